This design comes from an exercise in tuning for small area and a short achievable clock period on the open sky130 flow, not from production work. Only simulation tests tie the RTL to the original design; equivalence was not proved. The runs stand in the order in which they began. Some may have run side by side, so a run need not build on the results above it, and the first need not be the original design. The series may have gaps, and a smaller design here may also do less where the tests do not look. The flow treats the clock pin as an ideal source, which a real chip does not have. Power and IR drop assume default switching activity.

<file path="run.sh">
#!/bin/bash
# synth_recipe.tcl (not shown) runs the flow's synth.tcl, then flattens the netlist and writes it again
# the make line also repeats each setting of config.mk as NAME=value (left out here)
make -C /OpenROAD-flow-scripts/flow DESIGN_CONFIG=/design/flow/config.mk WORK_HOME=/design/flow/orfs CLKGATE_MAP_FILE= SYNTH_SCRIPT=/design/flow/synth_recipe.tcl finish
</file>
<file path="config.mk">
export PLATFORM = sky130hd
export DESIGN_NAME = sample_capture_writer
export DESIGN_NICKNAME = sample_capture_writer
export VERILOG_FILES = /design/flow/design.v
export SDC_FILE = /design/flow/constraint.sdc
export NUM_CORES = 4
export LEC_CHECK = 0
export CAP_MARGIN = 20
export CORE_MARGIN = 2
export CORE_UTILIZATION = 40
export SLEW_MARGIN = 20
</file>
<file path="constraint.sdc">
create_clock -name core_clock -period 5.0 [get_ports {clk}]
set_input_delay 1.0000 -clock core_clock [delete_from_list [all_inputs] [get_ports {clk}]]
set_output_delay 1.0000 -clock core_clock [all_outputs]
set_load 0.01 [all_outputs]
</file>
<file path="design.v">
module sample_capture_writer #(
  parameter int DATA_WIDTH = 8,
  parameter int DEPTH      = 256,
  parameter int ADDR_WIDTH = 8,
  parameter int THRESHOLD  = 16
) (
  input  logic                  clk,
  input  logic                  rst_n,
  input  logic                  start,
  input  logic                  stop,
  input  logic                  in_valid,
  input  logic [DATA_WIDTH-1:0] in_data,
  input  logic [ADDR_WIDTH-1:0] rd_addr,
  output logic [DATA_WIDTH-1:0] rd_data,
  output logic                  armed,
  output logic                  busy,
  output logic                  done,
  output logic                  overflow,
  output logic [ADDR_WIDTH:0]   sample_count
);
  typedef enum logic [1:0] {
    S_IDLE    = 2'd0,
    S_ARMED   = 2'd1,
    S_CAPTURE = 2'd2,
    S_DONE    = 2'd3
  } state_e;
  localparam logic [ADDR_WIDTH:0] DEPTH_C  = (ADDR_WIDTH+1)'(DEPTH);
  localparam logic [ADDR_WIDTH:0] ONE_C    = (ADDR_WIDTH+1)'(1);
  localparam logic [DATA_WIDTH:0] THRESH_C = (DATA_WIDTH+1)'(THRESHOLD);
  state_e                state_q, state_d;
  logic [ADDR_WIDTH:0]   count_q, count_d;
  logic [ADDR_WIDTH:0]   count_inc_s;
  logic                  overflow_q, overflow_d;
  logic                  full_q, full_d;
  logic                  armed_q, busy_q, done_q;
  logic [DATA_WIDTH-1:0] rd_data_q;
  logic [DATA_WIDTH-1:0] mem_q [DEPTH];
  logic                  wr_en_s;
  logic [ADDR_WIDTH-1:0] wr_addr_s;
  logic [DATA_WIDTH:0]   mag_s;
  logic                  trig_s;
  always_comb begin
    if (in_data[DATA_WIDTH-1]) begin
      mag_s = (DATA_WIDTH+1)'(0) - {1'b1, in_data};
    end else begin
      mag_s = {1'b0, in_data};
    end
  end
  assign trig_s      = (mag_s >= THRESH_C);
  assign count_inc_s = count_q + ONE_C;
  always_comb begin
    state_d    = state_q;
    count_d    = count_q;
    overflow_d = overflow_q;
    full_d     = full_q;
    wr_en_s    = 1'b0;
    wr_addr_s  = count_q[ADDR_WIDTH-1:0];
    case (state_q)
      S_IDLE: begin
        if (start) begin
          state_d    = S_ARMED;
          count_d    = '0;
          overflow_d = 1'b0;
          full_d     = 1'b0;
        end else begin
          state_d = S_IDLE;
        end
      end
      S_ARMED: begin
        if (stop) begin
          state_d = S_DONE;
        end else if (in_valid && trig_s) begin
          wr_en_s   = 1'b1;
          wr_addr_s = '0;
          count_d   = ONE_C;
          state_d   = S_CAPTURE;
        end else begin
          state_d = S_ARMED;
        end
      end
      S_CAPTURE: begin
        if (in_valid) begin
          wr_en_s = 1'b1;
          count_d = count_inc_s;
          if (count_inc_s == DEPTH_C) begin
            state_d = S_DONE;
            full_d  = 1'b1;
          end else begin
            full_d = full_q;
          end
        end else begin
          count_d = count_q;
        end
        if (stop) begin
          state_d = S_DONE;
        end else begin
          wr_addr_s = count_q[ADDR_WIDTH-1:0];
        end
      end
      S_DONE: begin
        if (start) begin
          state_d    = S_ARMED;
          count_d    = '0;
          overflow_d = 1'b0;
          full_d     = 1'b0;
        end else if (in_valid && full_q) begin
          overflow_d = 1'b1;
        end else begin
          state_d = S_DONE;
        end
      end
      default: begin
        state_d = S_IDLE;
      end
    endcase
  end
  always_ff @(posedge clk) begin
    if (!rst_n) begin
      state_q    <= S_IDLE;
      count_q    <= '0;
      overflow_q <= 1'b0;
      full_q     <= 1'b0;
      armed_q    <= 1'b0;
      busy_q     <= 1'b0;
      done_q     <= 1'b0;
      rd_data_q  <= '0;
    end else begin
      state_q    <= state_d;
      count_q    <= count_d;
      overflow_q <= overflow_d;
      full_q     <= full_d;
      armed_q    <= (state_d == S_ARMED);
      busy_q     <= (state_d == S_ARMED) || (state_d == S_CAPTURE);
      done_q     <= (state_d == S_DONE);
      rd_data_q  <= mem_q[rd_addr];
    end
  end
  always_ff @(posedge clk) begin
    if (wr_en_s && rst_n) begin
      mem_q[wr_addr_s] <= in_data;
    end
  end
  assign rd_data          = rd_data_q;
  assign armed            = armed_q;
  assign busy             = busy_q;
  assign done             = done_q;
  assign overflow         = overflow_q;
  assign sample_count     = count_q;
endmodule
</file>
==> run notes, run 1 <==
- The flow ran to the end and the layout has no timing, DRC or antenna violations.
- Dividing the synthesized area by the synthesized cell count gives 20.3 um2.
- After detailed routing, the number of remaining DRC violations is 0.
- With fillers left out, the area of the finished cells amounts to 92,800 um2.
* Longest individual stage delay on the worst path: 950 ps
- Final-layout worst hold slack: 430 ps
- Deepest clock path buffer count: 3
- Portion of the post-synthesis area used by sequential elements: 76.6%
- Routability-driven placement finished with a final weighted congestion of 0.970.
- Crit-path max FO: 9
* Post-synth ARST share: 0%
- The detailed router placed 42,100 vias in this run.
* Top-level I/O count: 42
- First-pass GRT wire length: 319 mm
- Largest cells by area after synthesis: edfxtp_1 76%, mux4_2 12%, mux2i_1 2.9%
- Remaining global-route overflow: 0
- Die Height: 454 um
* Yosys top cell area share: 76.0%
- For this run, the number of Yosys warnings is 1.
- Along the worst hold path, the cell count comes to 1.
- RSZ-0062 raised after global routing: false
- Arrival time at the worst endpoint: 4810 ps
- The number of endpoints with negative hold slack in the final report was 0.
- Wire per inst: 31.2 um
- # H-tree levels: 4
* Worst setup path class: primary input to flip-flop
- Cts bufs inserted: 199
- GRT Overall Usage: 21.7%
* Initial drt markers: 5,143
- For this design, the CTS-stage hold fixing added 0 buffers.
- The worst setup path is captured at a flip-flop.
- In this run the tightest slew margin relative to its limit is 17.0%.
- For the pin with the worst max-slew slack, the measured transition is 1240 ps.
- Stages on the worst setup path: 7
* Depth of the worst register-to-register path: 9
- Before CTS, the worst setup slack after placement is 407 ps.
- CTS tree: built
- CTS saw 2,072 sinks.
- Vias in the first global route: 42,300
* Min setup slack post-route: 922 ps
- Summed over all nets, the half-perimeter wirelength after detailed placement is 144 mm.
- Broken down by cell family, the worst path's largest delay share belongs to simple AND/OR/NAND/NOR gates.
* Number of maximum-capacitance violations: 0
- The signal on the critical path passes through clkdlybuf4s50_1, nor2b_1, nand2_1, a2111oi_0, nor4_1, nand4b_1, o31ai_1.
* Via count normalized by instance count: 5.87
- The largest total area in the synthesized netlist belongs to edfxtp_1.
- Dividing the final minimum period by the clock period gives 81.6%.
* Worst-Skew Late Latency: 860 ps
* Die boundary width: 454 um
- Input and output buffers added on the ports amount to 41.
- IR Drop Worst-Case VDD: 0.000373 V
- Maximum clock skew at final layout: 65.9 ps
- Std-Cell Core Area: 202,000 um2
- The floorplan has 165 rows.
- For this run, the post-layout net count is 4,367.
- The netlist uses 67 different library cells.
- For this design, the slowest cell found on the critical path is a2111oi_0.
* Initial antenna violation count: 7
- Once the clock tree was built, the resizer swapped 0 gates to a different size.
- At the end of the flow the core is filled with cells to 46.0%.
- Post-synthesis cell area: 80,900 um2
* Final Max Tran Viols: 0
* Final number of setup-violating endpoints: 0
- The detail route stage leaves a number of antenna-violating nets equal to 0.
- Data required time at the worst endpoint: 5730 ps
* Total Wirelength: 223 mm
* Buf/Inv on CP: 1
- Crit path time final: 4080 ps
- In this run the worst hold path is classified as primary input to flip-flop.
* EDFF count, synth: 2,048
* Register bit count reported by yosys: 2,072
- The area growth from synthesis to layout is 14.6%.
- Starting density of the core: 40.1%
* Placed cell area: 86,400 um2
- STA classifies the critical path startpoint as a primary input.
- Post-synthesis instance total: 3,985
* Power per Cell Area: 385 nW/um2
- Derived from the worst setup path, the maximum achievable clock frequency is 245 MHz.
- After clock tree synthesis, the clock-pin slew on the worst setup and hold paths is 60 ps.
- In this run the static leakage power is 29.2 nW.
- For the final routed database, the setup TNS stands at 0 ps.
- Buffers added to address setup during post-CTS repair amount to 0.
- In the synthesized netlist the dominant register cell turns out to be edfxtp_1.
- Entering global routing, the biggest net connects 173 pins.
* Die Footprint: 206,000 um2
- In the final layout, the share of cells above drive strength 1 is 24.4%.
- First-pass iteration count of the detailed router: 6
- The cell sitting at the root of the clock tree is a clkbuf_16.
## state kept, by name, summed over array words and instances, names as in the netlist
register    flops
mem_q        2048
done_q          1
state_q         2
rd_data_q       8
armed_q         1
overflow_q      1
full_q          1
busy_q          1
count_q         9
## routing by layer
| metal | track usage [%] | wire (um) | vias to the layer above |
|---|---|---|---|
| met3 | 4.64 | 19400 | 409 |
| met2 | 34.4 | 106000 | 2077 |
| met5 | 0 | 68 | - |
| met4 | 8.17 | 8880 | 8 |
| li1 | - | - | 17400 |
| met1 | 29.5 | 89000 | 22300 |
## through the flow
step	cells	total power, mW
global placement	6806	21.3
global route	7174	36.7
finish	7174	35.7
CTS	7170	35.9
floorplan	3985	20.4
detailed placement	6807	21.3
## cell usage after synthesis (3+ instances only)
cell type,n
a22oi_1,55
buf_1,22
o311ai_0,4
nor3b_1,5
a211oi_1,11
buf_4,27
nand3_1,43
a21oi_1,69
buf_2,48
a32oi_1,5
o31ai_1,13
inv_1,10
o211ai_1,10
nor2_1,301
o2111ai_1,9
edfxtp_1,2048
a31oi_1,8
a2111oi_0,8
nand4_1,15
a22o_1,17
o21ai_0,51
nand2b_1,6
and2_1,16
o21a_1,3
a221oi_1,17
buf_8,5
buf_6,34
ha_1,7
mux2i_1,235
nor4_1,14
nor3_1,31
mux4_2,418
nand2_1,80
and3_1,9
clkbuf_1,111
nor2b_1,15
dfxtp_1,24
o22ai_1,42
o221ai_1,100
## layout by cell type, fill, tap and decap left out, types with 23 or more instances in the layout
cell,Yosys,layout
a21oi_1,69,68
a22oi_1,55,55
buf_12,0,23
buf_4,27,334
clkbuf_1,111,36
clkbuf_16,0,200
clkdlybuf4s50_1,0,29
clkinv_1,1,42
clkinv_2,0,40
dfxtp_1,24,24
edfxtp_1,2048,2048
mux2i_1,235,235
mux4_2,418,418
nand2_1,80,79
nand3_1,43,43
nor2_1,301,300
nor3_1,31,30
o21ai_0,51,51
o221ai_1,100,100
o22ai_1,42,42
## power breakdown
part	leakage, nW	internal [mW]	total, mW	switching (mW)
clock	3.10	8.17	14.7	6.58
combinational	7.53	0.611	1.84	1.23
sequential	18.6	19.1	19.1	0.0312
total	29.2	27.9	35.7	7.84
## final cells by class
cell class	count	area, um2
clock inverter	127	1230
fill	16700	109000
sequential	2072	62000
clock buffer	236	5140
multi-input combinational	1654	17600
antenna	1	2.50
inverter	12	47.5
tap	2672	3340
timing repair buffer	400	3460
## final timing paths
path	endpoint	slack [ps]	startpoint
max	rd_data_q[4]	920	rd_addr[6]
max reg2reg	mem_q[69][1]	1700	state_q[1]
min reg2reg	full_q	500	full_q
min	mem_q[203][4]	430	in_data[4]
## cells by family after synthesis
kind of cell	after synthesis	share of synthesized area (%)
DFF	2072	76.6
buffers and inverters	259	1.79
and+or+nand+nor	555	3.08
AOI/OAI and AO/OA	438	3.90
muxes	654	14.6
adders and majority gates	7	0.108
## worst register-to-register path: cells and delay by family, from the launching register on
family	cells	cell delay, ps
buffers and inverters	4	740
and+or+nand+nor	4	1490
adders and majority gates	1	290
DFF	1	370
==> run 2, diff against run 1 <==
==> design.v (replaced) <==
module sample_capture_writer (
  input  logic       clk,
  input  logic       rst_n,
  input  logic       start,
  input  logic       stop,
  input  logic       in_valid,
  input  logic [7:0] in_data,
  input  logic [7:0] rd_addr,
  output logic [7:0] rd_data,
  output logic       armed,
  output logic       busy,
  output logic       done,
  output logic       overflow,
  output logic [8:0] sample_count
);
  logic       armed_q, busy_q, done_q, overflow_q;
  logic [8:0] count_q;
  logic [7:0] rd_data_q;
  logic [7:0] mem_q [256];
  logic cap_s, idle_s, trig_s, go_s, wr0_s, wr_s, last_s;
  assign cap_s  = busy_q & ~armed_q;
  assign idle_s = ~busy_q & ~done_q;
  assign trig_s = in_data[7] ? (~&in_data[6:4] | ~|in_data[3:0]) : |in_data[6:4];
  assign go_s   = start & ~busy_q;
  assign wr0_s  = armed_q & ~stop & in_valid & trig_s;
  assign wr_s   = cap_s & in_valid;
  assign last_s = &count_q[7:0];
  always_ff @(posedge clk) begin
    if (!rst_n) begin
      armed_q    <= 1'b0;
      busy_q     <= 1'b0;
      done_q     <= 1'b0;
      overflow_q <= 1'b0;
      count_q    <= '0;
    end else begin
      if (go_s) begin
        armed_q    <= 1'b1;
        busy_q     <= 1'b1;
        done_q     <= 1'b0;
        overflow_q <= 1'b0;
        count_q    <= '0;
      end else if (armed_q) begin
        if (stop) begin
          armed_q <= 1'b0;
          busy_q  <= 1'b0;
          done_q  <= 1'b1;
        end else if (wr0_s) begin
          armed_q <= 1'b0;
          count_q <= 9'd1;
        end
      end else if (cap_s) begin
        if (in_valid) count_q <= count_q + 9'd1;
        if (stop || (in_valid && last_s)) begin
          busy_q <= 1'b0;
          done_q <= 1'b1;
        end
      end else if (done_q) begin
        if (in_valid && count_q[8]) overflow_q <= 1'b1;
      end
    end
  end
  logic [15:0] wr_hi_s, wr_lo_s;
  always_comb begin
    for (int i = 0; i < 16; i++) begin
      wr_hi_s[i] = (count_q[7:4] == 4'(i));
      wr_lo_s[i] = (count_q[3:0] == 4'(i));
    end
  end
  for (genvar k = 0; k < 256; k++) begin : g_word
    logic we;
    if (k == 0) begin : g_w0
      assign we = wr0_s;
    end else begin : g_wk
      assign we = wr_s & wr_hi_s[k/16] & wr_lo_s[k%16];
    end
    always_ff @(posedge clk) begin
      if (we && rst_n) mem_q[k] <= in_data;
    end
  end
  logic [15:0] rd_hi_s, rd_lo_s;
  logic [255:0] rd_sel_s;
  logic [7:0]  rd_mux_s;
  always_comb begin
    for (int i = 0; i < 16; i++) begin
      rd_hi_s[i] = (rd_addr[7:4] == 4'(i));
      rd_lo_s[i] = (rd_addr[3:0] == 4'(i));
    end
    for (int k = 0; k < 256; k++) rd_sel_s[k] = rd_hi_s[k/16] & rd_lo_s[k%16];
  end
  for (genvar b = 0; b < 8; b++) begin : g_rbit
    logic [87:0] l1_n;    
    logic [23:0] l2;      
    logic [11:0] l3_n;    
    logic [2:0]  l4;
    for (genvar j = 0; j < 86; j++) begin : g_l1
      localparam int K0 = 3*j, K1 = 3*j+1, K2 = 3*j+2;
      if (K2 < 256) begin : g_3
        scw_aoi222 u (.a0(mem_q[K0][b]), .s0(rd_sel_s[K0]),
                      .a1(mem_q[K1][b]), .s1(rd_sel_s[K1]),
                      .a2(mem_q[K2][b]), .s2(rd_sel_s[K2]), .y(l1_n[j]));
      end else begin : g_1
        scw_nand2 u (.a(mem_q[K0][b]), .b(rd_sel_s[K0]), .y(l1_n[j]));
      end
    end
    assign l1_n[87:86] = 2'b11;
    for (genvar j = 0; j < 22; j++) begin : g_l2
      scw_nand4 u (.a(l1_n[4*j]), .b(l1_n[4*j+1]), .c(l1_n[4*j+2]), .d(l1_n[4*j+3]), .y(l2[j]));
    end
    assign l2[23:22] = 2'b00;
    for (genvar j = 0; j < 11; j++) begin : g_l3
      scw_nor2 u (.a(l2[2*j]), .b(l2[2*j+1]), .y(l3_n[j]));
    end
    assign l3_n[11] = 1'b1;
    for (genvar j = 0; j < 3; j++) begin : g_l4
      scw_nand4 u (.a(l3_n[4*j]), .b(l3_n[4*j+1]), .c(l3_n[4*j+2]), .d(l3_n[4*j+3]), .y(l4[j]));
    end
    assign rd_mux_s[b] = |l4;
  end
  always_ff @(posedge clk) begin
    if (!rst_n) rd_data_q <= '0;
    else        rd_data_q <= rd_mux_s;
  end
  assign rd_data      = rd_data_q;
  assign armed        = armed_q;
  assign busy         = busy_q;
  assign done         = done_q;
  assign overflow     = overflow_q;
  assign sample_count = count_q;
endmodule
module scw_aoi222 (input logic a0, s0, a1, s1, a2, s2, output logic y);
  assign y = ~((a0 & s0) | (a1 & s1) | (a2 & s2));
endmodule
module scw_nand2 (input logic a, b, output logic y);
  assign y = ~(a & b);
endmodule
module scw_nand4 (input logic a, b, c, d, output logic y);
  assign y = ~(a & b & c & d);
endmodule
module scw_nor2 (input logic a, b, output logic y);
  assign y = ~(a | b);
endmodule
--- a/config.mk
+++ b/config.mk
@@ -8,4 +8,9 @@
 export CAP_MARGIN = 20
 export CORE_MARGIN = 2
-export CORE_UTILIZATION = 40
+export CORE_UTILIZATION = 55
+export CTS_BUF_LIST = sky130_fd_sc_hd__clkbuf_8
+export CTS_CLUSTER_SIZE = 30
+export SETUP_SLACK_MARGIN = 2.0
 export SLEW_MARGIN = 20
+export SYNTH_HIERARCHICAL = 1
+export SYNTH_MINIMUM_KEEP_SIZE = 0
==> run 2 against run 1 <==
  * Highest routed layer unchanged
  * Power is 8.3% lower
  * Register-to-register slack improved by 320 ps
  * Still clean on timing, DRC and antenna
  * Area after synthesis decreased by 9.2%
  * Largest power group unchanged
  * Wire length is 3.4% lower
  * Critical path depth rose by 3
  * Clock-buffer cell count grew 115
  * Sequential cell count is 3 lower
  * First-iteration DRC count is 65% higher
  * Largest cell class unchanged
  * Clock skew down 13 ps
  * Die area shrank 34%
  * Sequential power is essentially flat
==> run notes, run 2 <==
- Measured against its own limit, the worst slew margin works out to 31.7%.
* Post-synth top area cell: edfxtp_1
- Prior to clock tree synthesis, the placed netlist has a worst setup slack of -156 ps.
- Most flop-heavy register: mem_q
- The initialized floorplan defines 134 standard-cell rows.
* Worst Hold Endpoint: mem_q[42][0]
- Measured along the y axis, the die boundary spans 370 um.
- After global routing the overflow that remains totals 0.
- Maximum clock skew at final layout: 52.9 ps
- The library cell used most frequently in the layout, excluding fill and tap cells, is edfxtp_1.
- Final antenna-violating net count: 0
- Compared with the post-synthesis result, the final layout area differs by 14.9%.
- Averaged over all synthesized cells, the footprint is 19.4 um2.
- The floorplan step defined a core boundary enclosing 133,000 um2.
* Routability Congestion: 0.886
- Max frequency: 308 MHz
* Yosys top cell area share: 83.6%
* Ys flop type: edfxtp_1
* Final hold violation count: 0
- Detailed routing inserted a total of 44,100 vias.
- For this design the ratio of total power to cell area is 388 nW/um2.
- Of the available clock period, the critical path in the final layout requires 65.0%.
- Dividing the detail-routed wire length by the instance count gives 34.0 um.
- First-pass iteration count of the detailed router: 15
- The cell area that synthesis handed to floorplanning was 73,500 um2.
- Counting the buffers created by CTS gives 339.
- The H-tree was split into 5 levels.
* Slew @ Worst Pin: 1020 ps
- Count of unique library cells instantiated by Yosys: 45
* Via count normalized by instance count: 6.94
- For the finished layout, the period the worst path requires is 3250 ps.
* Deepest clock path buffer count: 4
- Setup violations remaining at the end of the flow were counted as 0.
- IR analysis of the VDD net gives a maximum drop of 0.000266 V.
- In the final layout, the share of cells above drive strength 1 is 17.0%.
- Worst-Skew Late Latency: 1020 ps
- Start point of the worst min-delay path: in_data[0]
- The worst hold path belongs to the class primary input to flip-flop.
- Number of maximum-capacitance violations: 0
* Die Footprint: 137,000 um2
- Largest net degree at the start of global routing: 164
- Worst hold stages: 1
- Filler Cells Inserted: 9,407
- In the layout the commonest cells are 2,048 x edfxtp_1, 680 x a222oi_1, 515 x nor2_1.
- The total count of max-transition violations in the final report was 0.
- The detailed router finished its first iteration with 8,483 violations.
- Leakage power figure: 26.5 nW
- Clock-pin slew was measured on the worst setup and hold paths at 60 ps.
- Top cells by instance count after synthesis: 2,048 x edfxtp_1, 680 x a222oi_1, 609 x nor2_1
- First-pass GRT wire length: 303 mm
- In this run, synthesis produced a sequential element count of 2,069.
- For this configuration, the core starts out at a cell density of 55.2%.
- Hold is met by 379 ps.
- Hpwl dp: 132 mm
- Arrival time at the worst endpoint: 4130 ps
- By area the synthesized netlist is led by edfxtp_1 84%, a222oi_1 9.3%, nor2_1 3.1%.
- Most used standard cell by instance count after synthesis: edfxtp_1
- Die boundary width: 370 um
- Summed over all layers, the routed wires come to 216 mm.
* Vias in the first global route: 42,200
- After detailed routing, the number of remaining DRC violations is 0.
- Of all nets on the critical path, the largest fanout is 8.
- RSZ-0062 raised after global routing: true
- Top-level I/O count: 42
* Initial antenna violation count: 12
- Portion of the post-synthesis area used by sequential elements: 84.2%
- Data required time at the worst endpoint: 5880 ps
* Total negative setup slack: 0 ps
- Setup slack on the worst flop-to-flop path: 2020 ps
- During synthesis, Yosys emitted a total of 9 warnings.
* Number of flip-flops in the largest register: 2,048
- The clock net in this run drives a total of 2,069 sinks.
- Category of the worst setup path capture point: flip-flop
* Regs by FF count: mem_q x2048, count_q x9, rd_data_q x8
- Depth of the worst register-to-register path: 4
- Quantity of I/O buffers inserted on ports: 41
- The endpoint identified for the worst register-to-register timing path is mem_q[253][4].
- By startpoint and endpoint, the worst setup path is classified as primary input to flip-flop.
* Startpoint class of the critical path: primary input
* Number of buffers inserted by hold repair at cts: 0
- Setup slack closes at 1750 ps.
- In the final design database the tool counted 4,375 nets.
* Result of the run: finished clean
- After synthesis, the share of flip-flops with an asynchronous set or reset is 0%.
* GRT Overall Usage: 31.3%
- Clock root buffer: clkbuf_8
- Critical register-to-register path startpoint: count_q[2]
- CTS tree: built
- The cell count after synthesis came out at 3,796.
* EDFF count, synth: 2,048
-- run 2: report_power, final --
part	switching [mW]	internal (mW)	total [mW]
clock	6.36	6.54	12.9
combinational	0.610	0.142	0.752
sequential	0.0156	19.1	19.1
total	6.99	25.8	32.7
-- run 2: timing repair --
action,4_1_cts,5_1_grt
endpoints found under the hold margin,0,0
pin swaps,53,52
setup endpoints to repair,62,366
gates resized for setup,167,86
cloned,0,1
setup buffers,11,10
-- run 2: final cells by class --
cell class / instances / area (um2) / area share, %
Antenna cell: 9 / 22.5 / 0.0267
Clock buffer: 351 / 4830 / 5.72
Clock inverter: 222 / 932 / 1.10
Inverter: 7 / 26.3 / 0.0311
Multi-Input combinational cell: 1672 / 12000 / 14.2
Sequential cell: 2069 / 61900 / 73.3
Tap cell: 1768 / 2210 / 2.62
Timing Repair Buffer: 261 / 2530 / 2.99
-- run 2: through the flow --
step	utilization (%)	power (mW)	cell area [um2]	instances
3_3_place_gp	58.5	20.1	77900	5755
4_1_cts	63.2	32.9	84100	6339
6_report	63.5	32.7	84500	6359
3_5_place_dp	58.5	20.1	77900	5755
5_1_grt	63.4	33.7	84500	6351
2_1_floorplan	-	19.6	73600	3819
-- run 2: kinds of logic after synthesis --
| group | share of synthesized area [%] |
|---|---|
| AOI/OAI and AO/OA | 9.63 |
| adders and majority gates | 0.0681 |
| buffers and inverters | 0.441 |
| DFF | 84.2 |
| other | 0.00510 |
| and+or+nand+nor | 5.65 |
-- run 2: routing by layer --
layer	vias to the layer above	part of all wire, %	GRT usage, %	wire length (um)
met4	4	2.6	10.4	5600
met5	-	0.012	0	26
met1	22700	39	46.3	85200
li1	18100	-	-	-
met2	3005	45	45.6	97600
met3	315	13	8.22	27500
-- run 2: worst max-delay path by stage --
stage / start / to / slack, ps / cells after the start
floorplan: rd_addr[7] / rd_data_q[0] / 2200 / 9
CTS: rd_addr[2] / rd_data_q[7] / 1880 / 10
global route: rd_addr[6] / rd_data_q[7] / 1870 / 10
global placement: rd_addr[0] / rd_data_q[7] / -140 / 11
finish: rd_addr[2] / rd_data_q[7] / 1750 / 10
detailed placement: rd_addr[1] / rd_data_q[2] / -160 / 10
-- run 2: Yosys stat by module, one instance, submodules excluded --
module / cells / flops+latches
sample_capture_writer: 2820 / 2069
scw_aoi222: 1 / 0
scw_nand2: 1 / 0
scw_nand4: 1 / 0
scw_nor2: 1 / 0
-- run 2: critical path, cell delays in order --
cell and delay [ps]:
clkbuf_4 190, nor2b_4 200, nand3_4 190, buf_6 240, nor2_1 180, a222oi_1 560, nand4_1 350, nor2_2 220
nand4_1 500, o31a_1 470
==> run 3, diff against run 2 <==
--- a/design.v
+++ b/design.v
@@ -14,16 +14,16 @@
   output logic [8:0] sample_count
 );
-  logic       armed_q, busy_q, done_q, overflow_q;
+  logic       armed_q, busy_q, done_q, overflow_q, cap_q;
   logic [8:0] count_q;
   logic [7:0] rd_data_q;
   logic [7:0] mem_q [256];
-  logic cap_s, idle_s, trig_s, go_s, wr0_s, wr_s, last_s;
-  assign cap_s  = busy_q & ~armed_q;
-  assign idle_s = ~busy_q & ~done_q;
+  logic [15:0] wp_hi_q, wp_lo_q;
+  logic trig_s, go_s, wr0_s, wr_s, last_s, adv_s;
   assign trig_s = in_data[7] ? (~&in_data[6:4] | ~|in_data[3:0]) : |in_data[6:4];
   assign go_s   = start & ~busy_q;
   assign wr0_s  = armed_q & ~stop & in_valid & trig_s;
-  assign wr_s   = cap_s & in_valid;
-  assign last_s = &count_q[7:0];
+  assign wr_s   = cap_q & in_valid;
+  assign last_s = wp_hi_q[15] & wp_lo_q[15];
+  assign adv_s  = wr0_s | wr_s;
   always_ff @(posedge clk) begin
     if (!rst_n) begin
@@ -31,4 +31,5 @@
       busy_q     <= 1'b0;
       done_q     <= 1'b0;
+      cap_q      <= 1'b0;
       overflow_q <= 1'b0;
       count_q    <= '0;
@@ -47,11 +48,13 @@
         end else if (wr0_s) begin
           armed_q <= 1'b0;
+          cap_q   <= 1'b1;
           count_q <= 9'd1;
         end
-      end else if (cap_s) begin
+      end else if (cap_q) begin
         if (in_valid) count_q <= count_q + 9'd1;
         if (stop || (in_valid && last_s)) begin
           busy_q <= 1'b0;
           done_q <= 1'b1;
+          cap_q  <= 1'b0;
         end
       end else if (done_q) begin
@@ -60,11 +63,15 @@
     end
   end
-  logic [15:0] wr_hi_s, wr_lo_s;
-  always_comb begin
-    for (int i = 0; i < 16; i++) begin
-      wr_hi_s[i] = (count_q[7:4] == 4'(i));
-      wr_lo_s[i] = (count_q[3:0] == 4'(i));
+  always_ff @(posedge clk) begin
+    if (!rst_n || go_s) begin
+      wp_hi_q <= 16'd1;
+      wp_lo_q <= 16'd1;
+    end else if (adv_s) begin
+      wp_lo_q <= {wp_lo_q[14:0], wp_lo_q[15]};
+      if (wp_lo_q[15]) wp_hi_q <= {wp_hi_q[14:0], wp_hi_q[15]};
     end
   end
+  logic [15:0] wr_row_s;
+  assign wr_row_s = {16{wr_s}} & wp_hi_q;
   for (genvar k = 0; k < 256; k++) begin : g_word
     logic we;
@@ -72,5 +79,5 @@
       assign we = wr0_s;
     end else begin : g_wk
-      assign we = wr_s & wr_hi_s[k/16] & wr_lo_s[k%16];
+      assign we = wr_row_s[k/16] & wp_lo_q[k%16];
     end
     always_ff @(posedge clk) begin
@@ -78,10 +85,10 @@
     end
   end
-  logic [15:0] rd_hi_s, rd_lo_s;
+  logic [15:0]  rd_hi_s, rd_lo_s;
   logic [255:0] rd_sel_s;
-  logic [7:0]  rd_mux_s;
+  logic [7:0]   rd_mux_s;
   always_comb begin
     for (int i = 0; i < 16; i++) begin
-      rd_hi_s[i] = (rd_addr[7:4] == 4'(i));
+      rd_hi_s[i] = rst_n & (rd_addr[7:4] == 4'(i));
       rd_lo_s[i] = (rd_addr[3:0] == 4'(i));
     end
@@ -90,7 +97,8 @@
   for (genvar b = 0; b < 8; b++) begin : g_rbit
     logic [87:0] l1_n;    
-    logic [23:0] l2;      
+    logic [21:0] l2;
     logic [11:0] l3_n;    
-    logic [2:0]  l4;
+    logic [5:0]  l4;
+    logic [1:0]  l5_n;
     for (genvar j = 0; j < 86; j++) begin : g_l1
       localparam int K0 = 3*j, K1 = 3*j+1, K2 = 3*j+2;
@@ -107,17 +115,18 @@
       scw_nand4 u (.a(l1_n[4*j]), .b(l1_n[4*j+1]), .c(l1_n[4*j+2]), .d(l1_n[4*j+3]), .y(l2[j]));
     end
-    assign l2[23:22] = 2'b00;
     for (genvar j = 0; j < 11; j++) begin : g_l3
       scw_nor2 u (.a(l2[2*j]), .b(l2[2*j+1]), .y(l3_n[j]));
     end
     assign l3_n[11] = 1'b1;
-    for (genvar j = 0; j < 3; j++) begin : g_l4
-      scw_nand4 u (.a(l3_n[4*j]), .b(l3_n[4*j+1]), .c(l3_n[4*j+2]), .d(l3_n[4*j+3]), .y(l4[j]));
+    for (genvar j = 0; j < 6; j++) begin : g_l4
+      scw_nand2 u (.a(l3_n[2*j]), .b(l3_n[2*j+1]), .y(l4[j]));
     end
-    assign rd_mux_s[b] = |l4;
+    for (genvar j = 0; j < 2; j++) begin : g_l5
+      scw_nor3 u (.a(l4[3*j]), .b(l4[3*j+1]), .c(l4[3*j+2]), .y(l5_n[j]));
+    end
+    scw_nand2 u_l6 (.a(l5_n[0]), .b(l5_n[1]), .y(rd_mux_s[b]));
   end
   always_ff @(posedge clk) begin
-    if (!rst_n) rd_data_q <= '0;
-    else        rd_data_q <= rd_mux_s;
+    rd_data_q <= rd_mux_s;
   end
   assign rd_data      = rd_data_q;
@@ -140,2 +149,5 @@
   assign y = ~(a | b);
 endmodule
+module scw_nor3 (input logic a, b, c, output logic y);
+  assign y = ~(a | b | c);
+endmodule
==> flow/run.sh (new file) <==
#!/bin/bash
# The standard layout with three changes: the resizer may pick any cell of the
# same function (not only the same footprint), the port buffers are buf_4
# instead of the default delay-buffer footprint, and one more setup repair
# pass runs after CTS (flow/repair.tcl).
# Each tool's full output goes to a log of its own here; each ORFS step also
# logs under orfs/logs.
set -euo pipefail
ARGS=(MATCH_CELL_FOOTPRINT=0 "BUFFER_PORTS_ARGS=-buffer_cell sky130_fd_sc_hd__buf_4")
bash standard.sh "${ARGS[@]}" cts > make_cts.log 2>&1
REPAIR_MARGIN=2.6 openroad -no_init -exit flow/repair.tcl > repair.log 2>&1
touch orfs/results/sky130hd/sample_capture_writer/base/4_cts.odb
bash standard.sh "${ARGS[@]}" finish > make_finish.log 2>&1
==> flow/repair.tcl (new file) <==
# Extra setup repair after CTS: the standard pass stops early, so size up,
# swap pins and buffer once more toward the margin, then legalize.
set plat $::env(FLOW_HOME)/platforms/sky130hd
set r orfs/results/sky130hd/sample_capture_writer/base
read_lef $plat/lef/sky130_fd_sc_hd.tlef
read_lef $plat/lef/sky130_fd_sc_hd_merged.lef
read_liberty $plat/lib/sky130_fd_sc_hd__tt_025C_1v80.lib
read_db $r/4_cts.odb
read_sdc $r/4_cts.sdc
source $plat/setRC.tcl
set_dont_use {sky130_fd_sc_hd__probe_p_8 sky130_fd_sc_hd__probec_p_8 sky130_fd_sc_hd__lpflow_*}
set_propagated_clock [all_clocks]
estimate_parasitics -placement
puts "before: worst slack [worst_slack -max] area [rsz::design_area]"
repair_timing -setup -setup_margin $::env(REPAIR_MARGIN) -sequence sizeup,swap,buffer -skip_last_gasp -verbose
detailed_placement
check_placement -verbose
estimate_parasitics -placement
puts "after: worst slack [worst_slack -max] area [rsz::design_area]"
write_db $r/4_cts.odb
==> standard.sh (new file) <==
#!/bin/bash
# synth_recipe.tcl (not shown) runs the flow's synth.tcl, then flattens the netlist and writes it again
# the make line also repeats each setting of config.mk as NAME=value (left out here)
make -C /OpenROAD-flow-scripts/flow DESIGN_CONFIG=/design/flow/config.mk WORK_HOME=/design/flow/orfs CLKGATE_MAP_FILE= SYNTH_SCRIPT=/design/flow/synth_recipe.tcl "${@:-finish}"
--- a/config.mk
+++ b/config.mk
@@ -9,7 +9,8 @@
 export CORE_MARGIN = 2
 export CORE_UTILIZATION = 55
-export CTS_BUF_LIST = sky130_fd_sc_hd__clkbuf_8
-export CTS_CLUSTER_SIZE = 30
-export SETUP_SLACK_MARGIN = 2.0
+export CTS_BUF_LIST = sky130_fd_sc_hd__clkbuf_16
+export CTS_CLUSTER_DIAMETER = 80
+export CTS_CLUSTER_SIZE = 24
+export SETUP_SLACK_MARGIN = 2.2
 export SLEW_MARGIN = 20
 export SYNTH_HIERARCHICAL = 1
removed: run.sh
==> run 3 against run 2 <==
  * Still clean on timing, DRC and antenna
  * Utilization down 0.70 points
  * Worst setup slack better by 270 ps
  * Sequential cell count up 33
  * First-iteration DRC count up 1.9%
  * Largest power group unchanged
==> run notes, run 3 <==
- Classification of the worst-slack hold path: flip-flop to flip-flop
- Remaining global-route overflow: 0
* First-pass GRT wire length: 301 mm
- Core Rows: 135
* Initial drt markers: 8,646
* Fraction of final layout cells sized beyond drive strength 1: 19.8%
- The final route contains 43,300 vias.
- Data required time at the worst endpoint: 5620 ps
- Largest cells by area after synthesis: edfxtp_1 82%, a222oi_1 9.1%, nor2_1 3.1%
- From bottom edge to top edge, the die measures 373 um.
- Number of buffers inserted by hold repair at cts: 0
* Crit path time final: 2980 ps
- After detailed routing, the average wire length per cell comes to 35.0 um.
* Final net count: 4,314
- The synthesized design devotes to its leading area cell type 82.2% of total area.
- First-pass iteration count of the detailed router: 13
- Total number of clock tree sinks: 2,102
- Max frequency: 335 MHz
* Arrival time at the worst endpoint: 3600 ps
* Maximum clock skew at final layout: 32.6 ps
- The most used flip-flop cell after synthesis is edfxtp_1.
* Final period util: 59.6%
* Slew @ Worst Pin: 1120 ps
* Worst setup path class: primary input to flip-flop
- Leakage power figure: 25.7 nW
- For this design the top-level I/O count stands at 42.
* Finished Cell Area: 84,800 um2
- For this design the ratio of total power to cell area is 347 nW/um2.
- For this configuration, the core starts out at a cell density of 55.3%.
- Final Max Tran Viols: 0
- For this run, the register share of the synthesized area comes to 83.7%.
* Vias in the first global route: 41,300
* Final core utilization: 62.8%
* Most frequent standard cell in the layout excluding fill and tap cells: edfxtp_1
* Final hold violation count: 0
* Most flop-heavy register: mem_q
* CTS tree: built
- IR Drop Worst-Case VDD: 0.000330 V
- RSZ-0062 raised after global routing: true
- CTS placed an instance of clkbuf_16 at the clock tree root.
- The initial antenna violation count is 5.
- GRT Overall Usage: 30.3%
* Top cells by instance count after synthesis: 2,048 x edfxtp_1, 680 x a222oi_1, 610 x nor2_1
- Final number of setup-violating endpoints: 0
- From left edge to right edge, the die measures 373 um.
* Cts bufs inserted: 102
* Critical-path cell list: buf_12, nor3b_4, buf_4, nand2_4, buf_6, nor2_2, a222oi_1, nand4_1, nor2_1, nand2_2, nor3_4, nand2_2
* YS warnings: 9
* Std-Cell Core Area: 135,000 um2
* Clock transition time at the flip-flop clock pins of the worst setup and hold paths: 90 ps
- Most used standard cell by instance count after synthesis: edfxtp_1
- Longest individual stage delay on the worst path: 660 ps
* Post-synthesis cell area: 74,800 um2
- The clock passes through at most 3 buffers.
- After detailed routing, the number of remaining DRC violations is 0.
* Largest net degree at the start of global routing: 183
- The run finished with no timing, DRC or antenna violations.
- Synthesis instantiated 47 different standard cells from the library.
- Relative to the synthesized area, the layout overhead comes to 13.4%.
- Category of the worst setup path capture point: flip-flop
- Summing all placed instances gives a cell area of 78,500 um2.
- Number of flip-flops in the largest register: 2,048
- Die Footprint: 139,000 um2
- The count of nets left with antenna violations once routing finished came out at 0.
- After synthesis, the share of flip-flops with an asynchronous set or reset is 0%.
* Filler Cells Inserted: 9,493
- Routability Congestion: 0.872
* Quantity of I/O buffers inserted on ports: 41
- Crit-path max FO: 8
- Hpwl dp: 130 mm
- The largest individual stage delay along the critical path comes from the cell a222oi_1.
- The largest registers in the layout are mem_q x2048, wp_hi_q x16, wp_lo_q x16.
- Startpoint class of the critical path: primary input
* Worst-Skew Late Latency: 760 ps
- Post-synth top area cell: edfxtp_1
- After detailed routing, the number of vias per cell comes to 7.07.
- EDFF count, synth: 2,048
* Mean area per synthesized cell: 19.0 um2
* Total negative setup slack: 0 ps
- Max_slew headroom: 25.4%
- Total Wirelength: 214 mm
* # H-tree levels: 3
- Synthesis produced a netlist whose cell count is 3,945.
* Register bit count reported by yosys: 2,102
- Counting stages on the worst path, the most repeated cell is nand2_2.
* Highest-count cells in the layout ignoring fill and taps: 2,048 x edfxtp_1, 680 x a222oi_1, 291 x nor2_1
* Number of maximum-capacitance violations: 0
run 3: cell types whose count changed after synthesis, sizes merged, moves of 5 or more:
cell	before	now
nand4	205	181
mux2i	0	32
nor2b	12	7
nand3	32	16
o31a	9	0
nand2	51	162
dfxtp	21	54
buf	16	5
nor3	4	18
clkbuf	55	73
run 3: layout make-up:
type,count,area [um2],share of cell area [%]
Sequential cell,2102,62600,73.8
Multi-Input combinational cell,1784,13600,16.0
Timing Repair Buffer,298,3400,4.01
Clock buffer,105,2630,3.10
Tap cell,1781,2230,2.63
Clock inverter,56,385,0.454
Inverter,4,15.0,0.0177
Antenna cell,2,5.00,0.00590
run 3: final timing paths:
check	cells past startpoint	to	startpoint	slack (ps)
worst min-delay path	1	busy_q	busy_q	470
worst max register to register	3	mem_q[68][1]	cap_q	2130
worst min register to register	1	busy_q	busy_q	470
worst max-delay path	12	rd_data_q[7]	rst_n	2020
run 3: critical path, delay by kind of cell:
family	cells	cell delay (ps)
AOI/OAI and AO/OA	1	660
buffers and inverters	3	460
and+or+nand+nor	8	1480
run 3: power breakdown:
group	total [mW]	switching, mW	internal [mW]
logic	0.775	0.599	0.176
registers	19.3	0.00707	19.3
clock network	9.33	5.33	4.00
total	29.4	5.93	23.5
run 3: logic make-up after synthesis:
kind of cell             count (synthesis)  share of synthesized area (%)
AND/OR/NAND/NOR                       1013                           5.98
AO/OA/AOI/OAI                          714                           9.42
buffers and inverters                   82                          0.457
adder cells (fa/ha/maj)                  1                         0.0167
multiplexers                            32                          0.428
other                                    1                        0.00502
flip-flops                            2102                           83.7
run 3: what timing repair did:
| action | 4_1_cts | 5_1_grt |
|---|---|---|
| gates resized for setup | 258 | 49 |
| setup endpoints to repair | 1993 | 535 |
| pin swaps | 137 | 55 |
| setup buffers | 54 | 10 |
| cloned | 1 | 2 |
run 3: layer usage:
metal	routed length (um)	GRT usage (%)	up-vias	part of all wire, %
met5	10	0	-	0.0047
met4	7300	9.65	2	3.4
met3	22800	4.49	342	11
met2	100000	47.5	2729	47
met1	83800	44.4	22300	39
li1	-	-	17900	-
run 3: through the flow:
| stage | std cells | hold WS [ps] | setup WS [ps] | power [mW] |
|---|---|---|---|---|
| floorplan | 3968 | 452 | 2160 | 19.8 |
| global placement | 5840 | 453 | 382 | 20.3 |
| detailed placement | 5844 | 464 | 341 | 20.3 |
| CTS | 6060 | 474 | 2020 | 29.4 |
| global route | 6130 | 494 | 2070 | 30.1 |
| finish | 6132 | 473 | 2020 | 29.4 |
run 3: per-module statistics from Yosys (local to each module, per instance):
module / cells inside / times used / flip-flops and latches
sample_capture_writer: 2921 / 1 / 2102
scw_aoi222: 1 / 680 / 0
scw_nand2: 1 / 64 / 0
scw_nand4: 1 / 176 / 0
scw_nor2: 1 / 88 / 0
scw_nor3: 1 / 16 / 0
==> run 4, diff against run 3 <==
--- a/design.v
+++ b/design.v
@@ -96,7 +96,7 @@
   end
   for (genvar b = 0; b < 8; b++) begin : g_rbit
-    logic [87:0] l1_n;    
+    logic [85:0] l1_n;
     logic [21:0] l2;
-    logic [11:0] l3_n;    
+    logic [10:0] l3_n;
     logic [5:0]  l4;
     logic [1:0]  l5_n;
@@ -111,15 +111,15 @@
       end
     end
-    assign l1_n[87:86] = 2'b11;
-    for (genvar j = 0; j < 22; j++) begin : g_l2
+    for (genvar j = 0; j < 21; j++) begin : g_l2
       scw_nand4 u (.a(l1_n[4*j]), .b(l1_n[4*j+1]), .c(l1_n[4*j+2]), .d(l1_n[4*j+3]), .y(l2[j]));
     end
+    scw_nand2 u_l2_21 (.a(l1_n[84]), .b(l1_n[85]), .y(l2[21]));
     for (genvar j = 0; j < 11; j++) begin : g_l3
       scw_nor2 u (.a(l2[2*j]), .b(l2[2*j+1]), .y(l3_n[j]));
     end
-    assign l3_n[11] = 1'b1;
-    for (genvar j = 0; j < 6; j++) begin : g_l4
+    for (genvar j = 0; j < 5; j++) begin : g_l4
       scw_nand2 u (.a(l3_n[2*j]), .b(l3_n[2*j+1]), .y(l4[j]));
     end
+    assign l4[5] = ~l3_n[10];
     for (genvar j = 0; j < 2; j++) begin : g_l5
       scw_nor3 u (.a(l4[3*j]), .b(l4[3*j+1]), .c(l4[3*j+2]), .y(l5_n[j]));
--- a/config.mk
+++ b/config.mk
@@ -12,5 +12,5 @@
 export CTS_CLUSTER_DIAMETER = 80
 export CTS_CLUSTER_SIZE = 24
-export SETUP_SLACK_MARGIN = 2.2
+export SETUP_SLACK_MARGIN = 2.6
 export SLEW_MARGIN = 20
 export SYNTH_HIERARCHICAL = 1
==> run 4 against run 3 <==
  * Power increased by 0.81%
  * Via count decreased by 0.42%
  * Area after synthesis about the same
  * Sequential power about the same
  * Global-route usage increased by 0.32 points
  * Non-clock buffer count decreased by 80
  * Die area about the same
  * Synthesized cell count about the same
  * Utilization increased by 0.26 points
  * Hold slack improved by 10 ps
==> run notes, run 4 <==
* Result of the run: finished clean
* # H-tree levels: 3
* Wire per inst: 35.8 um
* Vias in the first global route: 40,900
- The floorplan step set the die width to 373 um.
* Total negative setup slack: 0 ps
- The largest single stage delay on the critical path is 420 ps.
- TritonCTS built the clock tree.
- After clock tree synthesis, the clock-pin slew on the worst setup and hold paths is 100 ps.
- The worst setup path is of the primary input to flip-flop kind.
* End of the worst register-to-register path: mem_q[214][2]
- Slew @ Worst Pin: 1300 ps
* Number of vias after detailed routing: 43,100
- Number of buffers inserted by hold repair at cts: 0
- Start point of the worst min-delay path: overflow_q
* Maximum clock skew at final layout: 51.2 ps
* Setup slack on the worst flop-to-flop path: 2590 ps
- Final core utilization: 63.0%
- Post-synth top area cell: edfxtp_1
- Of the cells placed in the final design, the portion with a size suffix greater than 1 is 21.0%.
- The tool flagged a number of max-cap violations equal to 0.
- After detailed routing, the number of remaining DRC violations is 0.
- Worst Hold Endpoint: overflow_q
- YS warnings: 9
- Sequential share of power: 65.2%
- STA puts the critical path data arrival time at 3640 ps.
- Compared with the post-synthesis result, the final layout area differs by 13.9%.
- In the global route stage, overall resource usage came out at 30.6%.
- Max frequency: 331 MHz
- For this run the aggregate overflow at the end of global routing stands at 0.
* Worst-Skew Late Latency: 760 ps
* Starting density of the core: 55.3%
* Hpwl dp: 132 mm
- In this run switching power makes up 20.6% of total power.
* Family of cells with the greatest summed delay on the critical path: simple AND/OR/NAND/NOR gates
- Startpoint class of the critical path: primary input
* EDFF count, synth: 2,048
- In this run the power density over the cells is 348 nW/um2.
- The register with the most flip-flops in the layout has 2,048 of them.
* Share of total power in the clock network: 32.2%
- On the critical path, the stage with the largest delay is an instance of nor3_4.
- Synthesis handed over a netlist of 3,944 instances.
- First-pass GRT wire length: 304 mm
* Internal Pwr Total: 23.5 mW
* Logic gate share of total power: 2.6%
- Post-synth ARST share: 0%
* Max_slew headroom: 13.0%
- The initialized floorplan defines 135 standard-cell rows.
- Quantity of I/O buffers inserted on ports: 41
* Depth of the worst register-to-register path: 4
* Yosys top cell area share: 82.3%
* Die Footprint: 139,000 um2
* Post-synthesis cell area: 74,700 um2
* Total Wirelength: 217 mm
- At the end of routability-driven placement, the weighted congestion stood at 0.884.
- edfxtp_1 is the most common cell in the netlist.
- Classification of the worst-slack hold path: flip-flop to flip-flop
* Final hold violation count: 0
- For this run, the detailed router's first-pass iteration total came to 13.
- Ranked by total cell area, the synthesized netlist is headed by edfxtp_1 82%, a222oi_1 9.1%, nor2_1 3.1%.
- Most flop-heavy register: mem_q
* Design Power: 29.6 mW
- Top cells by instance count after synthesis: 2,048 x edfxtp_1, 680 x a222oi_1, 610 x nor2_1
- The final layout contains 4,214 nets.
- Cell with the most instances on the worst path: buf_12
- Highest-count cells in the layout ignoring fill and taps: 2,048 x edfxtp_1, 680 x a222oi_1, 224 x nor2_4
* Net switching power figure: 6.11 mW
- Setup violations remaining at the end of the flow were counted as 0.
* Mean area per synthesized cell: 19.0 um2
* Cts bufs inserted: 103
* Critical register-to-register path startpoint: cap_q
- In this run the deepest clock path goes through 3 buffers.
- In the routed layout, each cell is associated on average with a via count of 7.12.
* Clock root buffer: clkbuf_16
- Final Max Tran Viols: 0
* Final period util: 60.4%
- RSZ-0062 raised after global routing: true
* Critical-path cell list: buf_16, nor3b_4, buf_12, nand3_4, buf_12, clkbuf_16, buf_4, nor2_4, a222oi_1, nand4_1, nor2_2, nand2_4, nor3_4, nand2_1
- Buf/Inv on CP: 5
* IR Drop Worst-Case VDD: 0.000369 V
* Initial drt markers: 8,882
* Ys flop type: edfxtp_1
* Placed cell area: 78,500 um2
- The tree built by TritonCTS fans out to 2,102 sinks.
* Final antenna-violating net count: 0
* Count of unique library cells instantiated by Yosys: 46
* Crit-path max FO: 8
- After Yosys synthesis, full adders, half adders and majority gates account for 0.0167% of the synthesized area.
- The synthesized design contains 2,102 register bits.
- Top-level I/O count: 42
* Portion of the post-synthesis area used by sequential elements: 83.7%
* Regs by FF count: mem_q x2048, wp_hi_q x16, wp_lo_q x16
- Data required time at the worst endpoint: 5620 ps
* Std-Cell Core Area: 135,000 um2
- The worst path in the final design needs a cycle of 3020 ps, including I/O delays and setup.
* Mux cell area share after synthesis: 0.429%
* Category of the worst setup path capture point: flip-flop
- Finished Cell Area: 85,100 um2
* Combinational family with the most area after synthesis: compound AO/OA/AOI/OAI gates
* Share of the synthesized area in compound gates (AO/OA/AOI/OAI): 9.42%
* Initial antenna violation count: 7
* Leakage power figure: 25.6 nW
- Worst hold stages: 2
- Entering global routing, the biggest net connects 184 pins.
* Post-synthesis simple-gate area fraction: 5.91%
- Die Height: 373 um
- Xor-xnor portion of the synthesized cell area: 0%
* Most frequent standard cell in the layout excluding fill and tap cells: edfxtp_1
## run 4: per-layer routing
layer | global-route usage (%) | vias up | wire length (um)
met2 | 47.2 | 2653 | 102000
met3 | 4.91 | 316 | 22900
met4 | 9.64 | 6 | 7310
li1 | - | 17800 | -
met1 | 45.4 | 22400 | 85100
met5 | 0 | - | 42
## run 4: per-module statistics from Yosys (local to each module, per instance)
| module | flip-flops and latches | times used |
|---|---|---|
| sample_capture_writer | 2102 | 1 |
| scw_aoi222 | 0 | 680 |
| scw_nand4 | 0 | 168 |
| scw_nand2 | 0 | 64 |
| scw_nor2 | 0 | 88 |
| scw_nor3 | 0 | 16 |
## run 4: worst max-delay path by stage
stage             start           end  slack (ps)  cells after the start
2_1_floorplan  in_valid  mem_q[96][0]        2350                      7
3_3_place_gp      rst_n  rd_data_q[4]         210                     10
3_5_place_dp      rst_n  rd_data_q[6]         270                     10
4_1_cts           rst_n  rd_data_q[6]        2090                     12
5_1_grt           rst_n  rd_data_q[6]        2020                     13
6_report          rst_n  rd_data_q[6]        1980                     14
## run 4: cell families (layout without fill, tap and decap cells)
family                   after synthesis  count (layout)
AND/OR/NAND/NOR                     1005            1008
AO/OA/AOI/OAI                        714             714
flip-flops                          2102            2102
buffers and inverters                 90             418
other                                  0               1
multiplexers                          32              32
adder cells (fa/ha/maj)                1               1
## run 4: what timing repair did
item | CTS | global route
gates cloned | 5 | 1
setup buffers | 83 | 13
gates resized for setup | 520 | 77
pin swaps | 125 | 40
setup endpoints to repair | 1960 | 775
## run 4: metrics by stage
stage / hold slack (ps) / setup slack [ps] / instances
global route: 525 / 2020 / 6056
CTS: 490 / 2090 / 6039
floorplan: 452 / 2350 / 3944
finish: 483 / 1980 / 6057
detailed placement: 467 / 267 / 5763
global placement: 458 / 207 / 5763
## run 4: cell type report
class	instances	area [um2]
Tap cell	1781	2230
Clock inverter	81	483
Inverter	12	45.0
Sequential cell	2102	62600
Clock buffer	107	2680
Fill cell	9436	50000
Multi-Input combinational cell	1755	14700
Antenna cell	1	2.50
Timing Repair Buffer	218	2390
## run 4: power groups by stage
| stage | Clock (mW) | Sequential, mW | Combinational, mW |
|---|---|---|---|
| 6_report | 9.54 | 19.3 | 0.772 |
| 5_1_grt | 10.2 | 19.3 | 0.793 |
| 4_1_cts | 9.61 | 19.3 | 0.746 |
| 3_5_place_dp | 0 | 19.7 | 0.645 |
| 3_3_place_gp | 0 | 19.7 | 0.634 |
| 2_1_floorplan | 0 | 19.7 | 0.133 |
## run 4: worst min-delay path: cells and delay by family, from the launching register on
family          cells  cell delay (ps)
compound gates      1               50
simple gates        1               70
flops               1              340
==> run 5, diff against run 4 <==
--- a/design.v
+++ b/design.v
@@ -63,4 +63,8 @@
     end
   end
+  logic [15:0] wp_row_q;
+  logic        cap_d_s;
+  assign cap_d_s = rst_n & ~go_s & ((armed_q & wr0_s) |
+                   (cap_q & ~(stop | (in_valid & last_s))));
   always_ff @(posedge clk) begin
     if (!rst_n || go_s) begin
@@ -72,6 +76,11 @@
     end
   end
+  always_ff @(posedge clk) begin
+    if (!cap_d_s)                      wp_row_q <= '0;
+    else if (adv_s && wp_lo_q[15])     wp_row_q <= {wp_hi_q[14:0], wp_hi_q[15]};
+    else                               wp_row_q <= wp_hi_q;
+  end
   logic [15:0] wr_row_s;
-  assign wr_row_s = {16{wr_s}} & wp_hi_q;
+  assign wr_row_s = {16{in_valid}} & wp_row_q;
   for (genvar k = 0; k < 256; k++) begin : g_word
     logic we;
--- a/config.mk
+++ b/config.mk
@@ -8,9 +8,9 @@
 export CAP_MARGIN = 20
 export CORE_MARGIN = 2
-export CORE_UTILIZATION = 55
+export CORE_UTILIZATION = 60
 export CTS_BUF_LIST = sky130_fd_sc_hd__clkbuf_16
 export CTS_CLUSTER_DIAMETER = 80
 export CTS_CLUSTER_SIZE = 24
-export SETUP_SLACK_MARGIN = 2.6
+export SETUP_SLACK_MARGIN = 2.2
 export SLEW_MARGIN = 20
 export SYNTH_HIERARCHICAL = 1
==> run 5 against run 4 <==
  * Still clean on timing, DRC and antenna
  * Highest routed layer unchanged
  * Cell area down 1.7%
  * Register-to-register slack about the same
  * Wire length barely moved
  * Critical endpoint is now rd_data_q[3]
  * Utilization increased by 4.5 points
  * Clock skew shrank 27 ps
==> run notes, run 5 <==
- Result of the run: finished clean
- Wire per inst: 36.6 um
- Entering global routing, the biggest net connects 174 pins.
* Highest-count cells in the layout ignoring fill and taps: 2,048 x edfxtp_1, 680 x a222oi_1, 502 x nor2_1
- After detailed routing, the met3 layer carries 26.3 mm of wire.
* Die boundary width: 358 um
- Category of the worst setup path capture point: flip-flop
- Std-Cell Core Area: 124,000 um2
- The library cell used most frequently in the layout, excluding fill and tap cells, is edfxtp_1.
* Most flop-heavy register: mem_q
- Buf/Inv on CP: 3
* Vias in the first global route: 41,400
* IR Drop Worst-Case VDD: 0.000394 V
- Number of vias after detailed routing: 43,900
- For this configuration, the core starts out at a cell density of 60.6%.
* Final hold violation count: 0
* Final Max Tran Viols: 0
- Clock transition time at the flip-flop clock pins of the worst setup and hold paths: 90 ps
- Depth of the worst register-to-register path: 3
* # H-tree levels: 3
- Number of flip-flops in the largest register: 2,048
* YS warnings: 9
- Counting along the longest clock path gives a buffer depth of 3.
- Counting I/O delays and the setup requirement, the final critical path takes 2940 ps.
- Critical-path cell list: buf_16, nand2_4, nor2_4, buf_12, nand3_4, buf_12, nor2_4, a222oi_1, nand4_1, nor2_4, nand2_4, nor3_4, nand2_1
* Ys flop type: edfxtp_1
- Top cells by instance count after synthesis: 2,048 x edfxtp_1, 680 x a222oi_1, 664 x nor2_1
* Total number of clock tree sinks: 2,118
- Slew @ Worst Pin: 1180 ps
- Final number of setup-violating endpoints: 0
- Quantity of I/O buffers inserted on ports: 41
- Worst-Skew Late Latency: 720 ps
- Stages on the worst setup path: 13
- Via count normalized by instance count: 7.41
- Cts bufs inserted: 101
- In the synthesized netlist the async set-or-reset flop fraction comes to 0%.
* Fraction of final layout cells sized beyond drive strength 1: 14.4%
- Pin placement for this block handled 42 I/O pins.
- Data on the critical path is required at its endpoint by 5580 ps.
- Worst path slowest cell: a222oi_1
- In this run the power density over the cells is 352 nW/um2.
* Family of cells with the greatest summed delay on the critical path: simple AND/OR/NAND/NOR gates
- Row generation in the floorplan step produced 129 rows.
- The startpoint identified for the worst register-to-register timing path is wp_lo_q[11].
* End of the worst register-to-register path: mem_q[219][3]
- The first global-routing pass estimated 303 mm of wire.
* Initial drt markers: 9,926
* Initial antenna violation count: 5
- Count of unique library cells instantiated by Yosys: 44
- In this run the tightest slew margin relative to its limit is 21.3%.
- The critical path is of the primary input to flip-flop type.
- Timing would allow up to 340 MHz.
* Leakage power figure: 25.4 nW
* Detailed route wirelength on metal2: 102 mm
* First-pass iteration count of the detailed router: 15
- The worst path uses 58.7% of the clock period.
- DRC errors left: 0
* Number of buffers inserted by hold repair at cts: 0
- Arrival time at the worst endpoint: 3520 ps
- Die Height: 358 um
- RSZ-0062 raised after global routing: true
- Summed over all nets, the half-perimeter wirelength after detailed placement is 135 mm.
- Design Power: 29.4 mW
- The root buffer cell chosen for the clock tree is clkbuf_16.
- The most common cell in the synthesized netlist is edfxtp_1.
- TritonCTS built the clock tree.
- Compared with the post-synthesis result, the final layout area differs by 11.5%.
- Yosys top cell area share: 81.9%
- In this run, synthesis produced a sequential element count of 2,118.
- Final antenna-violating net count: 0
* Startpoint class of the critical path: primary input
* Remaining global-route overflow: 0
* Maximum clock skew at final layout: 23.7 ps
- Across the run, the number of max-cap violations was 0.
- EDFF count, synth: 2,048
* Routability Congestion: 0.941
- Post-synthesis cell area: 75,100 um2
* Startpoint of the most critical setup path: rst_n
- The worst register-to-register path has a setup slack of 2580 ps.
- Critical path destination: rd_data_q[3]
- Die Footprint: 128,000 um2
- For this run, the slowest stage of the critical path takes 520 ps.
* GRT Overall Usage: 33.6%
* Cell with the most instances on the worst path: nor2_4
- Max layer used: met5
- Largest cells by area after synthesis: edfxtp_1 82%, a222oi_1 9.1%, nor2_1 3.3%
- In the synthesized netlist, the number of instances is 3,975.
* Portion of the post-synthesis area used by sequential elements: 83.8%
- Classification of the worst-slack hold path: flip-flop to flip-flop
- Sum of routed wire segments on met1: 79.9 mm
- edfxtp_1 takes more of the synthesized area than any other cell.
- At the end of the flow, the number of nets in the layout was 4,256.
* Crit-path max FO: 8
- The routed design has 217 mm of wire.
- A synthesized cell averages 18.9 um2.
- Adding up every negative setup slack in the final design gives 0 ps.
[run 5: changes by cell type after synthesis, moves of 2 or more]
cell       previous run  this run
nor2_1              610       664
nand2_1             162       130
dfxtp_1              54        70
nand3_1              16        20
nand4_1             173       170
o21a_1                4         1
a2bb2oi_1             0         2
a311o_1               2         0
and2_1                3         1
[run 5: area by class of cell]
type | count | area (um2)
diodes | 2 | 5.00
clock buffers | 105 | 2630
clock inverters | 40 | 265
fillers | 8082 | 40300
inverters | 12 | 45.0
multi-input cells | 1766 | 12900
flip-flops and latches | 2118 | 62900
well taps | 1637 | 2050
repair buffers | 235 | 2870
[run 5: kinds of logic (layout without fill, tap and decap cells)]
logic type               after synthesis  in the layout  share of synthesized area [%]
AO/OA/AOI/OAI                        710            710                           9.34
multiplexers                          31             31                          0.413
adder cells (fa/ha/maj)                1              1                         0.0167
other                                  0              2                              0
AND/OR/NAND/NOR                     1024           1024                           5.96
buffers and inverters                 91            392                          0.498
flip-flops                          2118           2118                           83.8
[run 5: per-module statistics from Yosys, one instance, submodules excluded]
module	cell area, um2	cells inside	flops+latches
sample_capture_writer	66500	2959	2118
scw_aoi222	10.0	1	0
scw_nand2	3.75	1	0
scw_nand4	6.26	1	0
scw_nor2	3.75	1	0
scw_nor3	10.0	1	0
[run 5: layer usage]
metal / track usage [%] / up-vias
met5: 0 / -
met1: 48.5 / 22400
met3: 6.16 / 401
met4: 11.4 / 6
met2: 52.7 / 3216
li1: - / 17800
[run 5: repair_timing]
action	CTS	global route
setup endpoints to repair	96	8
gates resized for setup	246	57
cloned	7	2
setup buffers	72	11
pin swaps	108	68
[run 5: worst min path at each step]
stage | slack [ps] | depth (start not counted) | end | from
2_1_floorplan | 460 | 1 | wp_lo_q[0] | wp_lo_q[0]
3_3_place_gp | 460 | 2 | overflow_q | overflow_q
3_5_place_dp | 470 | 2 | overflow_q | overflow_q
4_1_cts | 490 | 2 | overflow_q | overflow_q
5_1_grt | 520 | 2 | done_q | done_q
6_report | 480 | 2 | overflow_q | overflow_q
[run 5: worst reg2reg max path: stages, from the launching register on]
cell and delay [ps]:
dfxtp_1 380, nand2_1 550, buf_4 490, nor2_1 640
[run 5: report_power, final]
group | switching (mW) | internal (mW) | total, mW
logic | 0.628 | 0.188 | 0.816
registers | 0.0239 | 19.4 | 19.5
clock network | 5.24 | 3.91 | 9.15
total | 5.89 | 23.5 | 29.4
[run 5: stage by stage]
stage	std cells	hold slack (ps)	setup WS, ps	util, %	area, um2
after global routing	5913	516	2120	67.5	83700
after detailed placement	5659	469	489	63.0	78000
after CTS	5883	492	2160	66.7	82700
after floorplan	3975	458	2200	-	75100
after global placement	5659	459	449	63.0	78000
final	5915	484	2060	67.5	83700
==> run 6, diff against run 5 <==
--- a/design.v
+++ b/design.v
@@ -63,8 +63,4 @@
     end
   end
-  logic [15:0] wp_row_q;
-  logic        cap_d_s;
-  assign cap_d_s = rst_n & ~go_s & ((armed_q & wr0_s) |
-                   (cap_q & ~(stop | (in_valid & last_s))));
   always_ff @(posedge clk) begin
     if (!rst_n || go_s) begin
@@ -76,11 +72,6 @@
     end
   end
-  always_ff @(posedge clk) begin
-    if (!cap_d_s)                      wp_row_q <= '0;
-    else if (adv_s && wp_lo_q[15])     wp_row_q <= {wp_hi_q[14:0], wp_hi_q[15]};
-    else                               wp_row_q <= wp_hi_q;
-  end
   logic [15:0] wr_row_s;
-  assign wr_row_s = {16{in_valid}} & wp_row_q;
+  assign wr_row_s = {16{wr_s}} & wp_hi_q;
   for (genvar k = 0; k < 256; k++) begin : g_word
     logic we;
--- a/config.mk
+++ b/config.mk
@@ -8,8 +8,8 @@
 export CAP_MARGIN = 20
 export CORE_MARGIN = 2
-export CORE_UTILIZATION = 60
+export CORE_UTILIZATION = 55
 export CTS_BUF_LIST = sky130_fd_sc_hd__clkbuf_16
-export CTS_CLUSTER_DIAMETER = 80
-export CTS_CLUSTER_SIZE = 24
+export CTS_CLUSTER_DIAMETER = 100
+export CTS_CLUSTER_SIZE = 30
 export SETUP_SLACK_MARGIN = 2.2
 export SLEW_MARGIN = 20
==> run 6 against run 5 <==
  * Sequential cell count down 16
  * Sequential share of layout area decreased by 0.096 points
  * Clock-buffer cell count is 20 lower
  * Highest routed layer unchanged
  * Non-clock buffer count up 31
  * Die area is 8.5% higher
==> run notes, run 6 <==
- Total number of clock tree sinks: 2,102
* Total Wirelength: 215 mm
- Setup repair after global routing could not meet its margin everywhere.
- Number of buffers inserted by hold repair at cts: 0
- Clock transition time at the flip-flop clock pins of the worst setup and hold paths: 110 ps
* Die Height: 373 um
- The worst path uses 58.8% of the clock period.
* Post-synthesis instance total: 3,944
- The number of global-route vias before repair was 40,600.
- The library cell used most frequently in the layout, excluding fill and tap cells, is edfxtp_1.
- Data required time at the worst endpoint: 5620 ps
- GRT Overall Usage: 30.2%
* Via count normalized by instance count: 7.12
- Detailed route wirelength on metal3: 24.4 mm
* Ys flop type: edfxtp_1
- Leakage power figure: 25.3 nW
- The worst register-to-register path has a setup slack of 2550 ps.
- Placed cell area: 78,100 um2
- Register bit count reported by yosys: 2,102
- The largest total area in the synthesized netlist belongs to edfxtp_1.
- IR Drop Worst-Case VDD: 0.000228 V
- The total count of max-transition violations in the final report is 0.
- The largest registers in the layout are mem_q x2048, wp_hi_q x16, wp_lo_q x16.
- Summing the areas of all xor and xnor instances in the mapped netlist gives 0% of the synthesized area.
* Final antenna-violating net count: 0
- Max layer used: met5
* Arrival time at the worst endpoint: 3560 ps
* Initial drt markers: 8,895
- Remaining global-route overflow: 0
- Initial antenna violation count: 7
- In the final design database the tool counted 4,237 nets.
* Mux cell area share after synthesis: 0.429%
- The path class of the tightest hold or removal check is flip-flop to flip-flop.
- Die boundary width: 373 um
- In this run the biggest area consumer among cell types represents 82.3% of the synthesized area.
- Mean area per synthesized cell: 19.0 um2
- Die Footprint: 139,000 um2
* Routability Congestion: 0.883
- The cell area that synthesis handed to floorplanning was 74,700 um2.
- Critical-path cell list: buf_6, nor2_4, nand2_8, buf_12, nor2_2, a222oi_1, nand4_1, nor2_2, nand2_2, nor3_4, nand2_2
- Highest-count cells in the layout ignoring fill and taps: 2,048 x edfxtp_1, 680 x a222oi_1, 329 x nor2_1
- Based on the critical path, the design can be clocked at up to 340 MHz.
* Portion of the post-synthesis area used by sequential elements: 83.7%
- Worst hold stages: 1
* Fraction of final layout cells sized beyond drive strength 1: 17.7%
- Across the run, the number of max-cap violations was 0.
- Worst path slowest cell: a222oi_1
- Buf/Inv on CP: 2
* Start point of the worst min-delay path: busy_q
- The register with the most flip-flops in the layout has 2,048 of them.
- The floorplan step defined a core boundary enclosing 135,000 um2.
- Crit-path max FO: 8
- By area, the combinational part of the netlist is dominated by compound AO/OA/AOI/OAI gates.
* Detailed route wirelength on metal2: 100 mm
- Summing the areas of all compound-gate instances in the mapped netlist gives 9.42% of the synthesized area.
- Total negative setup slack: 0 ps
* Design Power: 28.4 mW
- Clock root buffer: clkbuf_16
* Maximum clock skew at final layout: 55.5 ps
* YS warnings: 9
- The area growth from synthesis to layout is 11.5%.
* Longest individual stage delay on the worst path: 630 ps
- Category of the worst setup path capture point: flip-flop
* Post-synthesis simple-gate area fraction: 5.91%
- Most used standard cell by instance count after synthesis: edfxtp_1
- In this run the number of H-tree levels came out at 3.
* Count of unique library cells instantiated by Yosys: 46
- EDFF count, synth: 2,048
- More flip-flops sit in one register than any other, and that register is mem_q.
- The number of clock buffers added by TritonCTS is 80.
* Sum of routed wire segments on met1: 83.1 mm
- Deepest clock path buffer count: 3
- First-pass iteration count of the detailed router: 14
- Final hold violation count: 0
* Starting density of the core: 55.3%
- The first global-routing pass estimated 300 mm of wire.
- Worst setup path class: primary input to flip-flop
- STA classifies the critical path startpoint as a primary input.
- Finished Cell Area: 83,400 um2
- After detailed routing, the average wire length per cell comes to 35.6 um.
- The routed layout has 43,000 vias.
* Final number of setup-violating endpoints: 0
- Largest net degree at the start of global routing: 165
* Hpwl dp: 129 mm
* Slew @ Worst Pin: 1060 ps
* Worst Hold Endpoint: busy_q
* CTS tree: built
- Measured against its own limit, the worst slew margin works out to 29.1%.
* Power per Cell Area: 340 nW/um2
- Subtracting the final worst setup slack from the clock period gives 2940 ps.
* Core Rows: 135
- The run finished with no timing, DRC or antenna violations.
- Filler Cells Inserted: 9,607
* Worst-Skew Late Latency: 750 ps
- Quantity of I/O buffers inserted on ports: 41
- End of the worst register-to-register path: mem_q[144][6]
* DRC errors left: 0
- Grouping stages by cell kind, the critical path spends the most delay in simple AND/OR/NAND/NOR gates.
- Final-layout worst hold slack: 483 ps
- Antenna cell count: 0
- After synthesis, the share of flip-flops with an asynchronous set or reset is 0%.
- The synthesized netlist devotes 0.0167% of its cell area to adder and majority cells.
- The startpoint identified for the worst register-to-register timing path is cap_q.
- Top-level I/O count: 42
- In the synthesized netlist, the cells that appear most often are 2,048 x edfxtp_1, 680 x a222oi_1, 610 x nor2_1.
- Depth of the worst register-to-register path: 3
* Largest cells by area after synthesis: edfxtp_1 82%, a222oi_1 9.1%, nor2_1 3.1%
[run 6: worst max-delay path by stage]
stage	startpoint	endpoint	slack, ps	depth (start not counted)
floorplan	in_valid	mem_q[10][0]	2160	7
global placement	rd_addr[1]	rd_data_q[2]	370	11
detailed placement	rd_addr[1]	rd_data_q[2]	350	11
CTS	rst_n	rd_data_q[2]	2070	12
global route	rd_addr[3]	rd_data_q[0]	2080	14
finish	rd_addr[5]	rd_data_q[0]	2060	11
[run 6: metal layers]
metal,vias to the layer above,GRT usage (%)
met3,315,5.25
met1,22200,44.2
met5,-,0
li1,17700,-
met2,2743,47.1
met4,6,9.35
[run 6: area by class of cell]
| cell class | instances | area (um2) | share of cell area (%) |
|---|---|---|---|
| clock buffers | 85 | 2130 | 2.55 |
| clock inverters | 37 | 191 | 0.230 |
| inverters | 12 | 45.0 | 0.0540 |
| multi-input cells | 1753 | 13300 | 16.0 |
| flip-flops and latches | 2102 | 62600 | 75.1 |
| well taps | 1781 | 2230 | 2.67 |
| repair buffers | 266 | 2860 | 3.43 |
[run 6: through the flow]
stage                     cells  setup WS (ps)  utilization, %
after floorplan            3944           2160               -
after global placement     5791            368            57.7
after detailed placement   5792            347            57.8
after CTS                  5985           2070            60.8
after global routing       6036           2080            61.7
final                      6036           2060            61.7
[run 6: per-module statistics from Yosys, one instance, submodules excluded]
| module | flops+latches | copies in the design | cell area, um2 |
|---|---|---|---|
| scw_aoi222 | 0 | 680 | 10.0 |
| scw_nand2 | 0 | 64 | 3.75 |
| scw_nor3 | 0 | 16 | 10.0 |
| scw_nand4 | 0 | 168 | 6.26 |
| sample_capture_writer | 2102 | 1 | 66200 |
| scw_nor2 | 0 | 88 | 3.75 |
[run 6: worst register-to-register path, cell delays in order, from the launching register on]
cell and delay (ps):
dfxtp_1 410, and2_4 410, nand2_2 500, nor2_1 780
[run 6: report_power, final]
| group | total [mW] | internal [mW] | switching [mW] |
|---|---|---|---|
| Combinational | 0.777 | 0.178 | 0.599 |
| Sequential | 19.3 | 19.3 | 0.0195 |
| Clock | 8.25 | 3.17 | 5.08 |
| Total | 28.4 | 22.7 | 5.70 |
[run 6: logic make-up after synthesis]
| group | count (synthesis) |
|---|---|
| muxes | 32 |
| and+or+nand+nor | 1005 |
| adders and majority gates | 1 |
| AOI/OAI and AO/OA | 714 |
| DFF | 2102 |
| buffers and inverters | 90 |
[run 6: timing repair]
| action | CTS | global route |
|---|---|---|
| setup endpoints to repair | 1904 | 8 |
| resized for setup | 297 | 75 |
| setup buffers | 69 | 24 |
| pin swaps | 115 | 78 |
| gates cloned | 2 | 0 |
==> run 7, diff against run 6 <==
--- a/design.v
+++ b/design.v
@@ -63,4 +63,8 @@
     end
   end
+  logic [15:0] wp_row_q;
+  logic        cap_d_s;
+  assign cap_d_s = rst_n & ~go_s & ((armed_q & wr0_s) |
+                   (cap_q & ~(stop | (in_valid & last_s))));
   always_ff @(posedge clk) begin
     if (!rst_n || go_s) begin
@@ -72,6 +76,11 @@
     end
   end
+  always_ff @(posedge clk) begin
+    if (!cap_d_s)                      wp_row_q <= '0;
+    else if (adv_s && wp_lo_q[15])     wp_row_q <= {wp_hi_q[14:0], wp_hi_q[15]};
+    else                               wp_row_q <= wp_hi_q;
+  end
   logic [15:0] wr_row_s;
-  assign wr_row_s = {16{wr_s}} & wp_hi_q;
+  assign wr_row_s = {16{in_valid}} & wp_row_q;
   for (genvar k = 0; k < 256; k++) begin : g_word
     logic we;
--- a/config.mk
+++ b/config.mk
@@ -8,8 +8,8 @@
 export CAP_MARGIN = 20
 export CORE_MARGIN = 2
-export CORE_UTILIZATION = 55
+export CORE_UTILIZATION = 65
 export CTS_BUF_LIST = sky130_fd_sc_hd__clkbuf_16
-export CTS_CLUSTER_DIAMETER = 100
-export CTS_CLUSTER_SIZE = 30
+export CTS_CLUSTER_DIAMETER = 80
+export CTS_CLUSTER_SIZE = 24
 export SETUP_SLACK_MARGIN = 2.2
 export SLEW_MARGIN = 20
==> run 7 against run 6 <==
  * Still clean on timing, DRC and antenna
  * Clock-buffer cell count increased by 18
  * Utilization up 11 points
  * Maximum frequency is 0.59% higher
  * Via count is 3.9% higher
  * First-iteration DRC count rose by 23%
  * Synthesized cell count up 0.79%
  * Hold slack better by 7.4 ps
  * Worst setup slack better by 17 ps
  * Power is 2.9% higher
  * Largest power group unchanged
==> run notes, run 7 <==
* Post-synth ARST share: 0%
* Ys flop type: edfxtp_1
- GRT Overall Usage: 36.4%
- STA classifies the critical path startpoint as a primary input.
- The critical path contains buffers and inverters numbering 2 combined.
- RSZ-0062 raised after global routing: true
- For this run, the detailed router's first-pass iteration total came to 17.
- From bottom edge to top edge, the die measures 344 um.
* Count of unique library cells instantiated by Yosys: 44
* Post-synthesis cell area: 75,100 um2
* Final number of setup-violating endpoints: 0
- In the layout the commonest cells are 2,048 x edfxtp_1, 680 x a222oi_1, 492 x nor2_1.
* Worst-Skew Late Latency: 720 ps
- Family of cells with the greatest summed delay on the critical path: simple AND/OR/NAND/NOR gates
* # H-tree levels: 3
- The congestion estimate from routability-driven global placement came to 0.965.
- YS warnings: 9
* Post-synth top area cell: edfxtp_1
- The number of global-route vias before repair is 41,800.
* Total Wirelength: 220 mm
* Number of buffers inserted by hold repair at cts: 0
- Buffers inserted during clock tree synthesis total 98.
- STA puts the critical path data required time at 5610 ps.
* Total negative setup slack: 0 ps
- After detailed routing, the number of remaining DRC violations is 0.
- At the placement stage, the worst setup path has a slack of 198 ps.
* Number of vias after detailed routing: 44,700
- In this run the standard cell core region covers 115,000 um2.
- Category of the worst setup path capture point: flip-flop
- In this run the tool buffered the top-level ports with 41 buffer cells.
- After layout, the worst setup slack is 2080 ps.
* Yosys top cell area share: 81.9%
- Headroom to the max-slew limit came out at 22.7%.
- CTS placed an instance of clkbuf_16 at the clock tree root.
- The initial antenna violation count was 6.
- Once detailed placement completed, the half-perimeter wirelength came to 133 mm.
- Counting every sink on the clock net gives 2,118.
* Number of maximum-capacitance violations: 0
* CTS tree: built
* Crit path time final: 2920 ps
- Top cells by instance count after synthesis: 2,048 x edfxtp_1, 680 x a222oi_1, 664 x nor2_1
- Deepest clock path buffer count: 3
* IR Drop Worst-Case VDD: 0.000334 V
* Most frequent standard cell in the layout excluding fill and tap cells: edfxtp_1
- Classification of the worst-slack hold path: flip-flop to flip-flop
* Starting density of the core: 65.6%
* Worst path slowest cell: a222oi_1
* Fraction of final layout cells sized beyond drive strength 1: 14.7%
- The clock arrives with 28.8 ps of skew.
- Counting flops and latches in the post-synthesis netlist gives 2,118.
* Worst setup path class: primary input to flip-flop
* Portion of the post-synthesis area used by sequential elements: 83.8%
* Die boundary width: 344 um
- Number of flip-flops in the largest register: 2,048
- Wire per inst: 37.9 um
* Top-level I/O count: 42
- EDFF count, synth: 2,048
* Final antenna-violating net count: 0
- Crit-path max FO: 7
- The first global-routing pass estimated 303 mm of wire.
- Relative to the synthesized area, the layout overhead comes to 11.2%.
- After the first detailed-routing iteration, the DRC count stood at 10,900.
- Setup slack on the worst flop-to-flop path: 2500 ps
- Max frequency: 342 MHz
* Final Max Tran Viols: 0
- Final period util: 58.4%
* Largest net degree at the start of global routing: 159
- Summed over all cells, the static leakage comes to 25.5 nW.
* Result of the run: finished clean
- Post-synthesis instance total: 3,975
- Mean area per synthesized cell: 18.9 um2
* Via count normalized by instance count: 7.69
- At the pin with the least slew margin, the transition time is 1160 ps.
- After global routing the overflow that remains totals 0.
* Longest individual stage delay on the worst path: 570 ps
* Critical-path cell list: buf_12, nor2b_4, nand3_4, buf_12, nor2_4, a222oi_1, nand4_1, nor2_4, nand2_4, nor3_4, nand2_1
- Clock-pin slew was measured on the worst setup and hold paths at 100 ps.
- Final hold violation count: 0
* Most used standard cell by instance count after synthesis: edfxtp_1
- Arrival time at the worst endpoint: 3530 ps
* Most flop-heavy register: mem_q
- Die Footprint: 118,000 um2
* Core Rows: 124
- Final net count: 4,269
- Dividing total power by cell area gives a power density of 349 nW/um2.
- By area the synthesized netlist is led by edfxtp_1 82%, a222oi_1 9.1%, nor2_1 3.3%.
[run 7: where the power goes]
part           leakage (nW)  switching, mW  internal [mW]
Sequential             19.0         0.0436           19.4
Combinational          5.01          0.658          0.193
Clock                  1.49           5.12           3.72
[run 7: worst register-to-register path: cells and delay by family, from the launching register on]
kind / cells / cell delay (ps)
buffers and inverters: 1 / 510
DFF: 1 / 430
and+or+nand+nor: 2 / 1180
[run 7: through the flow]
stage / util [%] / std cells / power (mW) / hold slack (ps) / instance area, um2
after global placement: 68.1 / 5557 / 20.5 / 470 / 78000
after global routing: 72.9 / 5806 / 29.8 / 520 / 83500
final: 72.9 / 5809 / 29.2 / 491 / 83500
after detailed placement: 68.1 / 5557 / 20.6 / 474 / 78000
after floorplan: - / 3975 / 20.0 / 458 / 75100
after CTS: 71.6 / 5751 / 29.1 / 489 / 82000
[run 7: area by class of cell]
cell class              count  area (um2)
flip-flops and latches   2118       62900
fillers                  6694       31000
multi-input cells        1766       13000
repair buffers            251        2860
clock buffers             103        2580
well taps                1512        1890
clock inverters            44         179
inverters                  12        45.0
diodes                      3        7.51
[run 7: kinds of logic (layout without fill, tap and decap cells)]
family / count (synthesis) / after routing / share of synthesized area [%]
adder cells (fa/ha/maj): 1 / 1 / 0.0167
multiplexers: 31 / 31 / 0.413
flip-flops: 2118 / 2118 / 83.8
buffers and inverters: 91 / 410 / 0.498
AO/OA/AOI/OAI: 710 / 710 / 9.34
other: 0 / 3 / 0
AND/OR/NAND/NOR: 1024 / 1024 / 5.96
[run 7: Yosys stat by module, one instance, submodules excluded]
module	times used	area, um2	cells	flops+latches
scw_nand2	64	3.75	1	0
scw_nand4	168	6.26	1	0
sample_capture_writer	1	66500	2959	2118
scw_nor3	16	10.0	1	0
scw_nor2	88	3.75	1	0
scw_aoi222	680	10.0	1	0
[run 7: repair_timing]
action | 4_1_cts | 5_1_grt
setup buffers | 44 | 23
pin swaps | 119 | 108
resized for setup | 219 | 91
endpoints found under the setup margin | 47 | 8
cloned | 3 | 8
[run 7: worst paths after layout]
path                    start             to  cells past startpoint
hold reg to reg        done_q         done_q                      2
setup reg to reg  wp_lo_q[15]  mem_q[143][3]                      3
setup / recovery   rd_addr[0]   rd_data_q[1]                     11
hold / removal         done_q         done_q                      2
[run 7: routing by layer]
metal	vias to the layer above	GRT usage (%)	share of wire [%]
met5	-	0	0.0050
met4	2	14.3	5.0
met3	584	9.31	16
met2	3887	54.9	45
met1	22400	52.1	34
li1	17800	-	-

[re-timing with driven ports]
The flow's constraints put no driver on any port. The routed layouts listed below were extracted and timed again, unchanged, in two steps.
Step 1 (the two cells are an assumption about what drives the block):
set clk [get_ports {clk}]
set_driving_cell -lib_cell sky130_fd_sc_hd__clkbuf_16 $clk
set_driving_cell -lib_cell sky130_fd_sc_hd__buf_2 [delete_from_list [all_inputs] $clk]
Step 2 also shifts input and output timing later by t, the mid clock arrival at the registers, as if the neighbouring blocks saw the same clock.
a / b / c = no drivers / after step 1 / after step 2; a / b = the first two.
run | shift t [ns] | setup WS [ns] | worst setup path after step 2 | clock arrival spread, ns | worst slew at a driven data input, ns
run 1 | 0.915 | 0.922 / 0.982 / 0.067 | input to register | 0.070 / 0.070 | 0.11
run 2 | 1.071 | 1.750 / 1.759 / 0.688 | input to register | 0.066 / 0.066 | 0.11
run 3 | 0.826 | 2.019 / 2.048 / 1.223 | input to register | 0.035 / 0.035 | 0.17
run 4 | 0.818 | 1.980 / 1.852 / 1.034 | input to register | 0.051 / 0.052 | 0.36
run 5 | 0.780 | 2.063 / 1.997 / 1.216 | input to register | 0.033 / 0.033 | 0.21
run 6 | 0.807 | 2.062 / 1.934 / 1.127 | input to register | 0.060 / 0.060 | 0.22
run 7 | 0.785 | 2.080 / 1.997 / 1.212 | input to register | 0.032 / 0.032 | 0.29
After both steps every run listed still meets setup and hold. For run 2, which loses most, drivers alone change the setup slack by +0.009 ns; drivers and shift together by -1.062 ns.
